What follows belongs to an exercise in optimizing a design on an open flow for small area; a production flow would make more cautious choices. Function was checked by simulation only, so behaviour that the tests miss may differ from the original. Runs are listed by start time; runs that overlapped did not see each other's results, and the first one shown may already differ from the original design. The series may have gaps, and a smaller design here may also do less where the tests do not look. Power is estimated from default activity; no workload was simulated.

File: design.v
module esm_dwell_reporter
#(
    parameter int          AXI_DATA_WIDTH = 32,    
    parameter logic [31:0] REPORT_MAGIC   = 32'h45534D52,
    parameter logic [7:0]  MODULE_ID      = 8'h02,
    parameter logic [7:0]  MESSAGE_TYPE   = 8'h10
) (
    input  logic                      Clk,
    input  logic                      Rst,
    input  logic                      Enable,
    input  logic                      Dwell_active,
    input  logic [183:0]              Dwell_data,
    input  logic [31:0]               Dwell_sequence_num,
    input  logic [63:0]               Timestamp,
    output logic                      M_axis_valid,
    input  logic                      M_axis_ready,
    output logic [AXI_DATA_WIDTH-1:0] M_axis_data,
    output logic                      M_axis_last,
    output logic [15:0]               Dropped_count
);
    logic                active_prev_r;
    logic                captured_r;
    logic [63:0]         sh_ts_r;
    logic [31:0]         act_cnt_r;
    logic [183:0]        meta_r;
    logic [31:0]         dseq_r;
    logic                pend_valid_r;
    logic [63:0]         pend_ts_r;
    logic [31:0]         pend_cnt_r;
    logic [31:0]         rpt_seq_r;
    logic [15:0]         dropped_r;
    logic                send_r;
    logic [3:0]          word_idx_r;
    logic                last_s;
    logic                beat_acc_s;
    logic                last_acc_s;
    logic                dwell_start_s;
    logic                dwell_fall_s;
    logic                dwell_end_s;
    logic                pend_load_s;
    logic                dwell_drop_s;
    logic                meta_we_s;
    assign last_s        = word_idx_r[3] & word_idx_r[2] & word_idx_r[0];
    assign beat_acc_s    = send_r & M_axis_ready;
    assign last_acc_s    = beat_acc_s & last_s;
    assign dwell_start_s = Dwell_active & ~active_prev_r & Enable;
    assign dwell_fall_s  = ~Dwell_active & active_prev_r;
    assign dwell_end_s   = dwell_fall_s & captured_r;
    assign pend_load_s   = dwell_end_s & (~pend_valid_r | last_acc_s);
    assign dwell_drop_s  = dwell_end_s & ~pend_load_s;
    assign meta_we_s     = Dwell_active & (~pend_valid_r | (word_idx_r[3] & word_idx_r[2]));
    always_ff @(posedge Clk) begin
        active_prev_r <= Dwell_active;
        if (Rst) begin
            captured_r <= 1'b0;
        end else if (dwell_start_s) begin
            captured_r <= 1'b1;
        end else if (dwell_fall_s) begin
            captured_r <= 1'b0;
        end
    end
    always_ff @(posedge Clk) begin
        if (dwell_start_s) begin
            sh_ts_r <= Timestamp;
        end
    end
    always_ff @(posedge Clk) begin
        if (dwell_start_s) begin
            act_cnt_r <= 32'd1;
        end else if (Dwell_active && (act_cnt_r != 32'hFFFF_FFFF)) begin
            act_cnt_r <= act_cnt_r + 32'd1;
        end
    end
    always_ff @(posedge Clk) begin
        if (meta_we_s) begin
            meta_r <= Dwell_data;
            dseq_r <= Dwell_sequence_num;
        end
    end
    always_ff @(posedge Clk) begin
        if (pend_load_s) begin
            pend_ts_r  <= sh_ts_r;
            pend_cnt_r <= act_cnt_r;
        end
    end
    always_ff @(posedge Clk) begin
        if (Rst) begin
            pend_valid_r <= 1'b0;
        end else if (pend_load_s) begin
            pend_valid_r <= 1'b1;
        end else if (last_acc_s) begin
            pend_valid_r <= 1'b0;
        end
    end
    always_ff @(posedge Clk) begin
        if (Rst) begin
            rpt_seq_r <= 32'd0;
            dropped_r <= 16'd0;
        end else begin
            if (last_acc_s) begin
                rpt_seq_r <= rpt_seq_r + 32'd1;
            end
            if (dwell_drop_s && (dropped_r != 16'hFFFF)) begin
                dropped_r <= dropped_r + 16'd1;
            end
        end
    end
    always_ff @(posedge Clk) begin
        if (Rst) begin
            send_r     <= 1'b0;
            word_idx_r <= 4'd0;
        end else if (!send_r) begin
            send_r     <= pend_valid_r;
            word_idx_r <= 4'd0;
        end else if (beat_acc_s) begin
            if (last_s) begin
                send_r     <= 1'b0;
                word_idx_r <= 4'd0;
            end else begin
                word_idx_r <= word_idx_r + 4'd1;
            end
        end
    end
    always_comb begin
        case (word_idx_r)
            4'd0:    M_axis_data = REPORT_MAGIC;
            4'd1:    M_axis_data = rpt_seq_r;
            4'd2:    M_axis_data = {MODULE_ID, MESSAGE_TYPE, 16'h0000};
            4'd3:    M_axis_data = dseq_r;
            4'd4:    M_axis_data = meta_r[183:152];
            4'd5:    M_axis_data = meta_r[151:120];
            4'd6:    M_axis_data = {16'h0000, meta_r[119:104]};
            4'd7:    M_axis_data = {16'h0000, meta_r[103:88]};
            4'd8:    M_axis_data = meta_r[55:24];
            4'd9:    M_axis_data = meta_r[87:56];
            4'd10:   M_axis_data = {meta_r[23:8], 8'h00, meta_r[7:0]};
            4'd11:   M_axis_data = pend_cnt_r;
            4'd12:   M_axis_data = pend_ts_r[31:0];
            4'd13:   M_axis_data = pend_ts_r[63:32];
            4'd14:   M_axis_data = pend_ts_r[31:0];
            default: M_axis_data = pend_ts_r[63:32];
        endcase
    end
    assign M_axis_valid  = send_r;
    assign M_axis_last   = last_s;
    assign Dropped_count = dropped_r;
endmodule
File: run.sh
#!/bin/bash
# synth_recipe.tcl (not shown) runs the flow's synth.tcl, then flattens the netlist and writes it again
# the make line also repeats each setting of config.mk as NAME=value (left out here)
make -C /OpenROAD-flow-scripts/flow DESIGN_CONFIG=/design/flow/config.mk WORK_HOME=/design/flow/orfs CLKGATE_MAP_FILE= SYNTH_SCRIPT=/design/flow/synth_recipe.tcl finish
File: config.mk
export PLATFORM = sky130hd
export DESIGN_NAME = esm_dwell_reporter
export DESIGN_NICKNAME = esm_dwell_reporter
export VERILOG_FILES = /design/flow/design.v
export SDC_FILE = /design/flow/constraint.sdc
export NUM_CORES = 4
export LEC_CHECK = 0
export CAP_MARGIN = 20
export CORE_MARGIN = 2
export CORE_UTILIZATION = 40
export SLEW_MARGIN = 20
File: constraint.sdc
create_clock -name core_clock -period 5.0 [get_ports {Clk}]
set_input_delay 1.0000 -clock core_clock [delete_from_list [all_inputs] [get_ports {Clk}]]
set_output_delay 1.0000 -clock core_clock [all_outputs]
set_load 0.01 [all_outputs]
==> reports/summary.json, run 1 <==
{
  "outcome": {"value": "timing/DRC/antenna clean"},
  "period_needed": {"value": 4.78, "unit": "ns"},
  "seq_area_frac_synth": {"value": 73.6, "unit": "%"},
  "yosys.area_share.xor_xnor": {"value": 1.88, "unit": "%"},
  "mostFrequentLayoutCells": {"value": "sky130_fd_sc_hd__edfxtp_1, sky130_fd_sc_hd__clkdlybuf4s50_1, sky130_fd_sc_hd__dfxtp_1, sky130_fd_sc_hd__nor2_1, sky130_fd_sc_hd__a22oi_1"},
  "timing.reg2reg.worst_path_depth": {"value": 6},
  "grt_antenna_before_repair": {"value": 11},
  "final_antenna_net_count": {"value": 0},
  "report.final.setup_viol": {"value": 0},
  "drc_errors": {"value": 0},
  "synth.ff_latch_count": {"value": 464},
  "clk_latency": {"value": 0.58, "unit": "ns"},
  "max_clock_freq": {"value": 0.209, "unit": "GHz"},
  "wirelength": {"value": 53400, "unit": "um"},
  "fin_skew": {"value": 0.0214, "unit": "ns"},
  "average_detailed_routed_wire_length_per_instance": {"value": 24.3, "unit": "um"},
  "cts_sinks": {"value": 464},
  "synth-simple-area-share": {"value": 9.93, "unit": "%"},
  "worstSetupStartpoint": {"value": "word_idx_r[0]$_SDFFE_PP0N_"},
  "clock_tree.root_cell": {"value": "sky130_fd_sc_hd__clkbuf_16"},
  "clock_tree.buffer_depth": {"value": 3},
  "syn_area": {"value": 17700, "unit": "sq um"},
  "num_vias": {"value": 12000},
  "crit_path_max_fanout": {"value": 12},
  "cts_max_level": {"value": 2},
  "crit_arrival": {"value": 3.78, "unit": "ns"},
  "design.portCount": {"value": 335},
  "core_region_area": {"value": 44000, "unit": "sq um"},
  "timing.hold.worst_endpoint": {"value": "pend_ts_r[26]$_DFFE_PP_"},
  "layout-drive-gt1-share": {"value": 7.76, "unit": "%"},
  "synth-edff-count": {"value": 376},
  "grt_max_degree": {"value": 108},
  "start_util": {"value": 40.3, "unit": "%"},
  "finalWeightedCongestion": {"value": 0.831},
  "synth_compound_gate_area_share": {"value": 11.3, "unit": "%"},
  "postSynth.asyncResetShare": {"value": 0, "unit": "%"},
  "tritoncts": {"value": "built"},
  "die_width": {"value": 215, "unit": "um"},
  "postSynthCellCount": {"value": 1208},
  "worst_vdd_drop": {"value": 212, "unit": "uV"},
  "nets": {"value": 1852},
  "powerDensity": {"value": 348, "unit": "nW/um^2"},
  "synthToLayoutAreaGrowth": {"value": 31.6, "unit": "%"},
  "maxCapViolations": {"value": 0},
  "final.period_utilization": {"value": 95.7, "unit": "%"},
  "overflow": {"value": 0},
  "hold_buffers": {"value": 0},
  "post_cts.repair.setup_buffers": {"value": 0},
  "fp.dieH": {"value": 215, "unit": "um"},
  "maxSlewHeadroom": {"value": 34.3, "unit": "%"},
  "post_synth_main_area_contributors": {"value": "sky130_fd_sc_hd__edfxtp_1, sky130_fd_sc_hd__dfxtp_1, sky130_fd_sc_hd__a22oi_1"},
  "hold_path_class": {"value": "register to register"},
  "setup_tns": {"value": 0, "unit": "ns"},
  "post_synth_mux_area_share": {"value": 0.924, "unit": "%"},
  "die-area": {"value": 46000, "unit": "sq um"},
  "reg_to_reg_end": {"value": "pend_cnt_r[11]$_DFFE_PP_"},
  "hold_viol_final": {"value": 0},
  "grt_pass1_wl": {"value": 77100, "unit": "um"},
  "synthesis.nets": {"value": 1500},
  "cts-resized-gates": {"value": 0},
  "synth_comb_area_leader": {"value": "compound AO/OA/AOI/OAI gates"},
  "hold-path-cell-count": {"value": 0},
  "detailedRoute.firstPassIterationCount": {"value": 5},
  "synth_adder_area_share": {"value": 0.494, "unit": "%"},
  "place_hpwl": {"value": 37000, "unit": "um"},
  "grt_pass1_vias": {"value": 11900},
  "grt_setup_unrepaired": {"value": "no"},
  "fin_total_pwr": {"value": 8.13, "unit": "mW"},
  "yosys_most_used_dff": {"value": "sky130_fd_sc_hd__edfxtp_1"},
  "slew_violations": {"value": 0},
  "clkSlewWorstSetupHoldPaths": {"value": 0.06, "unit": "ns"},
  "rows": {"value": 77},
  "worst_pin_slew": {"value": 0.976, "unit": "ns"},
  "synth_cell_types": {"value": 68},
  "final_common_cell": {"value": "sky130_fd_sc_hd__edfxtp_1"},
  "global_route.usage.total": {"value": 22.7, "unit": "%"},
  "holdCritStartpoint": {"value": "sh_ts_r[26]$_DFFE_PP_"},
  "synth_top_area_share": {"value": 63.7, "unit": "%"},
  "criticalPathCategory": {"value": "register to output port"},
  "critPathCaptureType": {"value": "output port"},
  "starting_drc_count_in_detailed_routing": {"value": 1149},
  "cts_made_buffers": {"value": 48},
  "reg2reg_from": {"value": "word_idx_r[3]$_SDFFE_PP0N_"},
  "start_kind": {"value": "register"},
  "r2r_setup_slack": {"value": 1.94, "unit": "ns"},
  "critPathRequiredTime": {"value": 4.00, "unit": "ns"},
  "netlist.top_cell.by_area": {"value": "sky130_fd_sc_hd__edfxtp_1"},
  "syn_avg_cell_area": {"value": 14.7, "unit": "sq um"},
  "power.static_leakage": {"value": 7.74, "unit": "nW"},
  "yosys_synthesis_warning_count": {"value": 1},
  "port_buffers": {"value": 334},
  "viasPerCell": {"value": 5.47}
}
[worst max-delay path, cell delays in order, from the launching register on]
cell                              delay [ns]
sky130_fd_sc_hd__dfxtp_1                0.45
sky130_fd_sc_hd__ha_1                   0.48
sky130_fd_sc_hd__nor3b_4                0.69
sky130_fd_sc_hd__buf_4                  0.26
sky130_fd_sc_hd__a22o_1                 0.30
sky130_fd_sc_hd__a221oi_1               0.10
sky130_fd_sc_hd__a41oi_1                0.33
sky130_fd_sc_hd__clkdlybuf4s50_1        0.60
[power breakdown]
| part | total [mW] | internal [mW] | switching (mW) |
|---|---|---|---|
| sequential | 4.41 | 4.34 | 0.0744 |
| combinational | 0.394 | 0.233 | 0.161 |
| clock | 3.33 | 1.88 | 1.45 |
| total | 8.13 | 6.45 | 1.68 |
[stage by stage]
step           setup WS (ns)  utilization [%]  area (sq um)  cells  hold WS (ns)
3_3_place_gp           0.823             49.7         21900   2102         0.400
2_1_floorplan         -0.102                -         17800   1208         0.400
5_1_grt               0.0609             53.0         23300   2199         0.424
6_report               0.215             53.0         23300   2199         0.415
4_1_cts                0.174             52.9         23300   2189         0.416
3_5_place_dp           0.784             49.7         21900   2102         0.405
[synth_stat cells, types with 15 or more instances]
cell	count
sky130_fd_sc_hd__edfxtp_1	376
sky130_fd_sc_hd__dfxtp_1	88
sky130_fd_sc_hd__inv_1	19
sky130_fd_sc_hd__or3_1	20
sky130_fd_sc_hd__a221oi_1	26
sky130_fd_sc_hd__a21oi_1	53
sky130_fd_sc_hd__nand4_1	37
sky130_fd_sc_hd__clkbuf_1	38
sky130_fd_sc_hd__a22oi_1	79
sky130_fd_sc_hd__nand2_1	69
sky130_fd_sc_hd__o21ai_0	24
sky130_fd_sc_hd__nor2_1	81
sky130_fd_sc_hd__nand3_1	34
sky130_fd_sc_hd__xnor2_1	21
sky130_fd_sc_hd__xor2_1	17
sky130_fd_sc_hd__a31oi_1	15
sky130_fd_sc_hd__a22o_1	20
[layer usage]
metal	share of wire (%)	global-route usage, %	routed length [um]
met5	0	0	0
met2	48	36.2	25500
met4	3.0	9.03	1600
met3	7.3	4.30	3870
met1	42	30.9	22400
[flip-flops by register name (all words and copies together), names as in the netlist]
register and count:
word_idx_r 4, act_cnt_r 32, active_prev_r 1, meta_r 184, pend_valid_r 1, sh_ts_r 64, captured_r 1, send_r 1
pend_cnt_r 32, dropped_r 16, pend_ts_r 64, rpt_seq_r 32, dseq_r 32
[final cells by class]
cell class                      instances  area [sq um]
Clock buffer                           68          1320
Multi-Input combinational cell        663          4410
Sequential cell                       464         13100
Clock inverter                         19           114
Tap cell                              592           741
Timing Repair Buffer                  364          3600
Inverter                               19          81.3
Antenna cell                           10          25.0
Fill cell                            3687         20700
[worst max path at each step]
stage	end	cells past startpoint
CTS	M_axis_data[18]	8
global route	M_axis_data[4]	7
floorplan	dseq_r[0]$_DFFE_PP_	3
detailed placement	M_axis_data[18]	8
global placement	M_axis_data[18]	8
finish	M_axis_data[15]	7
[cell families (layout without fill, tap and decap cells)]
family | after synthesis | count (layout)
simple gates | 327 | 327
fa+ha+maj | 7 | 7
compound gates | 275 | 275
mux | 16 | 16
buf+inv | 81 | 470
flops | 464 | 464
other cells | 0 | 10
xor+xnor | 38 | 38
==> run 2, diff against run 1 <==
==> flow/run.sh (new file) <==
#!/bin/bash
# Layout flow: the standard ORFS flow, with the port buffers that global
# placement inserts made from the smallest buffer cell instead of the default.
set -euo pipefail
export BUFFER_PORTS_ARGS="-buffer_cell sky130_fd_sc_hd__buf_1"
bash standard.sh finish > orfs_make.log 2>&1
==> standard.sh (new file) <==
#!/bin/bash
# synth_recipe.tcl (not shown) runs the flow's synth.tcl, then flattens the netlist and writes it again
# the make line also repeats each setting of config.mk as NAME=value (left out here)
make -C /OpenROAD-flow-scripts/flow DESIGN_CONFIG=/design/flow/config.mk WORK_HOME=/design/flow/orfs CLKGATE_MAP_FILE= SYNTH_SCRIPT=/design/flow/synth_recipe.tcl "${@:-finish}"
--- a/config.mk
+++ b/config.mk
@@ -8,4 +8,4 @@
 export CAP_MARGIN = 20
 export CORE_MARGIN = 2
-export CORE_UTILIZATION = 40
+export CORE_UTILIZATION = 65
 export SLEW_MARGIN = 20
removed: run.sh
==> run 2 against run 1 <==
  * Still clean on timing, DRC and antenna
  * Worst setup slack gained 0.23 ns
  * Via count grew 2.8%
  * Hold slack lost 0.0013 ns
  * Highest routed layer unchanged
==> reports/summary.json, run 2 <==
{
  "grt_max_degree": {"value": 140, "change": "was 108"},
  "critPathCaptureType": {"value": "output port", "change": "unchanged"},
  "yosys_most_used_dff": {"value": "sky130_fd_sc_hd__edfxtp_1", "change": "unchanged"},
  "period_needed": {"value": 4.56, "unit": "ns", "change": "was 4.78 ns"},
  "yosys_synthesis_warning_count": {"value": 1, "change": "unchanged"},
  "seq_area_frac_synth": {"value": 73.6, "unit": "%", "change": "unchanged"},
  "clkSlewWorstSetupHoldPaths": {"value": 0.06, "unit": "ns", "change": "about the same"},
  "start_kind": {"value": "register", "change": "unchanged"},
  "hold_viol_final": {"value": 0, "change": "unchanged"},
  "postSynth.asyncResetShare": {"value": 0, "unit": "%", "change": "unchanged"},
  "wirelength": {"value": 47500, "unit": "um", "change": "was 53400 um"},
  "syn_avg_cell_area": {"value": 14.7, "unit": "sq um", "change": "unchanged"},
  "grt_pass1_vias": {"value": 11700, "change": "was 11900"},
  "maxSlewHeadroom": {"value": 29.7, "unit": "%", "change": "was 34.3%"},
  "clk_latency": {"value": 0.55, "unit": "ns", "change": "was 0.58 ns"},
  "critPathRequiredTime": {"value": 4.00, "unit": "ns", "change": "about the same"},
  "cts_max_level": {"value": 2, "change": "unchanged"},
  "worstPathCellList": {"value": "and3b_1, buf_4, a22o_1, a221oi_1, a41oi_1, buf_1", "change": "was ha_1, nor3b_4, buf_4, a22o_1, a221oi_1, a41oi_1, clkdlybuf4s50_1"},
  "crit_arrival": {"value": 3.56, "unit": "ns", "change": "was 3.78 ns"},
  "gate_family_responsible_for_the_most_delay_along_the_worst_path": {"value": "simple AND/OR/NAND/NOR gates", "change": "was buffers and inverters"},
  "clock_tree.root_cell": {"value": "sky130_fd_sc_hd__clkbuf_16", "change": "unchanged"},
  "hold_buffers": {"value": 0, "change": "unchanged"},
  "drc_errors": {"value": 0, "change": "unchanged"},
  "hold-path-cell-count": {"value": 0, "change": "unchanged"},
  "r2r_setup_slack": {"value": 1.85, "unit": "ns", "change": "was 1.94 ns"},
  "num_vias": {"value": 12400, "change": "was 12000"},
  "synth.top_cells.by_count": {"value": "sky130_fd_sc_hd__edfxtp_1, sky130_fd_sc_hd__dfxtp_1, sky130_fd_sc_hd__nor2_1, sky130_fd_sc_hd__a22oi_1, sky130_fd_sc_hd__nand2_1", "change": "unchanged"},
  "slew_violations": {"value": 0, "change": "unchanged"},
  "reg_with_most_ffs": {"value": "meta_r", "change": "unchanged"},
  "max_clock_freq": {"value": 0.219, "unit": "GHz", "change": "was 0.209 GHz"},
  "yosysMostFrequentCell": {"value": "sky130_fd_sc_hd__edfxtp_1", "change": "unchanged"},
  "overflow": {"value": 0, "change": "unchanged"},
  "setup_tns": {"value": 0, "unit": "ns", "change": "unchanged"},
  "reg_top3": {"value": "meta_r x184, pend_ts_r x64, sh_ts_r x64", "change": "unchanged"},
  "timing.reg2reg.worst_path_depth": {"value": 5, "change": "was 6"},
  "die-area": {"value": 28600, "unit": "sq um", "change": "was 46000 sq um"},
  "postSynthCellCount": {"value": 1208, "change": "unchanged"},
  "holdCritStartpoint": {"value": "sh_ts_r[47]$_DFFE_PP_", "change": "was sh_ts_r[26]$_DFFE_PP_"},
  "timing.hold.worst_endpoint": {"value": "pend_ts_r[47]$_DFFE_PP_", "change": "was pend_ts_r[26]$_DFFE_PP_"},
  "report.final.setup_viol": {"value": 0, "change": "unchanged"},
  "place_hpwl": {"value": 31900, "unit": "um", "change": "was 37000 um"},
  "rows": {"value": 60, "change": "was 77"},
  "postLayoutCoreUtil": {"value": 77.9, "unit": "%", "change": "was 53.0%"},
  "crit_path_max_incr_delay": {"value": 0.91, "unit": "ns", "change": "was 0.69 ns"},
  "critPathBufInv": {"value": 2, "change": "unchanged"},
  "criticalPathCategory": {"value": "register to output port", "change": "unchanged"},
  "layout-drive-gt1-share": {"value": 7.30, "unit": "%", "change": "was 7.76%"},
  "nets": {"value": 1844, "change": "was 1852"},
  "starting_drc_count_in_detailed_routing": {"value": 1804, "change": "was 1149"},
  "post-route-cell-area": {"value": 20900, "unit": "sq um", "change": "was 23300 sq um"},
  "syn_area": {"value": 17700, "unit": "sq um", "change": "unchanged"},
  "core_region_area": {"value": 26900, "unit": "sq um", "change": "was 44000 sq um"},
  "maxCapViolations": {"value": 0, "change": "unchanged"},
  "post_synth_main_area_contributors": {"value": "sky130_fd_sc_hd__edfxtp_1, sky130_fd_sc_hd__dfxtp_1, sky130_fd_sc_hd__a22oi_1", "change": "unchanged"},
  "powerDensity": {"value": 385, "unit": "nW/um^2", "change": "was 348 nW/um^2"},
  "start_util": {"value": 66.0, "unit": "%", "change": "was 40.3%"},
  "synthesis.nets": {"value": 1500, "change": "unchanged"},
  "fin_skew": {"value": 0.0231, "unit": "ns", "change": "was 0.0214 ns"},
  "power.static_leakage": {"value": 6.84, "unit": "nW", "change": "was 7.74 nW"},
  "grt_setup_unrepaired": {"value": "no", "change": "unchanged"},
  "tritoncts": {"value": "built", "change": "unchanged"},
  "synth.ff_latch_count": {"value": 464, "change": "unchanged"},
  "largest_register_ffs": {"value": 184, "change": "unchanged"},
  "worst_pin_slew": {"value": 1.05, "unit": "ns", "change": "was 0.976 ns"},
  "num-fill-cells": {"value": 1646, "change": "was 3687"},
  "worst_vdd_drop": {"value": 313, "unit": "uV", "change": "was 212 uV"},
  "cts_sinks": {"value": 464, "change": "unchanged"},
  "fp.dieH": {"value": 169, "unit": "um", "change": "was 215 um"},
  "finalWeightedCongestion": {"value": 0.858, "change": "was 0.831"},
  "synthToLayoutAreaGrowth": {"value": 18.0, "unit": "%", "change": "was 31.6%"},
  "final_antenna_net_count": {"value": 0, "change": "unchanged"},
  "placedInstanceArea": {"value": 19400, "unit": "sq um", "change": "was 21900 sq um"},
  "timing.critical_path.slowest_stage_cell": {"value": "sky130_fd_sc_hd__and3b_1", "change": "was sky130_fd_sc_hd__nor3b_4"},
  "netlist.top_cell.by_area": {"value": "sky130_fd_sc_hd__edfxtp_1", "change": "unchanged"},
  "hold_path_class": {"value": "register to register", "change": "unchanged"},
  "grt_antenna_before_repair": {"value": 9, "change": "was 11"},
  "global_route.usage.total": {"value": 32.5, "unit": "%", "change": "was 22.7%"},
  "cts-resized-gates": {"value": 0, "change": "unchanged"},
  "synth_cell_types": {"value": 68, "change": "unchanged"},
  "mostFrequentLayoutCells": {"value": "sky130_fd_sc_hd__edfxtp_1, sky130_fd_sc_hd__buf_1, sky130_fd_sc_hd__dfxtp_1, sky130_fd_sc_hd__nor2_1, sky130_fd_sc_hd__a22oi_1", "change": "was sky130_fd_sc_hd__edfxtp_1, sky130_fd_sc_hd__clkdlybuf4s50_1, sky130_fd_sc_hd__dfxtp_1, sky130_fd_sc_hd__nor2_1, sky130_fd_sc_hd__a22oi_1"},
  "final.period_utilization": {"value": 91.2, "unit": "%", "change": "was 95.7%"},
  "port_buffers": {"value": 334, "change": "unchanged"},
  "average_detailed_routed_wire_length_per_instance": {"value": 24.5, "unit": "um", "change": "was 24.3 um"},
  "outcome": {"value": "timing/DRC/antenna clean", "change": "unchanged"},
  "final_common_cell": {"value": "sky130_fd_sc_hd__edfxtp_1", "change": "unchanged"},
  "die_width": {"value": 169, "unit": "um", "change": "was 215 um"},
  "synth-edff-count": {"value": 376, "change": "unchanged"},
  "crit_path_max_fanout": {"value": 27, "change": "was 12"},
  "post_cts.repair.setup_buffers": {"value": 0, "change": "unchanged"},
  "whs": {"value": 0.414, "unit": "ns", "change": "was 0.415 ns"},
  "detailedRoute.firstPassIterationCount": {"value": 7, "change": "was 5"},
  "synth_top_area_share": {"value": 63.7, "unit": "%", "change": "unchanged"},
  "cts_made_buffers": {"value": 46, "change": "was 48"},
  "clock_tree.buffer_depth": {"value": 3, "change": "unchanged"},
  "grt_pass1_wl": {"value": 68300, "unit": "um", "change": "was 77100 um"},
  "reg2reg_from": {"value": "word_idx_r[3]$_SDFFE_PP0N_", "change": "unchanged"},
  "design.portCount": {"value": 335, "change": "unchanged"},
  "reg_to_reg_end": {"value": "rpt_seq_r[25]$_SDFFE_PP0P_", "change": "was pend_cnt_r[11]$_DFFE_PP_"},
  "viasPerCell": {"value": 6.38, "change": "was 5.47"}
}
run 2: final cells by class:
type / count / area (sq um) / area share, %
clock buffer: 72 / 1320 / 6.30
inverter: 19 / 80.1 / 0.383
timing repair buffer: 358 / 1470 / 7.03
multi-input combinational: 663 / 4400 / 21.0
antenna: 8 / 20.0 / 0.0956
clock inverter: 12 / 166 / 0.795
sequential: 464 / 13100 / 62.4
tap: 341 / 427 / 2.04
run 2: layer usage:
| metal | GRT usage, % | share of wire (%) |
|---|---|---|
| met1 | 46.3 | 38 |
| met2 | 50.1 | 47 |
| met3 | 5.67 | 10 |
| met4 | 14.5 | 4.2 |
| met5 | 0 | 0 |
run 2: cell families after synthesis:
group | synth area share (%)
compound gates | 11.3
xor+xnor | 1.88
simple gates | 9.93
buf+inv | 1.84
fa+ha+maj | 0.494
flops | 73.6
mux | 0.924
run 2: metrics by stage:
| stage | cells | setup WS [ns] | total power, mW |
|---|---|---|---|
| 2_1_floorplan | 1208 | -0.102 | 4.58 |
| 3_3_place_gp | 1845 | 1.22 | 4.72 |
| 3_5_place_dp | 1845 | 1.16 | 4.73 |
| 4_1_cts | 1929 | 0.562 | 8.06 |
| 5_1_grt | 1937 | 0.446 | 8.26 |
| 6_report | 1937 | 0.442 | 8.06 |
run 2: worst max-delay path by stage:
stage,slack [ns],start,depth (start not counted),endpoint
6_report,0.44,word_idx_r[2]$_SDFFE_PP0N_,6,M_axis_data[13]
5_1_grt,0.45,word_idx_r[3]$_SDFFE_PP0N_,6,M_axis_data[18]
4_1_cts,0.56,word_idx_r[3]$_SDFFE_PP0N_,6,M_axis_data[18]
3_5_place_dp,1.16,word_idx_r[2]$_SDFFE_PP0N_,6,M_axis_data[13]
3_3_place_gp,1.22,word_idx_r[0]$_SDFFE_PP0N_,7,M_axis_data[12]
2_1_floorplan,-0.10,Dwell_active,3,dseq_r[0]$_DFFE_PP_
run 2: worst register-to-register path: stages (launching register included):
cell and delay (ns):
sky130_fd_sc_hd__dfxtp_1 1.01, sky130_fd_sc_hd__nand3_1 0.50, sky130_fd_sc_hd__nor3_4 0.58, sky130_fd_sc_hd__nand4_1 0.38, sky130_fd_sc_hd__nor2_1 0.22, sky130_fd_sc_hd__mux2_2 0.35
run 2: power breakdown:
group | total, mW | leakage (nW) | switching [mW] | internal [mW]
clock | 3.40 | 0.721 | 1.39 | 2.01
sequential | 4.42 | 4.33 | 0.0768 | 4.34
combinational | 0.243 | 1.79 | 0.158 | 0.0852
==> run 3, diff against run 2 <==
--- a/design.v
+++ b/design.v
@@ -68,5 +68,5 @@
         if (dwell_start_s) begin
             act_cnt_r <= 32'd1;
-        end else if (Dwell_active && (act_cnt_r != 32'hFFFF_FFFF)) begin
+        end else begin
             act_cnt_r <= act_cnt_r + 32'd1;
         end
==> flow/run.sh (replaced) <==
#!/bin/bash
set -euo pipefail
export BUFFER_PORTS_ARGS="-buffer_cell sky130_fd_sc_hd__buf_1"
if [[ -f flow/cts_args ]]; then
  export CTS_ARGS="$(cat flow/cts_args)"
fi
R=orfs/results/${FLOW_PLATFORM}/esm_dwell_reporter/base
LIB=${FLOW_HOME}/platforms/${FLOW_PLATFORM}/lib/sky130_fd_sc_hd__tt_025C_1v80.lib

bash standard.sh synth > make_synth.log 2>&1

cp $R/1_2_yosys.v $R/1_2_yosys_std.v
DU=$(sed -n '/DONT_USE_CELLS += /,/^$/p' ${FLOW_HOME}/platforms/${FLOW_PLATFORM}/config.mk | tr -d '\\' | tr ' ' '\n' | grep sky130 | sed 's/^/-dont_use /' | tr '\n' ' ')
cat > reopt.ys <<EOY
read_liberty -ignore_miss_func $LIB
read_verilog $R/1_2_yosys_std.v
hierarchy -top ${FLOW_TOP}
blackbox sky130_fd_sc_hd__*df* sky130_fd_sc_hd__*dl* sky130_fd_sc_hd__conb_*
select -assert-none ${FLOW_TOP}/t:sky130_fd_sc_hd__*dl*
tee -o reopt_regs_before.txt select -list ${FLOW_TOP}/t:sky130_fd_sc_hd__dfxtp_1 ${FLOW_TOP}/t:sky130_fd_sc_hd__edfxtp_1
flatten
blackbox sky130_fd_sc_hd__*
opt -purge
abc -liberty $LIB $DU -script $(pwd)/flow/abc.script
read_liberty -lib -overwrite -ignore_miss_func $LIB
opt_clean -purge
hilomap -singleton -hicell sky130_fd_sc_hd__conb_1 HI -locell sky130_fd_sc_hd__conb_1 LO
insbuf -buf sky130_fd_sc_hd__buf_1 A X
splitnets
opt_clean -purge
tee -o reopt_regs_after.txt select -list ${FLOW_TOP}/t:sky130_fd_sc_hd__dfxtp_1 ${FLOW_TOP}/t:sky130_fd_sc_hd__edfxtp_1
tee -o reopt_regs_after_all.txt select -list ${FLOW_TOP}/t:sky130_fd_sc_hd__*df*
tee -o reopt_stat.txt stat -liberty $LIB
check -assert -mapped
write_verilog -noattr -nohex -nodec $R/1_2_yosys.v
EOY
yosys -s reopt.ys > yosys_reopt.log 2>&1
for t in dfxtp_1 edfxtp_1; do
  grep -c "sky130_fd_sc_hd__$t " $R/1_2_yosys_std.v > reopt_n_std_$t.txt || true
  grep -c "sky130_fd_sc_hd__$t " $R/1_2_yosys.v > reopt_n_new_$t.txt || true
  cmp reopt_n_std_$t.txt reopt_n_new_$t.txt
done
cmp <(sort reopt_regs_before.txt) <(sort reopt_regs_after.txt)
cmp <(sort reopt_regs_before.txt) <(sort reopt_regs_after_all.txt)
[[ $(grep -c "sky130_fd_sc_hd__[a-z]*df[a-z]*_[0-9] " $R/1_2_yosys_std.v) == $(wc -l < reopt_regs_before.txt) ]]
rm -f $R/1_synth.odb

bash standard.sh finish > make_finish.log 2>&1
==> flow/abc.script (new file) <==
strash
&get -n
&fraig -x
&put
dc2
strash
&get -n
&dch -f
&nf -R 1000
&put
==> flow/cts_args (new file) <==
-sink_clustering_enable -repair_clock_nets -dont_use_dummy_load -buf_list sky130_fd_sc_hd__clkbuf_8
==> run 3 against run 2 <==
  * First-iteration DRC count decreased by 9.4%
  * Sequential power about the same
  * Flip-flop and latch count did not move
  * Clock skew grew 0.023 ns
  * Still clean
  * Hold slack worse by 0.016 ns
  * Worst setup slack gained 0.14 ns
  * Global-route usage increased by 1.4 points
  * Power decreased by 11%
  * Cell area down 5.8%
  * Final cell count shrank 3.4%
  * Synthesized cell count is 5.1% lower
==> reports/summary.json, run 3 <==
{
  "timing.hold.worst_endpoint": {"value": "pend_ts_r[3]$_DFFE_PP_", "change": "was pend_ts_r[47]$_DFFE_PP_"},
  "final_common_cell": {"value": "sky130_fd_sc_hd__edfxtp_1", "change": "unchanged"},
  "cts_max_level": {"value": 3, "change": "was 2"},
  "hold_path_class": {"value": "register to register", "change": "unchanged"},
  "r2r_setup_slack": {"value": 0.97, "unit": "ns", "change": "was 1.85 ns"},
  "cts-resized-gates": {"value": 0, "change": "unchanged"},
  "tritoncts": {"value": "built", "change": "unchanged"},
  "critPathCaptureType": {"value": "output port", "change": "unchanged"},
  "syn_avg_cell_area": {"value": 14.7, "unit": "sq um", "change": "about the same"},
  "slew_violations": {"value": 0, "change": "unchanged"},
  "worst_pin_slew": {"value": 1.10, "unit": "ns", "change": "was 1.05 ns"},
  "mostFrequentLayoutCells": {"value": "sky130_fd_sc_hd__edfxtp_1, sky130_fd_sc_hd__buf_1, sky130_fd_sc_hd__a21oi_1, sky130_fd_sc_hd__dfxtp_1, sky130_fd_sc_hd__nor2_1", "change": "was sky130_fd_sc_hd__edfxtp_1, sky130_fd_sc_hd__buf_1, sky130_fd_sc_hd__dfxtp_1, sky130_fd_sc_hd__nor2_1, sky130_fd_sc_hd__a22oi_1"},
  "grt_max_degree": {"value": 122, "change": "was 140"},
  "worst_vdd_drop": {"value": 332, "unit": "uV", "change": "was 313 uV"},
  "placed_cells": {"value": 1798, "change": "was 1845"},
  "num_vias": {"value": 11900, "change": "was 12400"},
  "crit_path_max_incr_delay": {"value": 0.73, "unit": "ns", "change": "was 0.91 ns"},
  "maxCapViolations": {"value": 0, "change": "unchanged"},
  "fp.dieH": {"value": 165, "unit": "um", "change": "was 169 um"},
  "overflow": {"value": 0, "change": "unchanged"},
  "viasPerCell": {"value": 6.38, "change": "about the same"},
  "nets": {"value": 1827, "change": "was 1844"},
  "setup_tns": {"value": 0, "unit": "ns", "change": "unchanged"},
  "core_region_area": {"value": 25300, "unit": "sq um", "change": "was 26900 sq um"},
  "detailedRoute.firstPassIterationCount": {"value": 5, "change": "was 7"},
  "start_kind": {"value": "register", "change": "unchanged"},
  "fin_skew": {"value": 0.0457, "unit": "ns", "change": "was 0.0231 ns"},
  "postSynthCellCount": {"value": 1146, "change": "was 1208"},
  "port_buffers": {"value": 334, "change": "unchanged"},
  "cts_made_buffers": {"value": 72, "change": "was 46"},
  "syn_area": {"value": 16900, "unit": "sq um", "change": "was 17700 sq um"},
  "crit_path_max_fanout": {"value": 18, "change": "was 27"},
  "clock_tree.buffer_depth": {"value": 3, "change": "unchanged"},
  "grt_antenna_before_repair": {"value": 1, "change": "was 9"},
  "post_cts.repair.setup_buffers": {"value": 0, "change": "unchanged"},
  "place_hpwl": {"value": 30800, "unit": "um", "change": "was 31900 um"},
  "critPathRequiredTime": {"value": 4.00, "unit": "ns", "change": "about the same"},
  "critical-path-top-cell-by-count": {"value": "sky130_fd_sc_hd__buf_4"},
  "grt_pass1_vias": {"value": 11600, "change": "was 11700"},
  "starting_drc_count_in_detailed_routing": {"value": 1635, "change": "was 1804"},
  "largest_register_ffs": {"value": 184, "change": "unchanged"},
  "start_util": {"value": 66.6, "unit": "%", "change": "was 66.0%"},
  "die_width": {"value": 165, "unit": "um", "change": "was 169 um"},
  "layout-drive-gt1-share": {"value": 7.86, "unit": "%", "change": "was 7.30%"},
  "worstPathCellList": {"value": "clkinv_1, buf_4, nor2_2, buf_4, a21oi_1, nand2_1, o311ai_0, nand4_1, buf_1", "change": "was and3b_1, buf_4, a22o_1, a221oi_1, a41oi_1, buf_1"},
  "cts_sinks": {"value": 464, "change": "unchanged"},
  "yosys_synthesis_warning_count": {"value": 1, "change": "unchanged"},
  "postLayoutCoreUtil": {"value": 77.9, "unit": "%", "change": "about the same"},
  "final.period_utilization": {"value": 88.3, "unit": "%", "change": "was 91.2%"},
  "wirelength": {"value": 46300, "unit": "um", "change": "was 47500 um"},
  "synthToLayoutAreaGrowth": {"value": 16.9, "unit": "%", "change": "was 18.0%"},
  "crit_arrival": {"value": 3.42, "unit": "ns", "change": "was 3.56 ns"},
  "outcome": {"value": "timing/DRC/antenna clean", "change": "unchanged"},
  "clkSlewWorstSetupHoldPaths": {"value": 0.06, "unit": "ns", "change": "about the same"},
  "grt_setup_unrepaired": {"value": "no", "change": "unchanged"},
  "gate_family_responsible_for_the_most_delay_along_the_worst_path": {"value": "buffers and inverters", "change": "was simple AND/OR/NAND/NOR gates"},
  "hold_viol_final": {"value": 0, "change": "unchanged"},
  "final_antenna_net_count": {"value": 0, "change": "unchanged"},
  "period_needed": {"value": 4.42, "unit": "ns", "change": "was 4.56 ns"},
  "fin_cells": {"value": 1871, "change": "was 1937"},
  "reg_with_most_ffs": {"value": "meta_r", "change": "unchanged"},
  "hold-path-cell-count": {"value": 0, "change": "unchanged"},
  "powerDensity": {"value": 362, "unit": "nW/um^2", "change": "was 385 nW/um^2"},
  "timing.critical_path.slowest_stage_cell": {"value": "sky130_fd_sc_hd__dfxtp_1", "change": "was sky130_fd_sc_hd__and3b_1"},
  "power.static_leakage": {"value": 6.52, "unit": "nW", "change": "was 6.84 nW"},
  "clock_tree.root_cell": {"value": "sky130_fd_sc_hd__clkbuf_8", "change": "was sky130_fd_sc_hd__clkbuf_16"},
  "maxSlewHeadroom": {"value": 26.3, "unit": "%", "change": "was 29.7%"},
  "criticalPathCategory": {"value": "register to output port", "change": "unchanged"},
  "rows": {"value": 58, "change": "was 60"},
  "design.portCount": {"value": 335, "change": "unchanged"},
  "report.final.setup_viol": {"value": 0, "change": "unchanged"},
  "drc_errors": {"value": 0, "change": "unchanged"},
  "die-area": {"value": 27300, "unit": "sq um", "change": "was 28600 sq um"},
  "reg_to_reg_end": {"value": "rpt_seq_r[31]$_SDFFE_PP0P_", "change": "was rpt_seq_r[25]$_SDFFE_PP0P_"},
  "reg_top3": {"value": "meta_r x184, pend_ts_r x64, sh_ts_r x64", "change": "unchanged"},
  "holdCritStartpoint": {"value": "sh_ts_r[3]$_DFFE_PP_", "change": "was sh_ts_r[47]$_DFFE_PP_"},
  "reg2reg_from": {"value": "word_idx_r[0]$_SDFFE_PP0N_", "change": "was word_idx_r[3]$_SDFFE_PP0N_"},
  "finalWeightedCongestion": {"value": 0.871, "change": "was 0.858"},
  "average_detailed_routed_wire_length_per_instance": {"value": 24.7, "unit": "um", "change": "was 24.5 um"},
  "max_clock_freq": {"value": 0.226, "unit": "GHz", "change": "was 0.219 GHz"},
  "hold_buffers": {"value": 0, "change": "unchanged"},
  "timing.reg2reg.worst_path_depth": {"value": 14, "change": "was 5"},
  "critPathBufInv": {"value": 4, "change": "was 2"},
  "global_route.usage.total": {"value": 33.9, "unit": "%", "change": "was 32.5%"},
  "grt_pass1_wl": {"value": 66600, "unit": "um", "change": "was 68300 um"},
  "synthesis.nets": {"value": 1431, "change": "was 1500"},
  "clk_latency": {"value": 0.58, "unit": "ns", "change": "was 0.55 ns"}
}
[run 3: cell count changes in the layout (fill, tap and decap cells not counted), sizes merged, moves of 18 or more]
cell | before | now
o21ai | 26 | 53
nand4 | 39 | 13
a22oi | 79 | 46
inv | 18 | 0
a21oi | 53 | 104
or3 | 20 | 0
nor3 | 13 | 55
xnor2 | 21 | 2
[run 3: worst max-delay path by stage]
stage | startpoint | slack (ns) | endpoint | cells after the start
floorplan | Dwell_active | -0.01 | dseq_r[0]$_DFFE_PP_ | 1
global route | word_idx_r[1]$_SDFFE_PP0N_ | 0.51 | M_axis_data[17] | 10
global placement | M_axis_ready | 0.52 | rpt_seq_r[31]$_SDFFE_PP0P_ | 15
detailed placement | M_axis_ready | 0.42 | rpt_seq_r[31]$_SDFFE_PP0P_ | 15
CTS | word_idx_r[1]$_SDFFE_PP0N_ | 0.64 | M_axis_data[17] | 10
finish | word_idx_r[1]$_SDFFE_PP0N_ | 0.58 | M_axis_data[18] | 9
[run 3: stage by stage]
stage                     hold WS [ns]  setup WS (ns)  power (mW)  area [sq um]
after floorplan                  0.398        -0.0145        4.54         16900
after global placement           0.402          0.516        4.67         18700
after detailed placement         0.405          0.417        4.68         18700
after global routing             0.413          0.506        7.33         19700
final                            0.397          0.584        7.14         19700
after CTS                        0.401          0.640        7.16         19700
[run 3: power by group]
part	switching (mW)	internal (mW)	total [mW]
logic	0.135	0.0798	0.215
clock network	1.26	1.27	2.53
registers	0.0534	4.34	4.40
[run 3: cell type report]
| class | count | area (sq um) |
|---|---|---|
| Timing Repair Buffer | 370 | 1560 |
| Tap cell | 330 | 413 |
| Inverter | 9 | 35.0 |
| Sequential cell | 464 | 13100 |
| Antenna cell | 1 | 2.50 |
| Fill cell | 1587 | 5600 |
| Clock buffer | 72 | 991 |
| Multi-Input combinational cell | 625 | 3670 |
[run 3: per-layer routing]
metal / global-route usage (%) / vias to the layer above / wire length (um)
met2: 54.0 / 787 / 21600
met5: 0 / - / 0
met1: 45.9 / 5723 / 17400
met3: 7.27 / 133 / 5340
met4: 14.7 / 0 / 1930
li1: - / 5288 / -
==> run 4, diff against run 3 <==
==> flow/cts_args (replaced) <==
-sink_clustering_enable -repair_clock_nets -dont_use_dummy_load -buf_list sky130_fd_sc_hd__clkbuf_8 -sink_clustering_size 16 -sink_clustering_max_diameter 100
==> run 4 against run 3 <==
  * First-iteration DRC count is 5.3% higher
  * Clock skew fell by 0.016 ns
  * Routed wire length down 1.7%
  * Worst setup slack gained 0.044 ns
  * Cell area fell by 2.6%
  * Sequential share of layout area rose by 1.8 points
  * Flip-flop and latch count is the same
  * Via count is 1.6% lower
  * Utilization fell by 2.1 points
  * Power down 12%
  * Final cell count fell by 2.0%
  * Highest routed layer unchanged
==> reports/summary.json, run 4 <==
{
  "outcome": {"value": "timing/DRC/antenna clean", "change": "unchanged"},
  "global_route.usage.total": {"value": 33.2, "unit": "%", "change": "was 33.9%"},
  "placed_cells": {"value": 1798, "change": "unchanged"},
  "mostFrequentLayoutCells": {"value": "sky130_fd_sc_hd__edfxtp_1, sky130_fd_sc_hd__buf_1, sky130_fd_sc_hd__a21oi_1, sky130_fd_sc_hd__dfxtp_1, sky130_fd_sc_hd__nor2_1", "change": "unchanged"},
  "internal_power": {"value": 5.03, "unit": "mW", "change": "was 5.69 mW"},
  "fin_total_pwr": {"value": 6.31, "unit": "mW", "change": "was 7.14 mW"},
  "clock_tree.root_cell": {"value": "sky130_fd_sc_hd__clkbuf_8", "change": "unchanged"},
  "grt_setup_unrepaired": {"value": "no", "change": "unchanged"},
  "criticalPathCategory": {"value": "register to output port", "change": "unchanged"},
  "cts_made_buffers": {"value": 34, "change": "was 72"},
  "hold_path_class": {"value": "register to register", "change": "unchanged"},
  "clkSlewWorstSetupHoldPaths": {"value": 0.11, "unit": "ns", "change": "was 0.06 ns"},
  "placedInstanceArea": {"value": 18700, "unit": "sq um", "change": "unchanged"},
  "finalWeightedCongestion": {"value": 0.871, "change": "unchanged"},
  "max_clock_freq": {"value": 0.229, "unit": "GHz", "change": "was 0.226 GHz"},
  "layout-drive-gt1-share": {"value": 5.53, "unit": "%", "change": "was 7.86%"},
  "critPathBufInv": {"value": 4, "change": "unchanged"},
  "powerDensity": {"value": 329, "unit": "nW/um^2", "change": "was 362 nW/um^2"},
  "postSynthCellCount": {"value": 1146, "change": "unchanged"},
  "timing.critical_path.slowest_stage_cell": {"value": "sky130_fd_sc_hd__dfxtp_1", "change": "unchanged"},
  "synthToLayoutAreaGrowth": {"value": 13.8, "unit": "%", "change": "was 16.9%"},
  "hold_buffers": {"value": 0, "change": "unchanged"},
  "fin_ws": {"value": 0.627, "unit": "ns", "change": "was 0.584 ns"},
  "hold_viol_final": {"value": 0, "change": "unchanged"},
  "viasPerCell": {"value": 6.40, "change": "was 6.38"},
  "maxSlewHeadroom": {"value": 27.2, "unit": "%", "change": "was 26.3%"},
  "clk_latency": {"value": 0.56, "unit": "ns", "change": "was 0.58 ns"},
  "worstPathCellList": {"value": "clkinv_1, buf_4, nor2_2, buf_4, a21oi_1, nand2_1, o311ai_0, nand4_1, buf_1", "change": "unchanged"},
  "reg_top3": {"value": "meta_r x184, pend_ts_r x64, sh_ts_r x64", "change": "unchanged"},
  "power.static_leakage": {"value": 6.24, "unit": "nW", "change": "was 6.52 nW"},
  "fp.dieH": {"value": 165, "unit": "um", "change": "unchanged"},
  "yosys_synthesis_warning_count": {"value": 1, "change": "unchanged"},
  "crit_arrival": {"value": 3.37, "unit": "ns", "change": "was 3.42 ns"},
  "critPathCaptureType": {"value": "output port", "change": "unchanged"},
  "die-area": {"value": 27300, "unit": "sq um", "change": "unchanged"},
  "core_region_area": {"value": 25300, "unit": "sq um", "change": "unchanged"},
  "fin_cells": {"value": 1834, "change": "was 1871"},
  "cts-resized-gates": {"value": 0, "change": "unchanged"},
  "detailedRoute.firstPassIterationCount": {"value": 6, "change": "was 5"},
  "reg_with_most_ffs": {"value": "meta_r", "change": "unchanged"},
  "tritoncts": {"value": "built", "change": "unchanged"},
  "cts_max_level": {"value": 2, "change": "was 3"},
  "average_detailed_routed_wire_length_per_instance": {"value": 24.8, "unit": "um", "change": "was 24.7 um"},
  "crit_path_max_fanout": {"value": 18, "change": "unchanged"},
  "fin_skew": {"value": 0.0301, "unit": "ns", "change": "was 0.0457 ns"},
  "port_buffers": {"value": 334, "change": "unchanged"},
  "place_hpwl": {"value": 30800, "unit": "um", "change": "unchanged"},
  "nets": {"value": 1789, "change": "was 1827"},
  "clockPowerShare": {"value": 27.1, "unit": "%", "change": "was 35.4%"},
  "power_share_of_the_sequential_group": {"value": 69.5, "unit": "%", "change": "was 61.6%"},
  "syn_area": {"value": 16900, "unit": "sq um", "change": "unchanged"},
  "period_needed": {"value": 4.37, "unit": "ns", "change": "was 4.42 ns"},
  "start_kind": {"value": "register", "change": "unchanged"},
  "whs": {"value": 0.417, "unit": "ns", "change": "was 0.397 ns"},
  "power.switching": {"value": 1.28, "unit": "mW", "change": "was 1.45 mW"},
  "grt_pass1_vias": {"value": 11400, "change": "was 11600"},
  "power_switching_share": {"value": 20.3, "unit": "%", "change": "about the same"},
  "grt_pass1_wl": {"value": 65500, "unit": "um", "change": "was 66600 um"},
  "slew_violations": {"value": 0, "change": "unchanged"},
  "synthesis.nets": {"value": 1431, "change": "unchanged"},
  "num_vias": {"value": 11700, "change": "was 11900"},
  "drc_errors": {"value": 0, "change": "unchanged"},
  "rows": {"value": 58, "change": "unchanged"},
  "placement.setup.worst_slack": {"value": 0.417, "unit": "ns", "change": "unchanged"},
  "starting_drc_count_in_detailed_routing": {"value": 1721, "change": "was 1635"},
  "overflow": {"value": 0, "change": "unchanged"},
  "clock_tree.buffer_depth": {"value": 3, "change": "unchanged"},
  "largest_register_ffs": {"value": 184, "change": "unchanged"},
  "num-fill-cells": {"value": 1648, "change": "was 1587"},
  "die_width": {"value": 165, "unit": "um", "change": "unchanged"},
  "start_util": {"value": 66.6, "unit": "%", "change": "unchanged"},
  "cts_sinks": {"value": 464, "change": "unchanged"},
  "grt_antenna_before_repair": {"value": 2, "change": "was 1"},
  "worst_vdd_drop": {"value": 269, "unit": "uV", "change": "was 332 uV"},
  "worst_pin_slew": {"value": 1.09, "unit": "ns", "change": "was 1.10 ns"},
  "report.final.setup_viol": {"value": 0, "change": "unchanged"},
  "wirelength": {"value": 45500, "unit": "um", "change": "was 46300 um"},
  "post_cts.repair.setup_buffers": {"value": 0, "change": "unchanged"},
  "critical-path-top-cell-by-count": {"value": "sky130_fd_sc_hd__buf_4", "change": "unchanged"},
  "final_antenna_net_count": {"value": 0, "change": "unchanged"},
  "grt_max_degree": {"value": 122, "change": "unchanged"},
  "share_comb_of_total_power": {"value": 3.4, "unit": "%", "change": "was 3.0%"},
  "final_common_cell": {"value": "sky130_fd_sc_hd__edfxtp_1", "change": "unchanged"},
  "syn_avg_cell_area": {"value": 14.7, "unit": "sq um", "change": "unchanged"},
  "design.portCount": {"value": 335, "change": "unchanged"},
  "critPathRequiredTime": {"value": 4.00, "unit": "ns", "change": "about the same"},
  "final.period_utilization": {"value": 87.5, "unit": "%", "change": "was 88.3%"},
  "post-route-cell-area": {"value": 19200, "unit": "sq um", "change": "was 19700 sq um"},
  "maxCapViolations": {"value": 0, "change": "unchanged"},
  "crit_path_max_incr_delay": {"value": 0.72, "unit": "ns", "change": "was 0.73 ns"},
  "gate_family_responsible_for_the_most_delay_along_the_worst_path": {"value": "buffers and inverters", "change": "unchanged"}
}
==> run 4: changes by cell type in the layout (fill, tap and decap cells not counted) <==
| cell | previous run | this run |
|---|---|---|
| sky130_fd_sc_hd__clkbuf_8 | 72 | 34 |
| sky130_fd_sc_hd__diode_2 | 1 | 2 |
==> run 4: power by group through the flow <==
stage / logic [mW] / clock network [mW] / registers (mW)
final: 0.214 / 1.71 / 4.39
after global routing: 0.233 / 1.84 / 4.40
after CTS: 0.213 / 1.72 / 4.38
after detailed placement: 0.211 / 0 / 4.47
after global placement: 0.206 / 0 / 4.47
after floorplan: 0.0770 / 0 / 4.47
==> run 4: metrics by stage <==
step / setup TNS, ns / utilization, %
5_1_grt: 0 / 75.8
2_1_floorplan: -3.13 / -
6_report: 0 / 75.8
3_3_place_gp: 0 / 74.0
3_5_place_dp: 0 / 74.0
4_1_cts: 0 / 75.8
==> run 4: metal layers <==
metal / track usage (%) / routed length, um / up-vias
li1: - / - / 5206
met1: 45.9 / 17200 / 5648
met2: 53.3 / 21500 / 779
met3: 6.27 / 5260 / 106
met4: 13.1 / 1550 / 0
met5: 0 / 0 / -
==> run 4: final timing paths <==
| path | startpoint | end | slack (ns) | depth (start not counted) |
|---|---|---|---|---|
| max | word_idx_r[1]$_SDFFE_PP0N_ | M_axis_data[18] | 0.63 | 9 |
| min | sh_ts_r[19]$_DFFE_PP_ | pend_ts_r[19]$_DFFE_PP_ | 0.42 | 0 |
| max reg2reg | word_idx_r[0]$_SDFFE_PP0N_ | rpt_seq_r[31]$_SDFFE_PP0P_ | 0.96 | 14 |
| min reg2reg | sh_ts_r[19]$_DFFE_PP_ | pend_ts_r[19]$_DFFE_PP_ | 0.42 | 0 |
==> run 4: final cells by class <==
type / instances / area (sq um) / share of cell area, %
inverters: 9 / 35.0 / 0.182
well taps: 330 / 413 / 2.15
diodes: 2 / 5.00 / 0.0261
flip-flops and latches: 464 / 13100 / 68.0
repair buffers: 370 / 1560 / 8.14
clock buffers: 34 / 468 / 2.44
multi-input cells: 625 / 3670 / 19.1
==> run 4: worst reg2reg max path: stages, from the launching register on <==
cell and delay (ns):
sky130_fd_sc_hd__dfxtp_1 0.54, sky130_fd_sc_hd__and2_0 0.30, sky130_fd_sc_hd__and3_1 0.24, sky130_fd_sc_hd__and2_0 0.25, sky130_fd_sc_hd__and3_1 0.26, sky130_fd_sc_hd__and3_1 0.23, sky130_fd_sc_hd__and4_1 0.31, sky130_fd_sc_hd__and2_0 0.29
sky130_fd_sc_hd__and3_1 0.24, sky130_fd_sc_hd__and2_0 0.25, sky130_fd_sc_hd__and3_1 0.23, sky130_fd_sc_hd__and2_0 0.25, sky130_fd_sc_hd__and3_1 0.28, sky130_fd_sc_hd__and3_1 0.18, sky130_fd_sc_hd__nor3_1 0.04
==> run 5, diff against run 4 <==
==> flow/abc.script (replaced) <==
strash
&get -n
&fraig -x
&put
dc2
strash
&get -n
&dch -f
&nf -R 1000 -p -F 6 -A 4 -C 32
&put
strash
&get -n
&dch -f
&nf -R 1000 -p -F 6 -A 4 -C 32
&put
==> run 5 against run 4 <==
  * Clock skew fell by 0.0052 ns
  * Worst setup slack got worse by 0.11 ns
  * Maximum frequency fell by 2.5%
  * Still clean on timing, DRC and antenna
  * Routed wire length down 1.3%
  * Sequential share of layout area rose by 0.53 points
  * Critical endpoint is now M_axis_data[23]
  * Largest cell class unchanged
  * Hold slack worse by 0.0034 ns
==> reports/summary.json, run 5 <==
{
  "worst_vdd_drop": {"value": 256, "unit": "uV", "change": "was 269 uV"},
  "port_buffers": {"value": 334, "change": "unchanged"},
  "cts_max_level": {"value": 2, "change": "unchanged"},
  "die_width": {"value": 164, "unit": "um", "change": "was 165 um"},
  "largest_register_ffs": {"value": 184, "change": "unchanged"},
  "reg_top3": {"value": "meta_r x184, pend_ts_r x64, sh_ts_r x64", "change": "unchanged"},
  "clk_latency": {"value": 0.57, "unit": "ns", "change": "was 0.56 ns"},
  "maxSlewHeadroom": {"value": 27.9, "unit": "%", "change": "was 27.2%"},
  "cts_sinks": {"value": 464, "change": "unchanged"},
  "reg2reg_from": {"value": "word_idx_r[2]$_SDFFE_PP0N_", "change": "was word_idx_r[0]$_SDFFE_PP0N_"},
  "criticalPathCategory": {"value": "register to output port", "change": "unchanged"},
  "grt_pass1_vias": {"value": 11000, "change": "was 11400"},
  "grt_pass1_wl": {"value": 65000, "unit": "um", "change": "was 65500 um"},
  "overflow": {"value": 0, "change": "unchanged"},
  "grt_setup_unrepaired": {"value": "no", "change": "unchanged"},
  "clkSlewWorstSetupHoldPaths": {"value": 0.09, "unit": "ns", "change": "was 0.11 ns"},
  "die-area": {"value": 27000, "unit": "sq um", "change": "was 27300 sq um"},
  "critPathCaptureType": {"value": "output port", "change": "unchanged"},
  "power.static_leakage": {"value": 6.20, "unit": "nW", "change": "was 6.24 nW"},
  "hold_buffers": {"value": 0, "change": "unchanged"},
  "hold-path-cell-count": {"value": 0, "change": "unchanged"},
  "reg_with_most_ffs": {"value": "meta_r", "change": "unchanged"},
  "r2r_setup_slack": {"value": 0.72, "unit": "ns", "change": "was 0.96 ns"},
  "cts_made_buffers": {"value": 34, "change": "unchanged"},
  "crit_path_max_incr_delay": {"value": 0.59, "unit": "ns", "change": "was 0.72 ns"},
  "wirelength": {"value": 44900, "unit": "um", "change": "was 45500 um"},
  "finalWeightedCongestion": {"value": 0.850, "change": "was 0.871"},
  "hold_path_class": {"value": "register to register", "change": "unchanged"},
  "worst_pin_slew": {"value": 1.08, "unit": "ns", "change": "was 1.09 ns"},
  "grt_max_degree": {"value": 125, "change": "was 122"},
  "whs": {"value": 0.414, "unit": "ns", "change": "was 0.417 ns"},
  "slew_violations": {"value": 0, "change": "unchanged"},
  "crit_path_max_fanout": {"value": 18, "change": "unchanged"},
  "final.period_utilization": {"value": 89.7, "unit": "%", "change": "was 87.5%"},
  "maxCapViolations": {"value": 0, "change": "unchanged"},
  "place_hpwl": {"value": 30700, "unit": "um", "change": "was 30800 um"},
  "viasPerCell": {"value": 6.43, "change": "was 6.40"},
  "starting_drc_count_in_detailed_routing": {"value": 1680, "change": "was 1721"},
  "crit_arrival": {"value": 3.49, "unit": "ns", "change": "was 3.37 ns"},
  "syn_avg_cell_area": {"value": 15.3, "unit": "sq um", "change": "was 14.7 sq um"},
  "timing.reg2reg.worst_path_depth": {"value": 14, "change": "unchanged"},
  "mostFrequentLayoutCells": {"value": "sky130_fd_sc_hd__edfxtp_1, sky130_fd_sc_hd__buf_1, sky130_fd_sc_hd__a21oi_1, sky130_fd_sc_hd__dfxtp_1, sky130_fd_sc_hd__nor2_1", "change": "unchanged"},
  "fin_skew": {"value": 0.0249, "unit": "ns", "change": "was 0.0301 ns"},
  "clock_tree.buffer_depth": {"value": 3, "change": "unchanged"},
  "num_vias": {"value": 11500, "change": "was 11700"},
  "layout-drive-gt1-share": {"value": 5.78, "unit": "%", "change": "was 5.53%"},
  "reg_to_reg_end": {"value": "rpt_seq_r[20]$_SDFFE_PP0P_", "change": "was rpt_seq_r[31]$_SDFFE_PP0P_"},
  "design.portCount": {"value": 335, "change": "unchanged"},
  "synthToLayoutAreaGrowth": {"value": 13.9, "unit": "%", "change": "was 13.8%"},
  "final_antenna_net_count": {"value": 0, "change": "unchanged"},
  "cts-resized-gates": {"value": 0, "change": "unchanged"},
  "global_route.usage.total": {"value": 33.2, "unit": "%", "change": "about the same"},
  "grt_antenna_before_repair": {"value": 3, "change": "was 2"},
  "worstPathCellList": {"value": "buf_4, or2_0, nor2_2, a222oi_1, o21ai_0, a211o_1, buf_1", "change": "was clkinv_1, buf_4, nor2_2, buf_4, a21oi_1, nand2_1, o311ai_0, nand4_1, buf_1"},
  "average_detailed_routed_wire_length_per_instance": {"value": 25.2, "unit": "um", "change": "was 24.8 um"},
  "critPathRequiredTime": {"value": 4.00, "unit": "ns", "change": "about the same"},
  "drc_errors": {"value": 0, "change": "unchanged"},
  "report.final.setup_viol": {"value": 0, "change": "unchanged"},
  "synthesis.nets": {"value": 1380, "change": "was 1431"},
  "post_cts.repair.setup_buffers": {"value": 0, "change": "unchanged"},
  "core_region_area": {"value": 25300, "unit": "sq um", "change": "about the same"},
  "start_util": {"value": 66.3, "unit": "%", "change": "was 66.6%"},
  "start_kind": {"value": "register", "change": "unchanged"},
  "syn_area": {"value": 16700, "unit": "sq um", "change": "was 16900 sq um"},
  "timing.critical_path.slowest_stage_cell": {"value": "sky130_fd_sc_hd__dfxtp_2", "change": "was sky130_fd_sc_hd__dfxtp_1"},
  "holdCritStartpoint": {"value": "sh_ts_r[6]$_DFFE_PP_", "change": "was sh_ts_r[19]$_DFFE_PP_"},
  "powerDensity": {"value": 332, "unit": "nW/um^2", "change": "was 329 nW/um^2"},
  "postSynthCellCount": {"value": 1095, "change": "was 1146"},
  "outcome": {"value": "timing/DRC/antenna clean", "change": "unchanged"},
  "tritoncts": {"value": "built", "change": "unchanged"},
  "gate_family_responsible_for_the_most_delay_along_the_worst_path": {"value": "compound AO/OA/AOI/OAI gates", "change": "was buffers and inverters"},
  "rows": {"value": 58, "change": "unchanged"},
  "critPathBufInv": {"value": 2, "change": "was 4"},
  "max_clock_freq": {"value": 0.223, "unit": "GHz", "change": "was 0.229 GHz"},
  "fp.dieH": {"value": 164, "unit": "um", "change": "was 165 um"},
  "hold_viol_final": {"value": 0, "change": "unchanged"},
  "period_needed": {"value": 4.49, "unit": "ns", "change": "was 4.37 ns"},
  "detailedRoute.firstPassIterationCount": {"value": 6, "change": "unchanged"},
  "postLayoutCoreUtil": {"value": 75.5, "unit": "%", "change": "was 75.8%"},
  "timing.hold.worst_endpoint": {"value": "pend_ts_r[6]$_DFFE_PP_", "change": "was pend_ts_r[19]$_DFFE_PP_"},
  "nets": {"value": 1740, "change": "was 1789"},
  "final_common_cell": {"value": "sky130_fd_sc_hd__edfxtp_1", "change": "unchanged"},
  "clock_tree.root_cell": {"value": "sky130_fd_sc_hd__clkbuf_8", "change": "unchanged"},
  "yosys_synthesis_warning_count": {"value": 1, "change": "unchanged"}
}
run 5: cell count changes in the layout (fill, tap and decap cells not counted), moves of 10 or more:
cell / before / now
sky130_fd_sc_hd__a221oi_1: 32 / 19
sky130_fd_sc_hd__a22oi_1: 46 / 26
sky130_fd_sc_hd__o21ai_0: 53 / 43
sky130_fd_sc_hd__a222oi_1: 4 / 46
sky130_fd_sc_hd__nor2_1: 80 / 63
sky130_fd_sc_hd__nand2_1: 57 / 45
run 5: layout make-up:
type,count,area (sq um)
multi-input cells,574,3520
clock buffers,34,468
diodes,2,5.00
inverters,9,35.0
fillers,1638,6190
repair buffers,372,1570
flip-flops and latches,464,13100
well taps,330,413
run 5: per-layer routing:
layer / share of wire [%] / vias up / wire length [um] / track usage, %
li1: - / 5075 / - / -
met1: 38 / 5497 / 17100 / 46.7
met2: 47 / 809 / 21100 / 53.2
met3: 12 / 98 / 5420 / 6.40
met4: 3.0 / 0 / 1350 / 10.9
met5: 0 / - / 0 / 0
run 5: worst max path at each step:
stage / cells past startpoint / slack [ns] / endpoint / startpoint
after detailed placement: 16 / 0.24 / rpt_seq_r[31]$_SDFFE_PP0P_ / M_axis_ready
after global routing: 16 / 0.33 / rpt_seq_r[31]$_SDFFE_PP0P_ / M_axis_ready
final: 7 / 0.51 / M_axis_data[23] / word_idx_r[2]$_SDFFE_PP0N_
after global placement: 16 / 0.44 / rpt_seq_r[31]$_SDFFE_PP0P_ / M_axis_ready
after CTS: 7 / 0.60 / M_axis_data[23] / word_idx_r[2]$_SDFFE_PP0N_
after floorplan: 1 / -0.01 / dseq_r[0]$_DFFE_PP_ / Dwell_active
run 5: metrics by stage:
stage	setup TNS (ns)	instance area [sq um]	worst slack [ns]	std cells	total power, mW
after floorplan	-3.15	16800	-0.0146	1095	4.55
after global placement	0	18600	0.441	1749	4.68
after CTS	0	19100	0.601	1783	6.34
final	0	19100	0.514	1785	6.33
after global routing	0	19100	0.327	1783	6.51
after detailed placement	0	18600	0.237	1749	4.70
run 5: power breakdown:
group	switching (mW)	internal (mW)	total, mW
combinational	0.138	0.0819	0.220
sequential	0.0586	4.33	4.39
clock	1.10	0.616	1.72
==> run 6, diff against run 5 <==
--- a/config.mk
+++ b/config.mk
@@ -6,6 +6,6 @@
 export NUM_CORES = 4
 export LEC_CHECK = 0
-export CAP_MARGIN = 20
+export CAP_MARGIN = 10
 export CORE_MARGIN = 2
 export CORE_UTILIZATION = 65
-export SLEW_MARGIN = 20
+export SLEW_MARGIN = 10
==> run 6 against run 5 <==
  * Still clean
  * Utilization did not move
  * Clock power hardly changed
  * Synthesized area did not move
  * Final cell count stayed put
  * Via count is the same
  * Register-to-register slack barely moved
  * Routed wire length unchanged
  * Critical path type unchanged
  * Critical endpoint unchanged
==> reports/summary.json, run 6 <==
{
  "largest_register_ffs": {"value": 184, "change": "unchanged"},
  "place_hpwl": {"value": 30700, "unit": "um", "change": "unchanged"},
  "grt_pass1_wl": {"value": 65000, "unit": "um", "change": "unchanged"},
  "mostFrequentLayoutCells": {"value": "sky130_fd_sc_hd__edfxtp_1, sky130_fd_sc_hd__buf_1, sky130_fd_sc_hd__a21oi_1, sky130_fd_sc_hd__dfxtp_1, sky130_fd_sc_hd__nor2_1", "change": "unchanged"},
  "power.static_leakage": {"value": 6.20, "unit": "nW", "change": "unchanged"},
  "grt_max_degree": {"value": 125, "change": "unchanged"},
  "maxSlewHeadroom": {"value": 27.9, "unit": "%", "change": "unchanged"},
  "start_util": {"value": 66.3, "unit": "%", "change": "unchanged"},
  "nets": {"value": 1740, "change": "unchanged"},
  "report.final.setup_viol": {"value": 0, "change": "unchanged"},
  "tritoncts": {"value": "built", "change": "unchanged"},
  "num_vias": {"value": 11500, "change": "unchanged"},
  "num-fill-cells": {"value": 1638, "change": "unchanged"},
  "setup_tns": {"value": 0, "unit": "ns", "change": "unchanged"},
  "syn_area": {"value": 16700, "unit": "sq um", "change": "unchanged"},
  "starting_drc_count_in_detailed_routing": {"value": 1680, "change": "unchanged"},
  "critPathBufInv": {"value": 2, "change": "unchanged"},
  "power.switching": {"value": 1.30, "unit": "mW", "change": "unchanged"},
  "slew_violations": {"value": 0, "change": "unchanged"},
  "fin_skew": {"value": 0.0249, "unit": "ns", "change": "unchanged"},
  "crit_arrival": {"value": 3.49, "unit": "ns", "change": "about the same"},
  "hold_buffers": {"value": 0, "change": "unchanged"},
  "reg_with_most_ffs": {"value": "meta_r", "change": "unchanged"},
  "hold_path_class": {"value": "register to register", "change": "unchanged"},
  "holdCritStartpoint": {"value": "sh_ts_r[6]$_DFFE_PP_", "change": "unchanged"},
  "die_width": {"value": 164, "unit": "um", "change": "unchanged"},
  "worst_pin_slew": {"value": 1.08, "unit": "ns", "change": "unchanged"},
  "port_buffers": {"value": 334, "change": "unchanged"},
  "reg2reg_from": {"value": "word_idx_r[2]$_SDFFE_PP0N_", "change": "unchanged"},
  "fp.dieH": {"value": 164, "unit": "um", "change": "unchanged"},
  "critPathCaptureType": {"value": "output port", "change": "unchanged"},
  "drc_errors": {"value": 0, "change": "unchanged"},
  "share_comb_of_total_power": {"value": 3.5, "unit": "%", "change": "about the same"},
  "final_antenna_net_count": {"value": 0, "change": "unchanged"},
  "timing.critical_path.slowest_stage_cell": {"value": "sky130_fd_sc_hd__dfxtp_2", "change": "unchanged"},
  "average_detailed_routed_wire_length_per_instance": {"value": 25.2, "unit": "um", "change": "unchanged"},
  "postSynthCellCount": {"value": 1095, "change": "unchanged"},
  "cts-resized-gates": {"value": 0, "change": "unchanged"},
  "worstSetupStartpoint": {"value": "word_idx_r[2]$_SDFFE_PP0N_", "change": "unchanged"},
  "wirelength": {"value": 44900, "unit": "um", "change": "unchanged"},
  "post_cts.repair.setup_buffers": {"value": 0, "change": "unchanged"},
  "yosys_synthesis_warning_count": {"value": 1, "change": "unchanged"},
  "criticalPathCategory": {"value": "register to output port", "change": "unchanged"},
  "core_region_area": {"value": 25300, "unit": "sq um", "change": "unchanged"},
  "cts_made_buffers": {"value": 34, "change": "unchanged"},
  "gate_family_responsible_for_the_most_delay_along_the_worst_path": {"value": "compound AO/OA/AOI/OAI gates", "change": "unchanged"},
  "detailedRoute.firstPassIterationCount": {"value": 6, "change": "unchanged"},
  "r2r_setup_slack": {"value": 0.72, "unit": "ns", "change": "about the same"},
  "crit_path_max_incr_delay": {"value": 0.59, "unit": "ns", "change": "about the same"},
  "viasPerCell": {"value": 6.43, "change": "unchanged"},
  "setup.worst_path.end": {"value": "M_axis_data[23]", "change": "unchanged"},
  "grt_pass1_vias": {"value": 11000, "change": "unchanged"},
  "rows": {"value": 58, "change": "unchanged"},
  "final_common_cell": {"value": "sky130_fd_sc_hd__edfxtp_1", "change": "unchanged"},
  "worstPathCellList": {"value": "buf_4, or2_0, nor2_2, a222oi_1, o21ai_0, a211o_1, buf_1", "change": "unchanged"},
  "clock_tree.root_cell": {"value": "sky130_fd_sc_hd__clkbuf_8", "change": "unchanged"},
  "grt_antenna_before_repair": {"value": 3, "change": "unchanged"},
  "hold_viol_final": {"value": 0, "change": "unchanged"},
  "period_needed": {"value": 4.49, "unit": "ns", "change": "unchanged"},
  "reg_top3": {"value": "meta_r x184, pend_ts_r x64, sh_ts_r x64", "change": "unchanged"},
  "syn_avg_cell_area": {"value": 15.3, "unit": "sq um", "change": "unchanged"},
  "critical_path_cell_count": {"value": 7, "change": "unchanged"},
  "placed_cells": {"value": 1749, "change": "unchanged"},
  "synthesis.nets": {"value": 1380, "change": "unchanged"},
  "clock_tree.buffer_depth": {"value": 3, "change": "unchanged"},
  "start_kind": {"value": "register", "change": "unchanged"},
  "synthToLayoutAreaGrowth": {"value": 13.9, "unit": "%", "change": "unchanged"},
  "final.period_utilization": {"value": 89.7, "unit": "%", "change": "unchanged"},
  "clk_latency": {"value": 0.57, "unit": "ns", "change": "about the same"},
  "powerDensity": {"value": 332, "unit": "nW/um^2", "change": "unchanged"},
  "fin_cells": {"value": 1785, "change": "unchanged"},
  "layout-drive-gt1-share": {"value": 5.78, "unit": "%", "change": "unchanged"},
  "power_share_of_the_sequential_group": {"value": 69.4, "unit": "%", "change": "about the same"},
  "finalWeightedCongestion": {"value": 0.850, "change": "unchanged"},
  "max_clock_freq": {"value": 0.223, "unit": "GHz", "change": "unchanged"},
  "power_switching_share": {"value": 20.5, "unit": "%", "change": "unchanged"},
  "critPathRequiredTime": {"value": 4.00, "unit": "ns", "change": "about the same"},
  "cts_max_level": {"value": 2, "change": "unchanged"},
  "clkSlewWorstSetupHoldPaths": {"value": 0.09, "unit": "ns", "change": "about the same"},
  "reg_to_reg_end": {"value": "rpt_seq_r[20]$_SDFFE_PP0P_", "change": "unchanged"},
  "global_route.usage.total": {"value": 33.2, "unit": "%", "change": "unchanged"},
  "timing.reg2reg.worst_path_depth": {"value": 14, "change": "unchanged"},
  "maxCapViolations": {"value": 0, "change": "unchanged"},
  "internal_power": {"value": 5.03, "unit": "mW", "change": "unchanged"},
  "design.portCount": {"value": 335, "change": "unchanged"},
  "cts_sinks": {"value": 464, "change": "unchanged"},
  "grt_setup_unrepaired": {"value": "no", "change": "unchanged"},
  "outcome": {"value": "timing/DRC/antenna clean", "change": "unchanged"},
  "clockPowerShare": {"value": 27.1, "unit": "%", "change": "about the same"},
  "whs": {"value": 0.414, "unit": "ns", "change": "unchanged"},
  "worst_vdd_drop": {"value": 256, "unit": "uV", "change": "unchanged"},
  "overflow": {"value": 0, "change": "unchanged"},
  "die-area": {"value": 27000, "unit": "sq um", "change": "unchanged"},
  "crit_path_max_fanout": {"value": 18, "change": "unchanged"}
}
==> run 6: cell counts in the layout (fill, tap and decap cells not counted) <==
No cell type changed its count.
==> run 6: layout make-up <==
class	count	area [sq um]	area share, %
Sequential cell	464	13100	68.5
Multi-Input combinational cell	574	3520	18.4
Tap cell	330	413	2.17
Antenna cell	2	5.00	0.0263
Timing Repair Buffer	372	1570	8.21
Inverter	9	35.0	0.184
Clock buffer	34	468	2.46
==> run 6: power by group through the flow <==
stage	clock network [mW]	logic [mW]	registers, mW
final	1.72	0.220	4.39
after global routing	1.86	0.239	4.41
after floorplan	0	0.0805	4.47
after CTS	1.73	0.219	4.39
after detailed placement	0	0.216	4.48
after global placement	0	0.211	4.47
==> run 6: routing by layer <==
layer	vias to the layer above	part of all wire [%]	track usage [%]
li1	5075	-	-
met1	5497	38	46.7
met2	809	47	53.2
met3	98	12	6.40
met4	0	3.0	10.9
met5	-	0	0
==> run 6: how the worst min path moves through the flow <==
stage | end | slack [ns] | cells after the start
4_1_cts | pend_ts_r[6]$_DFFE_PP_ | 0.42 | 0
3_5_place_dp | pend_ts_r[13]$_DFFE_PP_ | 0.40 | 0
2_1_floorplan | act_cnt_r[0]$_SDFF_PP1_ | 0.40 | 1
5_1_grt | pend_ts_r[14]$_DFFE_PP_ | 0.42 | 0
3_3_place_gp | pend_ts_r[40]$_DFFE_PP_ | 0.40 | 0
6_report | pend_ts_r[6]$_DFFE_PP_ | 0.41 | 0
==> run 6: per-stage QoR <==
stage	utilization, %	total power [mW]	setup slack, ns	cell area [sq um]
floorplan	-	4.55	-0.0146	16800
global placement	73.6	4.68	0.441	18600
detailed placement	73.6	4.70	0.237	18600
CTS	75.5	6.34	0.601	19100
global route	75.5	6.51	0.327	19100
finish	75.5	6.33	0.514	19100
==> run 7, diff against run 6 <==
--- a/config.mk
+++ b/config.mk
@@ -6,6 +6,6 @@
 export NUM_CORES = 4
 export LEC_CHECK = 0
-export CAP_MARGIN = 10
+export CAP_MARGIN = 20
 export CORE_MARGIN = 2
-export CORE_UTILIZATION = 65
-export SLEW_MARGIN = 10
+export CORE_UTILIZATION = 75
+export SLEW_MARGIN = 20
==> run 7 against run 6 <==
  * Still clean on timing, DRC and antenna
  * Utilization grew 11 points
  * Flip-flop and latch count is the same
  * Power shrank 0.20%
  * Synthesized cell count is the same
  * Non-clock buffer count shrank 11
  * Clock-buffer cell count is the same
  * Sequential share of layout area grew 0.59 points
  * Clock skew shrank 0.0093 ns
  * Global-route usage grew 5.1 points
  * Synthesized area is the same
==> reports/summary.json, run 7 <==
{
  "outcome": {"value": "timing/DRC/antenna clean", "change": "unchanged"},
  "rows": {"value": 54, "change": "was 58"},
  "hold_viol_final": {"value": 0, "change": "unchanged"},
  "mostFrequentLayoutCells": {"value": "sky130_fd_sc_hd__edfxtp_1, sky130_fd_sc_hd__buf_1, sky130_fd_sc_hd__a21oi_1, sky130_fd_sc_hd__dfxtp_1, sky130_fd_sc_hd__nor2_1", "change": "unchanged"},
  "overflow": {"value": 0, "change": "unchanged"},
  "cts_max_level": {"value": 2, "change": "unchanged"},
  "fp.dieH": {"value": 153, "unit": "um", "change": "was 164 um"},
  "criticalPathCategory": {"value": "register to output port", "change": "unchanged"},
  "slew_violations": {"value": 0, "change": "unchanged"},
  "starting_drc_count_in_detailed_routing": {"value": 2029, "change": "was 1680"},
  "critPathCaptureType": {"value": "output port", "change": "unchanged"},
  "cts-resized-gates": {"value": 0, "change": "unchanged"},
  "r2r_setup_slack": {"value": 0.81, "unit": "ns", "change": "was 0.72 ns"},
  "power.static_leakage": {"value": 6.14, "unit": "nW", "change": "was 6.20 nW"},
  "final_common_cell": {"value": "sky130_fd_sc_hd__edfxtp_1", "change": "unchanged"},
  "clkSlewWorstSetupHoldPaths": {"value": 0.10, "unit": "ns", "change": "was 0.09 ns"},
  "syn_area": {"value": 16700, "unit": "sq um", "change": "unchanged"},
  "clk_latency": {"value": 0.55, "unit": "ns", "change": "was 0.57 ns"},
  "cts_sinks": {"value": 464, "change": "unchanged"},
  "design.portCount": {"value": 335, "change": "unchanged"},
  "hold-path-cell-count": {"value": 0, "change": "unchanged"},
  "tritoncts": {"value": "built", "change": "unchanged"},
  "report.final.setup_viol": {"value": 0, "change": "unchanged"},
  "place_hpwl": {"value": 31800, "unit": "um", "change": "was 30700 um"},
  "drc_errors": {"value": 0, "change": "unchanged"},
  "start_kind": {"value": "register", "change": "unchanged"},
  "num_vias": {"value": 11900, "change": "was 11500"},
  "crit_path_max_fanout": {"value": 16, "change": "was 18"},
  "placed_cells": {"value": 1688, "change": "was 1749"},
  "core_region_area": {"value": 21900, "unit": "sq um", "change": "was 25300 sq um"},
  "max_clock_freq": {"value": 0.212, "unit": "GHz", "change": "was 0.223 GHz"},
  "nets": {"value": 1729, "change": "was 1740"},
  "post_cts.repair.setup_buffers": {"value": 0, "change": "unchanged"},
  "postSynthCellCount": {"value": 1095, "change": "unchanged"},
  "finalWeightedCongestion": {"value": 0.906, "change": "was 0.850"},
  "synthToLayoutAreaGrowth": {"value": 12.9, "unit": "%", "change": "was 13.9%"},
  "worst_vdd_drop": {"value": 305, "unit": "uV", "change": "was 256 uV"},
  "global_route.usage.total": {"value": 38.3, "unit": "%", "change": "was 33.2%"},
  "setup.worst_path.end": {"value": "M_axis_data[23]", "change": "unchanged"},
  "synthesis.nets": {"value": 1380, "change": "unchanged"},
  "clock_tree.buffer_depth": {"value": 3, "change": "unchanged"},
  "maxSlewHeadroom": {"value": 22.8, "unit": "%", "change": "was 27.9%"},
  "clock_tree.root_cell": {"value": "sky130_fd_sc_hd__clkbuf_8", "change": "unchanged"},
  "final_antenna_net_count": {"value": 0, "change": "unchanged"},
  "cts_made_buffers": {"value": 34, "change": "unchanged"},
  "reg2reg_from": {"value": "word_idx_r[2]$_SDFFE_PP0N_", "change": "unchanged"},
  "final.period_utilization": {"value": 94.3, "unit": "%", "change": "was 89.7%"},
  "grt_pass1_vias": {"value": 11600, "change": "was 11000"},
  "wirelength": {"value": 45400, "unit": "um", "change": "was 44900 um"},
  "grt_pass1_wl": {"value": 66700, "unit": "um", "change": "was 65000 um"},
  "layout-drive-gt1-share": {"value": 4.99, "unit": "%", "change": "was 5.78%"},
  "period_needed": {"value": 4.72, "unit": "ns", "change": "was 4.49 ns"},
  "syn_avg_cell_area": {"value": 15.3, "unit": "sq um", "change": "unchanged"},
  "whs": {"value": 0.420, "unit": "ns", "change": "was 0.414 ns"},
  "grt_max_degree": {"value": 162, "change": "was 125"},
  "worst_pin_slew": {"value": 1.16, "unit": "ns", "change": "was 1.08 ns"},
  "grt_setup_unrepaired": {"value": "no", "change": "unchanged"},
  "yosys_synthesis_warning_count": {"value": 1, "change": "unchanged"},
  "start_util": {"value": 76.4, "unit": "%", "change": "was 66.3%"},
  "worstSetupStartpoint": {"value": "word_idx_r[1]$_SDFFE_PP0N_", "change": "was word_idx_r[2]$_SDFFE_PP0N_"},
  "viasPerCell": {"value": 6.89, "change": "was 6.43"},
  "die_width": {"value": 153, "unit": "um", "change": "was 164 um"},
  "reg_to_reg_end": {"value": "rpt_seq_r[20]$_SDFFE_PP0P_", "change": "unchanged"},
  "average_detailed_routed_wire_length_per_instance": {"value": 26.3, "unit": "um", "change": "was 25.2 um"},
  "timing.reg2reg.worst_path_depth": {"value": 14, "change": "unchanged"},
  "postLayoutCoreUtil": {"value": 86.3, "unit": "%", "change": "was 75.5%"},
  "fin_skew": {"value": 0.0157, "unit": "ns", "change": "was 0.0249 ns"},
  "critPathRequiredTime": {"value": 4.00, "unit": "ns", "change": "about the same"},
  "powerDensity": {"value": 334, "unit": "nW/um^2", "change": "was 332 nW/um^2"},
  "fin_cells": {"value": 1723, "change": "was 1785"},
  "hold_buffers": {"value": 0, "change": "unchanged"},
  "detailedRoute.firstPassIterationCount": {"value": 10, "change": "was 6"},
  "die-area": {"value": 23500, "unit": "sq um", "change": "was 27000 sq um"},
  "reg_with_most_ffs": {"value": "meta_r", "change": "unchanged"},
  "reg_top3": {"value": "meta_r x184, pend_ts_r x64, sh_ts_r x64", "change": "unchanged"},
  "largest_register_ffs": {"value": 184, "change": "unchanged"},
  "grt_antenna_before_repair": {"value": 1, "change": "was 3"},
  "maxCapViolations": {"value": 0, "change": "unchanged"},
  "hold_path_class": {"value": "register to register", "change": "unchanged"},
  "port_buffers": {"value": 334, "change": "unchanged"},
  "crit_arrival": {"value": 3.72, "unit": "ns", "change": "was 3.49 ns"}
}
## run 7: how the worst min path moves through the flow
stage / from / end / slack, ns
6_report: sh_ts_r[57]$_DFFE_PP_ / pend_ts_r[57]$_DFFE_PP_ / 0.42
3_5_place_dp: sh_ts_r[21]$_DFFE_PP_ / pend_ts_r[21]$_DFFE_PP_ / 0.40
2_1_floorplan: act_cnt_r[0]$_SDFF_PP1_ / act_cnt_r[0]$_SDFF_PP1_ / 0.40
5_1_grt: sh_ts_r[32]$_DFFE_PP_ / pend_ts_r[32]$_DFFE_PP_ / 0.43
4_1_cts: sh_ts_r[51]$_DFFE_PP_ / pend_ts_r[51]$_DFFE_PP_ / 0.42
3_3_place_gp: sh_ts_r[36]$_DFFE_PP_ / pend_ts_r[36]$_DFFE_PP_ / 0.40
## run 7: layout make-up
class | instances | area [sq um]
clock buffer | 34 | 468
inverter | 9 | 35.0
sequential | 464 | 13100
tap | 280 | 350
timing repair buffer | 361 | 1470
fill | 1022 | 2990
multi-input combinational | 574 | 3510
antenna | 1 | 2.50
## run 7: where the power goes
part	switching (mW)	total, mW	internal (mW)	leakage, nW
registers	0.0627	4.40	4.33	4.26
logic	0.136	0.217	0.0809	1.63
clock network	1.08	1.70	0.615	0.244
## run 7: layer usage
metal / vias to the layer above / GRT usage [%] / wire length (um)
li1: 5046 / - / -
met1: 5509 / 51.7 / 15100
met2: 1125 / 60.9 / 21400
met3: 185 / 8.70 / 6660
met4: 0 / 17.3 / 2240
met5: - / 0 / 0
## run 7: metrics by stage
step                      TNS (ns)  area (sq um)  setup WS, ns  power (mW)
after CTS                        0         18900         0.428        6.29
after global placement           0         18400         0.496        4.67
final                            0         18900         0.284        6.31
after global routing             0         18900         0.241        6.45
after detailed placement         0         18400         0.251        4.69
after floorplan              -3.15         16800       -0.0146        4.55
## run 7: worst max-delay path, stage by stage, from the launching register on
cell,delay [ns]
sky130_fd_sc_hd__dfxtp_1,0.83
sky130_fd_sc_hd__clkinv_1,0.21
sky130_fd_sc_hd__nand2_1,0.51
sky130_fd_sc_hd__nor2_2,0.39
sky130_fd_sc_hd__a222oi_1,0.55
sky130_fd_sc_hd__o21ai_0,0.22
sky130_fd_sc_hd__a211o_1,0.29
sky130_fd_sc_hd__buf_1,0.14
==> run 8, diff against run 7 <==
--- a/design.v
+++ b/design.v
@@ -31,5 +31,5 @@
     logic [15:0]         dropped_r;
     logic                send_r;
-    logic [3:0]          word_idx_r;
+    logic [13:0]         word_oh_r;     
     logic                last_s;
     logic                beat_acc_s;
@@ -41,5 +41,5 @@
     logic                dwell_drop_s;
     logic                meta_we_s;
-    assign last_s        = word_idx_r[3] & word_idx_r[2] & word_idx_r[0];
+    assign last_s        = word_oh_r[13];
     assign beat_acc_s    = send_r & M_axis_ready;
     assign last_acc_s    = beat_acc_s & last_s;
@@ -49,5 +49,5 @@
     assign pend_load_s   = dwell_end_s & (~pend_valid_r | last_acc_s);
     assign dwell_drop_s  = dwell_end_s & ~pend_load_s;
-    assign meta_we_s     = Dwell_active & (~pend_valid_r | (word_idx_r[3] & word_idx_r[2]));
+    assign meta_we_s     = Dwell_active & (~pend_valid_r | (word_oh_r[12] | word_oh_r[13]));
     always_ff @(posedge Clk) begin
         active_prev_r <= Dwell_active;
@@ -108,38 +108,32 @@
     always_ff @(posedge Clk) begin
         if (Rst) begin
-            send_r     <= 1'b0;
-            word_idx_r <= 4'd0;
+            send_r    <= 1'b0;
+            word_oh_r <= 14'd1;
         end else if (!send_r) begin
-            send_r     <= pend_valid_r;
-            word_idx_r <= 4'd0;
+            send_r    <= pend_valid_r;
+            word_oh_r <= 14'd1;
         end else if (beat_acc_s) begin
             if (last_s) begin
-                send_r     <= 1'b0;
-                word_idx_r <= 4'd0;
+                send_r    <= 1'b0;
+                word_oh_r <= 14'd1;
             end else begin
-                word_idx_r <= word_idx_r + 4'd1;
+                word_oh_r <= {word_oh_r[12:0], 1'b0};
             end
         end
     end
-    always_comb begin
-        case (word_idx_r)
-            4'd0:    M_axis_data = REPORT_MAGIC;
-            4'd1:    M_axis_data = rpt_seq_r;
-            4'd2:    M_axis_data = {MODULE_ID, MESSAGE_TYPE, 16'h0000};
-            4'd3:    M_axis_data = dseq_r;
-            4'd4:    M_axis_data = meta_r[183:152];
-            4'd5:    M_axis_data = meta_r[151:120];
-            4'd6:    M_axis_data = {16'h0000, meta_r[119:104]};
-            4'd7:    M_axis_data = {16'h0000, meta_r[103:88]};
-            4'd8:    M_axis_data = meta_r[55:24];
-            4'd9:    M_axis_data = meta_r[87:56];
-            4'd10:   M_axis_data = {meta_r[23:8], 8'h00, meta_r[7:0]};
-            4'd11:   M_axis_data = pend_cnt_r;
-            4'd12:   M_axis_data = pend_ts_r[31:0];
-            4'd13:   M_axis_data = pend_ts_r[63:32];
-            4'd14:   M_axis_data = pend_ts_r[31:0];
-            default: M_axis_data = pend_ts_r[63:32];
-        endcase
-    end
+    assign M_axis_data = ({32{word_oh_r[0]}}  & REPORT_MAGIC)
+                       | ({32{word_oh_r[1]}}  & rpt_seq_r)
+                       | ({32{word_oh_r[2]}}  & {MODULE_ID, MESSAGE_TYPE, 16'h0000})
+                       | ({32{word_oh_r[3]}}  & dseq_r)
+                       | ({32{word_oh_r[4]}}  & meta_r[183:152])
+                       | ({32{word_oh_r[5]}}  & meta_r[151:120])
+                       | ({32{word_oh_r[6]}}  & {16'h0000, meta_r[119:104]})
+                       | ({32{word_oh_r[7]}}  & {16'h0000, meta_r[103:88]})
+                       | ({32{word_oh_r[8]}}  & meta_r[55:24])
+                       | ({32{word_oh_r[9]}}  & meta_r[87:56])
+                       | ({32{word_oh_r[10]}} & {meta_r[23:8], 8'h00, meta_r[7:0]})
+                       | ({32{word_oh_r[11]}} & pend_cnt_r)
+                       | ({32{word_oh_r[12]}} & pend_ts_r[31:0])
+                       | ({32{word_oh_r[13]}} & pend_ts_r[63:32]);
     assign M_axis_valid  = send_r;
     assign M_axis_last   = last_s;
--- a/flow/abc.script
+++ b/flow/abc.script
@@ -14,2 +14,7 @@
 &nf -R 1000 -p -F 6 -A 4 -C 32
 &put
+strash
+&get -n
+&dch -f
+&nf -R 1000 -p -F 6 -A 4 -C 32
+&put
==> run 8 against run 7 <==
  * Critical path depth increased by 7
  * Clock skew increased by 0.019 ns
  * Maximum frequency increased by 9.6%
  * Clock power about the same
  * Utilization decreased by 1.1 points
  * Flip-flop and latch count increased by 10
  * Routed wire length decreased by 13%
  * Via count decreased by 8.8%
  * Non-clock buffer count decreased by 17
  * Global-route usage decreased by 5.1 points
  * Power increased by 1.2%
  * Critical endpoint is now rpt_seq_r[28]$_SDFFE_PP0P_
  * Largest cell class unchanged
  * Highest routed layer unchanged
==> reports/summary.json, run 8 <==
{
  "finalWeightedCongestion": {"value": 0.830, "change": "was 0.906"},
  "detailedRoute.firstPassIterationCount": {"value": 6, "change": "was 10"},
  "die_width": {"value": 152, "unit": "um", "change": "was 153 um"},
  "grt_pass1_wl": {"value": 58000, "unit": "um", "change": "was 66700 um"},
  "power.static_leakage": {"value": 5.90, "unit": "nW", "change": "was 6.14 nW"},
  "syn_area": {"value": 16400, "unit": "sq um", "change": "was 16700 sq um"},
  "tritoncts": {"value": "built", "change": "unchanged"},
  "crit_arrival": {"value": 4.74, "unit": "ns", "change": "was 3.72 ns"},
  "grt_max_degree": {"value": 110, "change": "was 162"},
  "reg_with_most_ffs": {"value": "meta_r", "change": "unchanged"},
  "clock_tree.buffer_depth": {"value": 3, "change": "unchanged"},
  "postSynthCellCount": {"value": 997, "change": "was 1095"},
  "max_clock_freq": {"value": 0.232, "unit": "GHz", "change": "was 0.212 GHz"},
  "largest_register_ffs": {"value": 184, "change": "unchanged"},
  "cts_made_buffers": {"value": 35, "change": "was 34"},
  "wirelength": {"value": 39500, "unit": "um", "change": "was 45400 um"},
  "critPathRequiredTime": {"value": 5.44, "unit": "ns", "change": "was 4.00 ns"},
  "final_common_cell": {"value": "sky130_fd_sc_hd__edfxtp_1", "change": "unchanged"},
  "placedInstanceArea": {"value": 18000, "unit": "sq um", "change": "was 18400 sq um"},
  "layout-drive-gt1-share": {"value": 4.37, "unit": "%", "change": "was 4.99%"},
  "start_util": {"value": 75.8, "unit": "%", "change": "was 76.4%"},
  "start_kind": {"value": "input port", "change": "was register"},
  "clock_tree.root_cell": {"value": "sky130_fd_sc_hd__clkbuf_8", "change": "unchanged"},
  "hold_viol_final": {"value": 0, "change": "unchanged"},
  "setup_tns": {"value": 0, "unit": "ns", "change": "unchanged"},
  "synthToLayoutAreaGrowth": {"value": 12.5, "unit": "%", "change": "was 12.9%"},
  "grt_antenna_before_repair": {"value": 0, "change": "was 1"},
  "maxCapViolations": {"value": 0, "change": "unchanged"},
  "place_hpwl": {"value": 24800, "unit": "um", "change": "was 31800 um"},
  "clk_latency": {"value": 0.56, "unit": "ns", "change": "was 0.55 ns"},
  "cts-resized-gates": {"value": 0, "change": "unchanged"},
  "num_vias": {"value": 10800, "change": "was 11900"},
  "hold_path_class": {"value": "register to register", "change": "unchanged"},
  "whs": {"value": 0.396, "unit": "ns", "change": "was 0.420 ns"},
  "final.period_utilization": {"value": 86.0, "unit": "%", "change": "was 94.3%"},
  "fin_total_pwr": {"value": 6.39, "unit": "mW", "change": "was 6.31 mW"},
  "period_needed": {"value": 4.30, "unit": "ns", "change": "was 4.72 ns"},
  "cts_sinks": {"value": 474, "change": "was 464"},
  "rows": {"value": 54, "change": "unchanged"},
  "viasPerCell": {"value": 6.73, "change": "was 6.89"},
  "report.final.setup_viol": {"value": 0, "change": "unchanged"},
  "nets": {"value": 1615, "change": "was 1729"},
  "fp.dieH": {"value": 152, "unit": "um", "change": "was 153 um"},
  "design.portCount": {"value": 335, "change": "unchanged"},
  "outcome": {"value": "timing/DRC/antenna clean", "change": "unchanged"},
  "post-route-cell-area": {"value": 18500, "unit": "sq um", "change": "was 18900 sq um"},
  "synthesis.nets": {"value": 1282, "change": "was 1380"},
  "num-fill-cells": {"value": 1052, "change": "was 1022"},
  "crit_path_max_fanout": {"value": 7, "change": "was 16"},
  "flip_flop_and_latch_area": {"value": 13300, "unit": "sq um", "change": "was 13100 sq um"},
  "worst_vdd_drop": {"value": 330, "unit": "uV", "change": "was 305 uV"},
  "final_antenna_net_count": {"value": 0, "change": "unchanged"},
  "mostFrequentLayoutCells": {"value": "sky130_fd_sc_hd__edfxtp_1, sky130_fd_sc_hd__buf_1, sky130_fd_sc_hd__dfxtp_1, sky130_fd_sc_hd__a21oi_1, sky130_fd_sc_hd__a222oi_1", "change": "was sky130_fd_sc_hd__edfxtp_1, sky130_fd_sc_hd__buf_1, sky130_fd_sc_hd__a21oi_1, sky130_fd_sc_hd__dfxtp_1, sky130_fd_sc_hd__nor2_1"},
  "grt_pass1_vias": {"value": 10500, "change": "was 11600"},
  "yosys_synthesis_warning_count": {"value": 1, "change": "unchanged"},
  "drc_errors": {"value": 0, "change": "unchanged"},
  "reg_top3": {"value": "meta_r x184, pend_ts_r x64, sh_ts_r x64", "change": "unchanged"},
  "average_detailed_routed_wire_length_per_instance": {"value": 24.6, "unit": "um", "change": "was 26.3 um"},
  "starting_drc_count_in_detailed_routing": {"value": 1710, "change": "was 2029"},
  "global_route.usage.total": {"value": 33.2, "unit": "%", "change": "was 38.3%"},
  "port_buffers": {"value": 334, "change": "unchanged"},
  "fin_skew": {"value": 0.0344, "unit": "ns", "change": "was 0.0157 ns"},
  "slew_violations": {"value": 0, "change": "unchanged"},
  "overflow": {"value": 0, "change": "unchanged"},
  "hold_buffers": {"value": 0, "change": "unchanged"},
  "worst_pin_slew": {"value": 1.06, "unit": "ns", "change": "was 1.16 ns"},
  "multi_input_area": {"value": 3010, "unit": "sq um", "change": "was 3510 sq um"},
  "antenna_cells": {"value": 0, "change": "was 1"},
  "grt_setup_unrepaired": {"value": "no", "change": "unchanged"},
  "post_cts.repair.setup_buffers": {"value": 0, "change": "unchanged"},
  "die-area": {"value": 23100, "unit": "sq um", "change": "was 23500 sq um"},
  "cts_max_level": {"value": 2, "change": "unchanged"},
  "syn_avg_cell_area": {"value": 16.5, "unit": "sq um", "change": "was 15.3 sq um"},
  "maxSlewHeadroom": {"value": 29.6, "unit": "%", "change": "was 22.8%"},
  "criticalPathCategory": {"value": "input port to register", "change": "was register to output port"},
  "clkSlewWorstSetupHoldPaths": {"value": 0.10, "unit": "ns", "change": "about the same"},
  "powerDensity": {"value": 346, "unit": "nW/um^2", "change": "was 334 nW/um^2"},
  "core_region_area": {"value": 21700, "unit": "sq um", "change": "was 21900 sq um"},
  "critPathCaptureType": {"value": "register", "change": "was output port"}
}
run 8: area by class of cell:
class                           count  share of cell area (%)
Clock buffer                       35                    2.61
Inverter                            2                  0.0677
Multi-Input combinational cell    473                    16.3
Sequential cell                   474                    71.8
Tap cell                          280                    1.90
Timing Repair Buffer              344                    7.33
run 8: critical path, cell delays in order:
cell,delay [ns]
sky130_fd_sc_hd__buf_1,0.12
sky130_fd_sc_hd__and2_0,0.20
sky130_fd_sc_hd__and3_1,0.25
sky130_fd_sc_hd__and3_1,0.25
sky130_fd_sc_hd__and3_1,0.26
sky130_fd_sc_hd__and3_1,0.27
sky130_fd_sc_hd__and3_1,0.31
sky130_fd_sc_hd__and4_1,0.33
sky130_fd_sc_hd__and4_1,0.31
sky130_fd_sc_hd__and3_1,0.30
sky130_fd_sc_hd__and2_0,0.35
sky130_fd_sc_hd__nor2b_1,0.41
sky130_fd_sc_hd__a21oi_1,0.14
sky130_fd_sc_hd__a311oi_1,0.25
run 8: per-stage QoR:
stage / setup WS (ns) / std cells / util, %
finish: 0.699 / 1608 / 85.2
global route: 0.317 / 1608 / 85.2
CTS: 0.782 / 1608 / 85.2
detailed placement: 0.233 / 1573 / 83.0
global placement: 0.452 / 1573 / 83.0
floorplan: -0.0142 / 997 / -
run 8: where the power goes:
part / switching (mW) / internal [mW] / total (mW)
clock network: 1.10 / 0.633 / 1.73
registers: 0.0568 / 4.41 / 4.47
logic: 0.117 / 0.0700 / 0.187
run 8: worst paths after layout:
check	from	endpoint	slack, ns	depth (start not counted)
worst max register to register	send_r$_SDFF_PP0_	rpt_seq_r[28]$_SDFFE_PP0P_	0.90	13
worst min-delay path	sh_ts_r[3]$_DFFE_PP_	pend_ts_r[3]$_DFFE_PP_	0.40	0
worst min register to register	sh_ts_r[3]$_DFFE_PP_	pend_ts_r[3]$_DFFE_PP_	0.40	0
worst max-delay path	M_axis_ready	rpt_seq_r[28]$_SDFFE_PP0P_	0.70	14
run 8: metal layers:
| metal | share of wire (%) | GRT usage [%] | vias up |
|---|---|---|---|
| li1 | - | - | 4726 |
| met1 | 36 | 47.5 | 5170 |
| met2 | 48 | 51.9 | 843 |
| met3 | 13 | 6.76 | 83 |
| met4 | 2.6 | 12.8 | 0 |
| met5 | 0 | 0 | - |
==> run 9, diff against run 8 <==
--- a/design.v
+++ b/design.v
@@ -108,16 +108,16 @@
     always_ff @(posedge Clk) begin
         if (Rst) begin
-            send_r    <= 1'b0;
-            word_oh_r <= 14'd1;
+            send_r <= 1'b0;
         end else if (!send_r) begin
-            send_r    <= pend_valid_r;
+            send_r <= pend_valid_r;
+        end else if (last_acc_s) begin
+            send_r <= 1'b0;
+        end
+    end
+    always_ff @(posedge Clk) begin
+        if (!send_r) begin
             word_oh_r <= 14'd1;
         end else if (beat_acc_s) begin
-            if (last_s) begin
-                send_r    <= 1'b0;
-                word_oh_r <= 14'd1;
-            end else begin
-                word_oh_r <= {word_oh_r[12:0], 1'b0};
-            end
+            word_oh_r <= {word_oh_r[12:0], 1'b0};
         end
     end
==> run 9 against run 8 <==
  * Flip-flop and latch count unchanged
  * Hold slack got worse by 0.0057 ns
  * Sequential share of layout area is essentially flat
  * Clock-buffer cell count did not move
  * Via count decreased by 0.77%
  * Synthesized area is 0.68% lower
  * Register-to-register slack got worse by 0.62 ns
  * Worst setup slack got worse by 0.42 ns
  * Global-route usage up 2.0 points
  * Sequential power about the same
  * Critical path type is now register to register
  * Largest cell class unchanged
  * Largest power group unchanged
==> reports/summary.json, run 9 <==
{
  "power.static_leakage": {"value": 5.99, "unit": "nW", "change": "was 5.90 nW"},
  "fin_ws": {"value": 0.278, "unit": "ns", "change": "was 0.699 ns"},
  "num_vias": {"value": 10700, "change": "was 10800"},
  "timing.critical_path.slowest_stage_cell": {"value": "sky130_fd_sc_hd__dfxtp_1", "change": "was sky130_fd_sc_hd__nor2b_1"},
  "drc_errors": {"value": 0, "change": "unchanged"},
  "placedInstanceArea": {"value": 18000, "unit": "sq um", "change": "about the same"},
  "synthToLayoutAreaGrowth": {"value": 13.2, "unit": "%", "change": "was 12.5%"},
  "period_needed": {"value": 4.72, "unit": "ns", "change": "was 4.30 ns"},
  "criticalPathCategory": {"value": "register to register", "change": "was input port to register"},
  "core_region_area": {"value": 21200, "unit": "sq um", "change": "was 21700 sq um"},
  "crit_arrival": {"value": 5.12, "unit": "ns", "change": "was 4.74 ns"},
  "start_kind": {"value": "register", "change": "was input port"},
  "whs": {"value": 0.391, "unit": "ns", "change": "was 0.396 ns"},
  "critical-path-top-cell-by-count": {"value": "sky130_fd_sc_hd__and3_1", "change": "unchanged"},
  "flip_flop_and_latch_area": {"value": 13300, "unit": "sq um", "change": "unchanged"},
  "worst_pin_slew": {"value": 1.12, "unit": "ns", "change": "was 1.06 ns"},
  "worstPathCellList": {"value": "and3_2, and3_2, and3_1, and3_1, and2_2, nor2b_4, and2_2, and3_1, and2_1, and3_1, and2_1, and3_1, and2_1, and3_1, and2_0, and3_2, and3_1, xnor2_1, nor2_1", "change": "was buf_1, and2_0, and3_1, and3_1, and3_1, and3_1, and3_1, and4_1, and4_1, and3_1, and2_0, nor2b_1, a21oi_1, a311oi_1"},
  "postLayoutCoreUtil": {"value": 87.0, "unit": "%", "change": "was 85.2%"},
  "die_width": {"value": 152, "unit": "um", "change": "about the same"},
  "syn_area": {"value": 16300, "unit": "sq um", "change": "was 16400 sq um"},
  "maxSlewHeadroom": {"value": 25.3, "unit": "%", "change": "was 29.6%"},
  "slew_violations": {"value": 0, "change": "unchanged"},
  "grt_max_degree": {"value": 81, "change": "was 110"},
  "grt_pass1_wl": {"value": 58900, "unit": "um", "change": "was 58000 um"},
  "clk_latency": {"value": 0.58, "unit": "ns", "change": "was 0.56 ns"},
  "overflow": {"value": 0, "change": "unchanged"},
  "final_antenna_net_count": {"value": 0, "change": "unchanged"},
  "post-route-cell-area": {"value": 18500, "unit": "sq um", "change": "about the same"},
  "detailedRoute.firstPassIterationCount": {"value": 6, "change": "unchanged"},
  "powerDensity": {"value": 349, "unit": "nW/um^2", "change": "was 346 nW/um^2"},
  "multi_input_area": {"value": 2910, "unit": "sq um", "change": "was 3010 sq um"},
  "largest_register_ffs": {"value": 184, "change": "unchanged"},
  "cts_sinks": {"value": 474, "change": "unchanged"},
  "hold_path_class": {"value": "register to register", "change": "unchanged"},
  "critPathBufInv": {"value": 0, "change": "was 1"},
  "mostFrequentLayoutCells": {"value": "sky130_fd_sc_hd__edfxtp_1, sky130_fd_sc_hd__buf_1, sky130_fd_sc_hd__dfxtp_1, sky130_fd_sc_hd__a222oi_1, sky130_fd_sc_hd__a21oi_1", "change": "was sky130_fd_sc_hd__edfxtp_1, sky130_fd_sc_hd__buf_1, sky130_fd_sc_hd__dfxtp_1, sky130_fd_sc_hd__a21oi_1, sky130_fd_sc_hd__a222oi_1"},
  "post_cts.repair.setup_buffers": {"value": 0, "change": "unchanged"},
  "synthesis.nets": {"value": 1258, "change": "was 1282"},
  "antenna_cells": {"value": 0, "change": "unchanged"},
  "starting_drc_count_in_detailed_routing": {"value": 1627, "change": "was 1710"},
  "outcome": {"value": "timing/DRC/antenna clean", "change": "unchanged"},
  "design.portCount": {"value": 335, "change": "unchanged"},
  "tritoncts": {"value": "built", "change": "unchanged"},
  "hold_viol_final": {"value": 0, "change": "unchanged"},
  "start_util": {"value": 76.9, "unit": "%", "change": "was 75.8%"},
  "syn_avg_cell_area": {"value": 16.8, "unit": "sq um", "change": "was 16.5 sq um"},
  "final.period_utilization": {"value": 94.4, "unit": "%", "change": "was 86.0%"},
  "worst_vdd_drop": {"value": 298, "unit": "uV", "change": "was 330 uV"},
  "clkSlewWorstSetupHoldPaths": {"value": 0.10, "unit": "ns", "change": "about the same"},
  "cts_made_buffers": {"value": 35, "change": "unchanged"},
  "port_buffers": {"value": 334, "change": "unchanged"},
  "critPathCaptureType": {"value": "register", "change": "unchanged"},
  "fin_total_pwr": {"value": 6.45, "unit": "mW", "change": "was 6.39 mW"},
  "place_hpwl": {"value": 25200, "unit": "um", "change": "was 24800 um"},
  "maxCapViolations": {"value": 0, "change": "unchanged"},
  "postSynthCellCount": {"value": 973, "change": "was 997"},
  "crit_path_max_fanout": {"value": 6, "change": "was 7"},
  "die-area": {"value": 23000, "unit": "sq um", "change": "was 23100 sq um"},
  "rows": {"value": 53, "change": "was 54"},
  "reg_with_most_ffs": {"value": "meta_r", "change": "unchanged"},
  "viasPerCell": {"value": 6.75, "change": "was 6.73"},
  "global_route.usage.total": {"value": 35.2, "unit": "%", "change": "was 33.2%"},
  "reg_top3": {"value": "meta_r x184, pend_ts_r x64, sh_ts_r x64", "change": "unchanged"},
  "critPathRequiredTime": {"value": 5.40, "unit": "ns", "change": "was 5.44 ns"},
  "average_detailed_routed_wire_length_per_instance": {"value": 25.6, "unit": "um", "change": "was 24.6 um"},
  "grt_pass1_vias": {"value": 10700, "change": "was 10500"},
  "fin_skew": {"value": 0.0582, "unit": "ns", "change": "was 0.0344 ns"},
  "crit_path_max_incr_delay": {"value": 0.41, "unit": "ns", "change": "about the same"},
  "finalWeightedCongestion": {"value": 0.842, "change": "was 0.830"},
  "fp.dieH": {"value": 152, "unit": "um", "change": "about the same"},
  "num-fill-cells": {"value": 968, "change": "was 1052"},
  "grt_antenna_before_repair": {"value": 0, "change": "unchanged"},
  "clock_tree.buffer_depth": {"value": 3, "change": "unchanged"},
  "clock_tree.root_cell": {"value": "sky130_fd_sc_hd__clkbuf_8", "change": "unchanged"},
  "max_clock_freq": {"value": 0.212, "unit": "GHz", "change": "was 0.232 GHz"},
  "layout-drive-gt1-share": {"value": 5.93, "unit": "%", "change": "was 4.37%"},
  "yosys_synthesis_warning_count": {"value": 1, "change": "unchanged"},
  "final_common_cell": {"value": "sky130_fd_sc_hd__edfxtp_1", "change": "unchanged"},
  "report.final.setup_viol": {"value": 0, "change": "unchanged"},
  "nets": {"value": 1602, "change": "was 1615"},
  "wirelength": {"value": 40700, "unit": "um", "change": "was 39500 um"},
  "cts_max_level": {"value": 2, "change": "unchanged"},
  "placement.setup.worst_slack": {"value": -0.0374, "unit": "ns", "change": "was 0.233 ns"},
  "gate_family_responsible_for_the_most_delay_along_the_worst_path": {"value": "simple AND/OR/NAND/NOR gates", "change": "unchanged"}
}
-- run 9: changes by cell type in the layout (fill, tap and decap cells not counted), sizes merged, moves of 5 or more --
cell	before	now
o21bai	11	3
o21ai	15	31
a222oi	74	80
o21a	3	13
a22oi	22	12
buf	343	354
a221oi	14	19
a21oi	81	64
nor2	35	51
nand3	13	5
nand2	50	23
-- run 9: layer usage --
| layer | global-route usage [%] | vias to the layer above | share of wire [%] |
|---|---|---|---|
| met5 | 0 | - | 0 |
| met4 | 11.5 | 0 | 2.2 |
| met3 | 8.56 | 83 | 13 |
| met2 | 59.7 | 876 | 51 |
| met1 | 45.8 | 5124 | 34 |
| li1 | - | 4656 | - |
-- run 9: area by class of cell --
class	count	area share (%)
Timing Repair Buffer	355	7.85
Multi-Input combinational cell	446	15.8
Clock buffer	35	2.61
Sequential cell	474	71.8
Inverter	5	0.108
Tap cell	275	1.86
-- run 9: final timing paths --
kind                      startpoint                        to  slack (ns)  cells after the start
max          act_cnt_r[0]$_SDFF_PP1_  act_cnt_r[31]$_SDFF_PP0_        0.28                     19
min            sh_ts_r[14]$_DFFE_PP_   pend_ts_r[14]$_DFFE_PP_        0.39                      0
max reg2reg  act_cnt_r[0]$_SDFF_PP1_  act_cnt_r[31]$_SDFF_PP0_        0.28                     19
min reg2reg    sh_ts_r[14]$_DFFE_PP_   pend_ts_r[14]$_DFFE_PP_        0.39                      0
-- run 9: repair_timing --
action                                  in CTS  in global routing
hold buffers                                 0                  0
endpoints found under the setup margin       2                  4
gates cloned                                 0                  0
resized for setup                            3                  9
-- run 9: where the power goes --
| part | total [mW] | internal, mW | switching (mW) |
|---|---|---|---|
| sequential | 4.48 | 4.41 | 0.0663 |
| clock | 1.75 | 0.633 | 1.12 |
| combinational | 0.222 | 0.0844 | 0.138 |
-- run 9: through the flow --
stage,setup TNS [ns],std cells
2_1_floorplan,0,973
5_1_grt,-0.0146,1590
3_5_place_dp,-0.0383,1555
6_report,0,1590
4_1_cts,0,1590
3_3_place_gp,0,1555
==> run 10, diff against run 9 <==
==> flow/abc.script (replaced) <==
strash
&get -n
&fraig -x
&put
dc2
strash
&get -n
&dch -f
&nf -R 100 -p -F 6 -A 4 -C 32
&put
strash
&get -n
&dch -f
&nf -R 100 -p -F 6 -A 4 -C 32
&put
strash
&get -n
&dch -f
&nf -R 100 -p -F 6 -A 4 -C 32
&put
==> run 10 against run 9 <==
  * Sequential power barely moved
  * Hold slack improved by 0.024 ns
  * Worst setup slack improved by 0.22 ns
  * Flip-flop and latch count is the same
  * Clock power decreased by 2%
  * Maximum frequency rose by 4.8%
  * Synthesized area is 0.25% higher
  * Critical path depth fell by 2
  * Critical path type is now input port to register
  * Highest routed layer unchanged
==> reports/summary.json, run 10 <==
{
  "final.period_utilization": {"value": 90.1, "unit": "%", "change": "was 94.4%"},
  "design.portCount": {"value": 335, "change": "unchanged"},
  "worst_pin_slew": {"value": 1.15, "unit": "ns", "change": "was 1.12 ns"},
  "holdCritStartpoint": {"value": "sh_ts_r[54]$_DFFE_PP_", "change": "was sh_ts_r[14]$_DFFE_PP_"},
  "timing.critical_path.slowest_stage_cell": {"value": "sky130_fd_sc_hd__and4_1", "change": "was sky130_fd_sc_hd__dfxtp_1"},
  "syn_avg_cell_area": {"value": 16.7, "unit": "sq um", "change": "was 16.8 sq um"},
  "wirelength": {"value": 38800, "unit": "um", "change": "was 40700 um"},
  "period_needed": {"value": 4.51, "unit": "ns", "change": "was 4.72 ns"},
  "power.static_leakage": {"value": 5.98, "unit": "nW", "change": "was 5.99 nW"},
  "die-area": {"value": 23000, "unit": "sq um", "change": "about the same"},
  "antenna_cells": {"value": 0, "change": "unchanged"},
  "synthToLayoutAreaGrowth": {"value": 12.6, "unit": "%", "change": "was 13.2%"},
  "cts_sinks": {"value": 474, "change": "unchanged"},
  "whs": {"value": 0.415, "unit": "ns", "change": "was 0.391 ns"},
  "worstPathCellList": {"value": "buf_1, and4_1, and4b_1, and3_1, and4_1, and3_1, and3_1, and3_1, nor2b_1, and3_1, and2_0, and3_1, and2_0, and3_1, nand2_1, xor2_1, nor2_1", "change": "was and3_2, and3_2, and3_1, and3_1, and2_2, nor2b_4, and2_2, and3_1, and2_1, and3_1, and2_1, and3_1, and2_1, and3_1, and2_0, and3_2, and3_1, xnor2_1, nor2_1"},
  "clkSlewWorstSetupHoldPaths": {"value": 0.09, "unit": "ns", "change": "was 0.10 ns"},
  "reg_to_reg_end": {"value": "rpt_seq_r[31]$_SDFFE_PP0P_", "change": "was act_cnt_r[31]$_SDFF_PP0_"},
  "start_util": {"value": 75.7, "unit": "%", "change": "was 76.9%"},
  "fin_total_pwr": {"value": 6.40, "unit": "mW", "change": "was 6.45 mW"},
  "grt_pass1_vias": {"value": 10400, "change": "was 10700"},
  "reg2reg_from": {"value": "rpt_seq_r[0]$_SDFFE_PP0P_", "change": "was act_cnt_r[0]$_SDFF_PP1_"},
  "outcome": {"value": "timing/DRC/antenna clean", "change": "unchanged"},
  "cts_made_buffers": {"value": 35, "change": "unchanged"},
  "slew_violations": {"value": 0, "change": "unchanged"},
  "crit_path_max_incr_delay": {"value": 0.32, "unit": "ns", "change": "was 0.41 ns"},
  "reg_top3": {"value": "meta_r x184, pend_ts_r x64, sh_ts_r x64", "change": "unchanged"},
  "cts_max_level": {"value": 2, "change": "unchanged"},
  "synthesis.nets": {"value": 1262, "change": "was 1258"},
  "place_hpwl": {"value": 24300, "unit": "um", "change": "was 25200 um"},
  "global_route.usage.total": {"value": 33.1, "unit": "%", "change": "was 35.2%"},
  "maxCapViolations": {"value": 0, "change": "unchanged"},
  "core_region_area": {"value": 21600, "unit": "sq um", "change": "was 21200 sq um"},
  "port_buffers": {"value": 334, "change": "unchanged"},
  "post_cts.repair.setup_buffers": {"value": 0, "change": "unchanged"},
  "timing.reg2reg.worst_path_depth": {"value": 16, "change": "was 19"},
  "fin_skew": {"value": 0.0313, "unit": "ns", "change": "was 0.0582 ns"},
  "clock_tree.root_cell": {"value": "sky130_fd_sc_hd__clkbuf_8", "change": "unchanged"},
  "placement.setup.worst_slack": {"value": -0.0370, "unit": "ns", "change": "was -0.0374 ns"},
  "critPathCaptureType": {"value": "register", "change": "unchanged"},
  "report.final.setup_viol": {"value": 0, "change": "unchanged"},
  "maxSlewHeadroom": {"value": 23.4, "unit": "%", "change": "was 25.3%"},
  "crit_path_max_fanout": {"value": 6, "change": "unchanged"},
  "reg_with_most_ffs": {"value": "meta_r", "change": "unchanged"},
  "grt_antenna_before_repair": {"value": 0, "change": "unchanged"},
  "hold-path-cell-count": {"value": 0, "change": "unchanged"},
  "critPathRequiredTime": {"value": 5.40, "unit": "ns", "change": "about the same"},
  "fin_ws": {"value": 0.495, "unit": "ns", "change": "was 0.278 ns"},
  "starting_drc_count_in_detailed_routing": {"value": 1368, "change": "was 1627"},
  "post-route-cell-area": {"value": 18400, "unit": "sq um", "change": "was 18500 sq um"},
  "die_width": {"value": 152, "unit": "um", "change": "about the same"},
  "critical-path-top-cell-by-count": {"value": "sky130_fd_sc_hd__and3_1", "change": "unchanged"},
  "nets": {"value": 1596, "change": "was 1602"},
  "start_kind": {"value": "input port", "change": "was register"},
  "setup_tns": {"value": 0, "unit": "ns", "change": "unchanged"},
  "final_common_cell": {"value": "sky130_fd_sc_hd__edfxtp_1", "change": "unchanged"},
  "rows": {"value": 54, "change": "was 53"},
  "max_clock_freq": {"value": 0.222, "unit": "GHz", "change": "was 0.212 GHz"},
  "clock_tree.buffer_depth": {"value": 3, "change": "unchanged"},
  "num-fill-cells": {"value": 1091, "change": "was 968"},
  "mostFrequentLayoutCells": {"value": "sky130_fd_sc_hd__edfxtp_1, sky130_fd_sc_hd__buf_1, sky130_fd_sc_hd__dfxtp_1, sky130_fd_sc_hd__a222oi_1, sky130_fd_sc_hd__a21oi_1", "change": "unchanged"},
  "worst_vdd_drop": {"value": 300, "unit": "uV", "change": "was 298 uV"},
  "criticalPathCategory": {"value": "input port to register", "change": "was register to register"},
  "fp.dieH": {"value": 152, "unit": "um", "change": "about the same"},
  "postSynthCellCount": {"value": 977, "change": "was 973"},
  "layout-drive-gt1-share": {"value": 4.51, "unit": "%", "change": "was 5.93%"},
  "viasPerCell": {"value": 6.67, "change": "was 6.75"},
  "flip_flop_and_latch_area": {"value": 13300, "unit": "sq um", "change": "unchanged"},
  "grt_setup_unrepaired": {"value": "no"},
  "num_vias": {"value": 10600, "change": "was 10700"},
  "average_detailed_routed_wire_length_per_instance": {"value": 24.4, "unit": "um", "change": "was 25.6 um"},
  "hold_path_class": {"value": "register to register", "change": "unchanged"},
  "tritoncts": {"value": "built", "change": "unchanged"},
  "syn_area": {"value": 16400, "unit": "sq um", "change": "was 16300 sq um"},
  "grt_max_degree": {"value": 87, "change": "was 81"},
  "yosys_synthesis_warning_count": {"value": 1, "change": "unchanged"},
  "crit_arrival": {"value": 4.90, "unit": "ns", "change": "was 5.12 ns"},
  "overflow": {"value": 0, "change": "unchanged"},
  "hold_viol_final": {"value": 0, "change": "unchanged"},
  "clk_latency": {"value": 0.55, "unit": "ns", "change": "was 0.58 ns"},
  "powerDensity": {"value": 348, "unit": "nW/um^2", "change": "was 349 nW/um^2"},
  "hold_buffers": {"value": 0, "change": "unchanged"},
  "timing.hold.worst_endpoint": {"value": "pend_ts_r[54]$_DFFE_PP_", "change": "was pend_ts_r[14]$_DFFE_PP_"},
  "detailedRoute.firstPassIterationCount": {"value": 9, "change": "was 6"},
  "drc_errors": {"value": 0, "change": "unchanged"},
  "grt_pass1_wl": {"value": 56100, "unit": "um", "change": "was 58900 um"},
  "largest_register_ffs": {"value": 184, "change": "unchanged"},
  "final_antenna_net_count": {"value": 0, "change": "unchanged"},
  "multi_input_area": {"value": 2930, "unit": "sq um", "change": "was 2910 sq um"},
  "cts-resized-gates": {"value": 0, "change": "was 3"},
  "finalWeightedCongestion": {"value": 0.810, "change": "was 0.842"},
  "r2r_setup_slack": {"value": 0.66, "unit": "ns", "change": "was 0.28 ns"},
  "placedInstanceArea": {"value": 17900, "unit": "sq um", "change": "was 18000 sq um"}
}
-- run 10: cell type report --
class / count / area share (%)
clock buffer: 35 / 2.62
inverter: 5 / 0.109
multi-input combinational: 450 / 15.9
sequential: 474 / 72.0
tap: 280 / 1.90
timing repair buffer: 345 / 7.47
-- run 10: worst max-delay path by stage --
| stage | startpoint | to |
|---|---|---|
| finish | M_axis_ready | rpt_seq_r[31]$_SDFFE_PP0P_ |
| CTS | M_axis_ready | rpt_seq_r[31]$_SDFFE_PP0P_ |
| global route | M_axis_ready | rpt_seq_r[31]$_SDFFE_PP0P_ |
| detailed placement | M_axis_ready | rpt_seq_r[31]$_SDFFE_PP0P_ |
| floorplan | word_oh_r[13]$_SDFFE_PN0P_ | rpt_seq_r[31]$_SDFFE_PP0P_ |
| global placement | M_axis_ready | rpt_seq_r[31]$_SDFFE_PP0P_ |
-- run 10: metrics by stage --
step / instances / util, %
after floorplan: 977 / -
after global placement: 1554 / 83.0
after detailed placement: 1554 / 83.0
after CTS: 1589 / 85.2
after global routing: 1589 / 85.2
final: 1589 / 85.2
-- run 10: critical path, delay by kind of cell --
| kind | cells | cell delay, ns |
|---|---|---|
| and+or+nand+nor | 15 | 3.67 |
| xor gates and xnor gates | 1 | 0.13 |
| buffers and inverters | 1 | 0.09 |
-- run 10: where the power goes --
| part | switching [mW] | internal (mW) | leakage, nW | total (mW) |
|---|---|---|---|---|
| Clock | 1.08 | 0.633 | 0.252 | 1.71 |
| Sequential | 0.0648 | 4.41 | 4.34 | 4.48 |
| Combinational | 0.130 | 0.0833 | 1.39 | 0.214 |
-- run 10: metal layers --
| layer | wire (um) | vias up | GRT usage, % |
|---|---|---|---|
| met5 | 0 | - | 0 |
| met4 | 952 | 0 | 10.7 |
| met3 | 4970 | 75 | 7.54 |
| met2 | 19300 | 778 | 55.4 |
| met1 | 13600 | 5084 | 43.9 |
| li1 | - | 4661 | - |
==> run 11, diff against run 10 <==
==> flow/cts_args (replaced) <==
-sink_clustering_enable -repair_clock_nets -dont_use_dummy_load -buf_list sky130_fd_sc_hd__clkbuf_4 -sink_clustering_size 10 -sink_clustering_max_diameter 60
==> run 11 against run 10 <==
  * Still clean on timing, DRC and antenna
  * Hold slack worse by 0.0010 ns
  * Via count is 0.90% higher
  * Synthesized area stayed put
  * Cell area is 0.44% lower
  * Synthesized cell count stayed put
  * Combinational power hardly changed
  * Sequential share of layout area is 0.32 points higher
  * Sequential power hardly changed
  * Critical path type unchanged
  * Highest routed layer unchanged
==> reports/summary.json, run 11 <==
{
  "hold_path_class": {"value": "register to register", "change": "unchanged"},
  "nets": {"value": 1614, "change": "was 1596"},
  "yosys_synthesis_warning_count": {"value": 1, "change": "unchanged"},
  "critical-path-top-cell-by-count": {"value": "sky130_fd_sc_hd__and3_1", "change": "unchanged"},
  "average_detailed_routed_wire_length_per_instance": {"value": 24.2, "unit": "um", "change": "was 24.4 um"},
  "wirelength": {"value": 38900, "unit": "um", "change": "was 38800 um"},
  "cts-resized-gates": {"value": 0, "change": "unchanged"},
  "num-fill-cells": {"value": 1115, "change": "was 1091"},
  "critPathBufInv": {"value": 1, "change": "unchanged"},
  "worst_pin_slew": {"value": 1.14, "unit": "ns", "change": "was 1.15 ns"},
  "worst_vdd_drop": {"value": 309, "unit": "uV", "change": "was 300 uV"},
  "final.period_utilization": {"value": 87.3, "unit": "%", "change": "was 90.1%"},
  "powerDensity": {"value": 342, "unit": "nW/um^2", "change": "was 348 nW/um^2"},
  "power.static_leakage": {"value": 5.97, "unit": "nW", "change": "was 5.98 nW"},
  "global_route.usage.total": {"value": 33.4, "unit": "%", "change": "was 33.1%"},
  "hold_buffers": {"value": 0, "change": "unchanged"},
  "timing.reg2reg.worst_path_depth": {"value": 16, "change": "unchanged"},
  "maxSlewHeadroom": {"value": 23.6, "unit": "%", "change": "was 23.4%"},
  "reg2reg_from": {"value": "rpt_seq_r[0]$_SDFFE_PP0P_", "change": "unchanged"},
  "cts_max_level": {"value": 2, "change": "unchanged"},
  "start_kind": {"value": "input port", "change": "unchanged"},
  "crit_path_max_incr_delay": {"value": 0.32, "unit": "ns", "change": "about the same"},
  "post_cts.repair.setup_buffers": {"value": 0, "change": "unchanged"},
  "grt_max_degree": {"value": 87, "change": "unchanged"},
  "layout-drive-gt1-share": {"value": 5.80, "unit": "%", "change": "was 4.51%"},
  "clock_tree.root_cell": {"value": "sky130_fd_sc_hd__clkbuf_4", "change": "was sky130_fd_sc_hd__clkbuf_8"},
  "die_width": {"value": 152, "unit": "um", "change": "unchanged"},
  "critPathRequiredTime": {"value": 5.55, "unit": "ns", "change": "was 5.40 ns"},
  "port_buffers": {"value": 334, "change": "unchanged"},
  "critical_path_cell_count": {"value": 17, "change": "unchanged"},
  "tritoncts": {"value": "built", "change": "unchanged"},
  "num_vias": {"value": 10700, "change": "was 10600"},
  "reg_top3": {"value": "meta_r x184, pend_ts_r x64, sh_ts_r x64", "change": "unchanged"},
  "final_antenna_net_count": {"value": 0, "change": "unchanged"},
  "fp.dieH": {"value": 152, "unit": "um", "change": "unchanged"},
  "clock_tree.buffer_depth": {"value": 3, "change": "unchanged"},
  "synthToLayoutAreaGrowth": {"value": 12.1, "unit": "%", "change": "was 12.6%"},
  "criticalPathCategory": {"value": "input port to register", "change": "unchanged"},
  "grt_antenna_before_repair": {"value": 1, "change": "was 0"},
  "place_hpwl": {"value": 24300, "unit": "um", "change": "unchanged"},
  "largest_register_ffs": {"value": 184, "change": "unchanged"},
  "clkSlewWorstSetupHoldPaths": {"value": 0.11, "unit": "ns", "change": "was 0.09 ns"},
  "postSynthCellCount": {"value": 977, "change": "unchanged"},
  "reg_with_most_ffs": {"value": "meta_r", "change": "unchanged"},
  "slew_violations": {"value": 0, "change": "unchanged"},
  "cts_sinks": {"value": 474, "change": "unchanged"},
  "core_region_area": {"value": 21600, "unit": "sq um", "change": "unchanged"},
  "start_util": {"value": 75.7, "unit": "%", "change": "unchanged"},
  "max_clock_freq": {"value": 0.229, "unit": "GHz", "change": "was 0.222 GHz"},
  "gate_family_responsible_for_the_most_delay_along_the_worst_path": {"value": "simple AND/OR/NAND/NOR gates", "change": "unchanged"},
  "reg_to_reg_end": {"value": "rpt_seq_r[31]$_SDFFE_PP0P_", "change": "unchanged"},
  "syn_avg_cell_area": {"value": 16.7, "unit": "sq um", "change": "unchanged"},
  "fin_skew": {"value": 0.0291, "unit": "ns", "change": "was 0.0313 ns"},
  "synthesis.nets": {"value": 1262, "change": "unchanged"},
  "grt_setup_unrepaired": {"value": "no", "change": "unchanged"},
  "rows": {"value": 54, "change": "unchanged"},
  "setup.worst_path.end": {"value": "rpt_seq_r[31]$_SDFFE_PP0P_", "change": "unchanged"},
  "design.portCount": {"value": 335, "change": "unchanged"},
  "viasPerCell": {"value": 6.65, "change": "was 6.67"},
  "overflow": {"value": 0, "change": "unchanged"},
  "fin_total_pwr": {"value": 6.28, "unit": "mW", "change": "was 6.40 mW"},
  "report.final.setup_viol": {"value": 0, "change": "unchanged"},
  "mostFrequentLayoutCells": {"value": "sky130_fd_sc_hd__edfxtp_1, sky130_fd_sc_hd__buf_1, sky130_fd_sc_hd__dfxtp_1, sky130_fd_sc_hd__a222oi_1, sky130_fd_sc_hd__a21oi_1", "change": "unchanged"},
  "crit_arrival": {"value": 4.92, "unit": "ns", "change": "was 4.90 ns"},
  "finalWeightedCongestion": {"value": 0.810, "change": "unchanged"},
  "grt_pass1_vias": {"value": 10500, "change": "was 10400"},
  "maxCapViolations": {"value": 0, "change": "unchanged"},
  "outcome": {"value": "timing/DRC/antenna clean", "change": "unchanged"},
  "period_needed": {"value": 4.37, "unit": "ns", "change": "was 4.51 ns"},
  "r2r_setup_slack": {"value": 0.64, "unit": "ns", "change": "was 0.66 ns"},
  "critPathCaptureType": {"value": "register", "change": "unchanged"},
  "worstSetupStartpoint": {"value": "M_axis_ready", "change": "unchanged"},
  "hold_viol_final": {"value": 0, "change": "unchanged"},
  "starting_drc_count_in_detailed_routing": {"value": 1374, "change": "was 1368"},
  "detailedRoute.firstPassIterationCount": {"value": 7, "change": "was 9"},
  "final_common_cell": {"value": "sky130_fd_sc_hd__edfxtp_1", "change": "unchanged"},
  "timing.critical_path.slowest_stage_cell": {"value": "sky130_fd_sc_hd__and3_1", "change": "was sky130_fd_sc_hd__and4_1"},
  "drc_errors": {"value": 0, "change": "unchanged"},
  "worstPathCellList": {"value": "buf_1, and4_1, and4b_1, and3_1, and4_1, and3_1, and3_1, and3_1, nor2b_1, and3_1, and2_0, and3_1, and2_0, and3_1, nand2_1, xor2_1, nor2_1", "change": "unchanged"},
  "die-area": {"value": 23000, "unit": "sq um", "change": "unchanged"},
  "syn_area": {"value": 16400, "unit": "sq um", "change": "unchanged"},
  "postLayoutCoreUtil": {"value": 84.8, "unit": "%", "change": "was 85.2%"},
  "cts_made_buffers": {"value": 53, "change": "was 35"},
  "grt_pass1_wl": {"value": 56400, "unit": "um", "change": "was 56100 um"},
  "clk_latency": {"value": 0.71, "unit": "ns", "change": "was 0.55 ns"},
  "crit_path_max_fanout": {"value": 6, "change": "unchanged"}
}
## run 11: how the worst min path moves through the flow
stage                                     start                 endpoint  slack [ns]  depth (start not counted)
after floorplan            sh_ts_r[0]$_DFFE_PP_   pend_ts_r[0]$_DFFE_PP_        0.40                          0
final                     sh_ts_r[54]$_DFFE_PP_  pend_ts_r[54]$_DFFE_PP_        0.41                          0
after global placement    sh_ts_r[12]$_DFFE_PP_  pend_ts_r[12]$_DFFE_PP_        0.40                          0
after CTS                       Dwell_data[108]    meta_r[108]$_DFFE_PP_        0.42                          1
after global routing             Dwell_data[13]     meta_r[13]$_DFFE_PP_        0.40                          1
after detailed placement  sh_ts_r[12]$_DFFE_PP_  pend_ts_r[12]$_DFFE_PP_        0.40                          0
## run 11: routing by layer
| metal | global-route usage [%] | routed length (um) |
|---|---|---|
| met1 | 44.1 | 13700 |
| met2 | 55.2 | 19200 |
| met3 | 8.74 | 5000 |
| met4 | 11.3 | 965 |
| met5 | 0 | 0 |
## run 11: stage by stage
step | worst slack (ns) | setup TNS (ns) | cell area, sq um | hold slack (ns) | instances
2_1_floorplan | 0.559 | 0 | 16400 | 0.400 | 977
3_3_place_gp | 0.202 | 0 | 17900 | 0.401 | 1554
5_1_grt | 0.316 | 0 | 18300 | 0.395 | 1608
4_1_cts | 0.690 | 0 | 18300 | 0.420 | 1607
3_5_place_dp | -0.0370 | -0.0382 | 17900 | 0.405 | 1554
6_report | 0.634 | 0 | 18300 | 0.414 | 1608
## run 11: cell type report
class / count / area, sq um / area share, %
tap: 280 / 350 / 1.91
inverter: 5 / 20.0 / 0.109
sequential: 474 / 13300 / 72.3
antenna: 1 / 2.50 / 0.0136
multi-input combinational: 450 / 2930 / 16.0
timing repair buffer: 345 / 1380 / 7.50
clock buffer: 53 / 398 / 2.17
## run 11: worst reg2reg max path, cell delays in order, from the launching register on
cell                      delay (ns)
sky130_fd_sc_hd__dfxtp_1        0.36
sky130_fd_sc_hd__and4_1         0.30
sky130_fd_sc_hd__and4b_1        0.27
sky130_fd_sc_hd__and3_1         0.32
sky130_fd_sc_hd__and4_1         0.32
sky130_fd_sc_hd__and3_1         0.30
sky130_fd_sc_hd__and3_1         0.27
sky130_fd_sc_hd__and3_1         0.28
sky130_fd_sc_hd__nor2b_1        0.31
sky130_fd_sc_hd__and3_1         0.24
sky130_fd_sc_hd__and2_0         0.27
sky130_fd_sc_hd__and3_1         0.24
sky130_fd_sc_hd__and2_0         0.25
sky130_fd_sc_hd__and3_1         0.23
sky130_fd_sc_hd__nand2_1        0.09
sky130_fd_sc_hd__xor2_1         0.13
sky130_fd_sc_hd__nor2_1         0.05
## run 11: power breakdown
group	internal [mW]	switching [mW]	leakage, nW
Clock	0.487	1.10	0.244
Sequential	4.41	0.0646	4.34
Combinational	0.0832	0.130	1.39
Total	4.98	1.29	5.97

[port drivers added, routing unchanged]
The flow's constraints put no driver on any port. The routed layouts listed below were extracted and timed again, unchanged, in two steps. Step 1: set_driving_cell puts a clkbuf_16 on Clk and a buf_2 on each other input, an assumption about the parent block. Step 2 also shifts input and output timing later by t, the mid clock arrival at the registers, as if the neighbouring blocks saw the same clock. Slacks: ideal / step 1 / step 2; pairs: ideal / step 1.
run	shift t [ns]	setup slack, ns	hold WS [ns]	latest minus earliest clock arrival (ns)	worst register clock-pin slew, ns
run 1	0.623	0.215 / 0.161 / 0.784	0.415 / 0.415 / 0.415	0.022 / 0.021	0.06 / 0.06
run 2	0.589	0.442 / 0.392 / 0.981	0.414 / 0.414 / 0.414	0.025 / 0.025	0.06 / 0.06
run 3	0.603	0.584 / 0.536 / 0.277	0.397 / 0.397 / 0.397	0.050 / 0.050	0.06 / 0.06
run 4	0.592	0.627 / 0.582 / 0.275	0.417 / 0.417 / 0.417	0.032 / 0.032	0.11 / 0.11
run 5	0.597	0.514 / 0.470 / 0.116	0.414 / 0.414 / 0.414	0.030 / 0.029	0.10 / 0.10
run 6	0.597	0.514 / 0.470 / 0.116	0.414 / 0.414 / 0.414	0.030 / 0.029	0.10 / 0.10
run 7	0.590	0.284 / 0.242 / 0.137	0.420 / 0.420 / 0.420	0.018 / 0.018	0.10 / 0.10
run 8	0.589	0.699 / 0.688 / 0.099	0.396 / 0.396 / 0.396	0.039 / 0.040	0.10 / 0.10
run 9	0.599	0.278 / 0.278 / -0.148	0.391 / 0.391 / 0.391	0.059 / 0.059	0.10 / 0.10
run 10	0.576	0.495 / 0.485 / -0.091	0.415 / 0.415 / 0.415	0.038 / 0.038	0.10 / 0.10
run 11	0.736	0.634 / 0.633 / -0.104	0.414 / 0.414 / 0.414	0.045 / 0.045	0.11 / 0.11
With both steps, setup timing fails in run 9, run 10 and run 11, where it was met with ideal ports. For run 11, which loses most, drivers alone change the setup slack by -0.001 ns; drivers and shift together by -0.738 ns.
